Context: an optimization exercise on an open-source flow, tuned for small area. The choices shown serve that exercise and are no tape-out recipe. In this exercise RTL edits were held to simulation tests only and were not proved equivalent to the original. The runs stand in the order in which they began. Some may have run side by side, so a run need not build on the results above it, and the first need not be the original design. The series may have gaps, and a smaller design here may also do less where the tests do not look. Power figures rest on the tool's default switching activity, not on a simulated workload.

## config.mk

```make
export PLATFORM = sky130hd
export DESIGN_NAME = scanline_buf_ctrl
export DESIGN_NICKNAME = scanline_buf_ctrl
export VERILOG_FILES = /design/flow/design.v
export SDC_FILE = /design/flow/constraint.sdc
export NUM_CORES = 4
export LEC_CHECK = 0
export CAP_MARGIN = 20
export CORE_MARGIN = 2
export CORE_UTILIZATION = 40
export SLEW_MARGIN = 20
```

## constraint.sdc

```tcl
create_clock -name core_clock -period 3.5 [get_ports {clk}]
set_input_delay 0.7000 -clock core_clock [delete_from_list [all_inputs] [get_ports {clk}]]
set_output_delay 0.7000 -clock core_clock [all_outputs]
set_load 0.01 [all_outputs]
```

## design.v

```verilog
module scanline_buf_ctrl #(
    parameter int unsigned REPEAT      = 2,
    parameter int unsigned LINE_LEN    = 256,
    parameter logic [5:0]  BLANK_COLOR = 6'h0F
) (
    input  logic       clk,
    input  logic       rst_n,
    input  logic       ppu_pix_valid,
    input  logic [7:0] ppu_pix_x,
    input  logic [5:0] ppu_pix_data,
    input  logic       ppu_line_done,
    input  logic       flush,
    input  logic [7:0] vga_addr,
    input  logic       vga_line_end,
    output logic [5:0] vga_pixel,
    output logic       disp_valid,
    output logic [7:0] underrun_cnt,
    output logic       overrun
);
    typedef enum logic [1:0] {
        EMPTY   = 2'd0,
        PENDING = 2'd1,
        SHOW    = 2'd2
    } state_t;
    localparam logic [1:0] REP_LAST = 2'(REPEAT - 1);
    state_t     state_q;
    logic       wr_bank_q;
    logic       disp_bank_q;
    logic       first_line_q;
    logic       disp_valid_q;
    logic       show_q;
    logic [1:0] rep_cnt_q;
    logic [5:0] mem_q [0:511];
    logic [5:0] rd_data_q;
    logic line_end;
    logic line_done;
    logic swap_pt;
    logic wr_en;
    assign line_end  = vga_line_end;
    assign line_done = ppu_line_done;
    assign swap_pt   = line_end &&
                       ((rep_cnt_q == REP_LAST) || (state_q == PENDING && first_line_q));
    assign wr_en     = ppu_pix_valid && (state_q != PENDING) &&
                       (32'(ppu_pix_x) < LINE_LEN);
    always_ff @(posedge clk or negedge rst_n) begin
        if (!rst_n) begin
            state_q      <= EMPTY;
            wr_bank_q    <= 1'b0;
            disp_bank_q  <= 1'b1;
            rep_cnt_q    <= 2'd0;
            first_line_q <= 1'b0;
            disp_valid_q <= 1'b0;
        end else if (flush) begin
            state_q      <= EMPTY;
            rep_cnt_q    <= 2'd0;
            first_line_q <= 1'b0;
            disp_valid_q <= 1'b0;
        end else begin
            case (state_q)
                EMPTY: begin
                    if (line_end) begin
                        rep_cnt_q <= (rep_cnt_q == REP_LAST) ? 2'd0 : rep_cnt_q + 2'd1;
                    end
                    if (line_done) begin
                        state_q      <= PENDING;
                        first_line_q <= 1'b1;
                    end
                end
                PENDING: begin
                    if (swap_pt) begin
                        disp_bank_q  <= wr_bank_q;
                        wr_bank_q    <= ~wr_bank_q;
                        rep_cnt_q    <= 2'd0;
                        disp_valid_q <= 1'b1;
                        first_line_q <= 1'b0;
                        state_q      <= SHOW;
                    end else if (line_end) begin
                        rep_cnt_q <= rep_cnt_q + 2'd1;
                    end
                end
                SHOW: begin
                    if (swap_pt) begin
                        rep_cnt_q <= 2'd0;
                        if (line_done) begin
                            disp_bank_q <= wr_bank_q;
                            wr_bank_q   <= ~wr_bank_q;
                        end
                    end else begin
                        if (line_end) begin
                            rep_cnt_q <= rep_cnt_q + 2'd1;
                        end
                        if (line_done) begin
                            state_q <= PENDING;
                        end
                    end
                end
                default: state_q <= EMPTY;
            endcase
        end
    end
    logic [7:0] underrun_cnt_q;
    logic       overrun_q;
    always_ff @(posedge clk or negedge rst_n) begin
        if (!rst_n) begin
            underrun_cnt_q <= 8'd0;
            overrun_q      <= 1'b0;
        end else if (!flush) begin
            if (state_q == SHOW && swap_pt && !line_done && underrun_cnt_q != 8'hFF) begin
                underrun_cnt_q <= underrun_cnt_q + 8'd1;
            end
            if (state_q == PENDING && line_done) begin
                overrun_q <= 1'b1;
            end
        end
    end
    assign underrun_cnt = underrun_cnt_q;
    assign overrun      = overrun_q;
    always_ff @(posedge clk) begin
        if (wr_en) begin
            mem_q[{wr_bank_q, ppu_pix_x}] <= ppu_pix_data;
        end
        rd_data_q <= mem_q[{disp_bank_q, vga_addr}];
    end
    always_ff @(posedge clk or negedge rst_n) begin
        if (!rst_n) begin
            show_q <= 1'b0;
        end else begin
            show_q <= disp_valid_q && !flush;
        end
    end
    assign vga_pixel  = show_q ? rd_data_q : BLANK_COLOR;
    assign disp_valid = disp_valid_q;
endmodule
```

## run.sh

```bash
#!/bin/bash
# synth_recipe.tcl (not shown) runs the flow's synth.tcl, then flattens the netlist and writes it again
# the make line also repeats each setting of config.mk as NAME=value (left out here)
make -C /OpenROAD-flow-scripts/flow DESIGN_CONFIG=/design/flow/config.mk WORK_HOME=/design/flow/orfs CLKGATE_MAP_FILE= SYNTH_SCRIPT=/design/flow/synth_recipe.tcl finish
```

==> results.txt, run 1 <==
GPL Wtd Cong = 0.900
Top routing layer in use = met5
CP endpoint kind = flop
GRT overflow = 0
Die area = 311000 µm²
Psw = 17000 µW
GRT Overall Usage = 0.207
Cell taking the most area after synthesis = edfxtp_1
Syn Inst Count = 6280
Hold Path Class = in -> reg
Relative slew slack = 0.392
Share of synthesized flip-flops with an asynchronous set or reset = 0.00581
Via count = 66200
Syn avg cell area = 19.6 µm²
CP max FO = 9
Static Leak = 0.0484 µW
# setup viols final = 0
Post-CTS Hold Fix Bufs = 0
Final ANT Viol Nets = 0
WL met1 = 137000 µm
RSZ-0062 raised after global routing = false
Starting Density = 0.402
Peak VDD IR = 421 µV
Final instance area = 146000 µm²
Gate power share = 0.062
Filler cells = 25100
Most frequent cells in the layout = edfxtp_1 (3072), buf_4 (1008), nor2_1 (552)
WL/cell = 27.9 µm
Io pins = 44
Core ar. = 306000 µm²
Htree depth = 5
Share of layout cells above drive strength 1 = 0.274
First-pass DRT Iterations = 6
Area post-placement = 136000 µm²
Most used DFF post-synth = edfxtp_1
PostCTS Resize Cnt = 0
Power per Cell Area = 538 nW/µm²
Worst setup margin = 0.373 ns
Final WL = 327000 µm
Clock root cell = clkbuf_16
Clock tree from TritonCTS = done
DP Cell Count = 11200
Worst Path Required = 4.29 ns
Status = no timing/DRC/antenna violations
Worst Tran Pin Value = 0.910 ns
Via-to-Cell Ratio = 5.65
CTS clk-pin slew, worst paths = 0.06 ns
Cell area after synthesis = 123000 µm²
Cell Int Power = 61400 µW
Worst Setup Start Kind = flop
Final period util = 0.893
Total power = 78400 µW
Clock Power Share = 0.415
Buffers on Ports = 43
Layout Skew = 0.0371 ns
Max_cap viols = 0
Iter 0 DRT Violations = 7528
Fin. max-slew vios = 0
Sink Count = 3096
Fin nets = 7405
Post-DP HPWL = 214000 µm
Die Ht = 558 µm
Sw Ratio = 0.217
Initial antenna violation count = 12
Tmin final = 3.13 ns
CTS max path bufs = 4
Post-layout util = 0.477
Top cells by area, synth = edfxtp_1 (75%), mux4_2 (8.6%), mux2i_1 (4.3%)
Synthesized flop and latch total = 3096
# DRC = 0
Yosys warning total = 1
Routed met2 length = 157000 µm
Postcts setup bufs = 0
Worst-Skew Late Latency = 0.87 ns
WL met3 = 25000 µm
First-pass GRT wire length = 471000 µm
Commonest non-fill, non-tap cell in the layout = edfxtp_1
Vias in the first global route = 66700
Sequential power share = 0.523
Worst EP arrival = 3.91 ns
Std-Cell Rows = 203
WS Path Type = reg -> reg
TritonCTS Buffers = 313
Post-synth EDFFs = 3072
Die width = 558 µm
Netlist cell types = 79
P&R area growth vs syn = 18.7%
Synth top area share = 0.751
Final hold vios = 0
Layout Cells excl Fill = 11700
Sequential element share of the synthesized area = 0.756
Largest net degree at the start of global routing = 121
Pre-CTS setup slack = -0.375 ns
Max Fclk = 0.320 GHz
==> cells in the mapped netlist (all sizes together) (19+ instances only) <==
cell	instances
nand3	32
a2111oi	19
a22oi	26
a211oi	29
mux4	526
clkbuf	179
nand4	33
a21oi	117
nand2	120
a211o	22
o221ai	187
buf	229
o21ai	65
and2	22
nor3	110
nor2	554
edfxtp	3072
mux2i	524
nor4	48
o22ai	153
o31ai	19
==> critical path, stage by stage (launching register included) <==
cell and delay, ns:
dfstp_2 0.71, nor2b_1 0.63, buf_12 0.20, o31ai_1 0.07, nor4_1 0.35, buf_4 0.17
nand4_1 0.11, and4_1 0.37, buf_4 0.18, nor4_2 0.23
==> registers in the layout, summed over array words and instances (netlist names) <==
register        count
disp_bank_q         1
state_q             2
wr_bank_q           1
rd_data_q           6
underrun_cnt_q      8
mem_q            3072
first_line_q        1
show_q              1
overrun_q           1
disp_valid_q        1
rep_cnt_q           2
==> per-layer routing <==
layer | track usage | up-vias
met5 | 0 | -
li1 | - | 28200
met3 | 0.0347 | 471
met4 | 0.0536 | 8
met2 | 0.338 | 2770
met1 | 0.290 | 34800
==> cell families (layout without fill, tap and decap cells) <==
logic type                 Yosys count  count (layout)  share of synthesized area
AOI/OAI and AO/OA                  708             708                     0.0410
xor gates and xnor gates             7               7                   0.000499
adders and majority gates            6               6                   0.000611
buffers and inverters              419            1738                     0.0243
DFF                               3096            3096                      0.756
muxes                             1052            1052                      0.141
other                                0               5                          0
and+or+nand+nor                    992             992                     0.0366
==> power by group through the flow <==
stage | registers (µW) | clock network, µW | logic (µW)
after floorplan | 41700 | 0 | 2410
after global placement | 41800 | 0 | 4800
after detailed placement | 41800 | 0 | 4870
after CTS | 41000 | 33100 | 4870
after global routing | 41000 | 34500 | 5110
final | 41000 | 32500 | 4860
==> final timing paths <==
| path | from | end | slack, ns | depth (start not counted) |
|---|---|---|---|---|
| max | disp_bank_q | rd_data_q[0] | 0.37 | 9 |
| min | ppu_pix_data[3] | mem_q[246][3] | 0.31 | 1 |
| max reg2reg | disp_bank_q | rd_data_q[0] | 0.37 | 9 |
| min reg2reg | overrun_q | overrun_q | 0.49 | 1 |
| max in group asynchronous | rst_n | underrun_cnt_q[7] | 2.60 | 1 |
| min in group asynchronous | rst_n | overrun_q | 0.34 | 1 |
==> stage by stage <==
| step | hold WS (ns) | setup TNS [ns] |
|---|---|---|
| 2_1_floorplan | 0.404 | 0 |
| 3_3_place_gp | 0.460 | -1.66 |
| 3_5_place_dp | 0.474 | -1.64 |
| 4_1_cts | 0.260 | 0 |
| 5_1_grt | 0.278 | 0 |
| 6_report | 0.309 | 0 |
==> layout make-up <==
type | instances | area [µm²] | share of cell area
Inverter | 10 | 45.0 | 0.000309
Tap cell | 4100 | 5130 | 0.0352
Antenna cell | 5 | 12.5 | 0.0000858
Sequential cell | 3096 | 92800 | 0.637
Clock buffer | 395 | 8400 | 0.0576
Clock inverter | 148 | 1450 | 0.00996
Timing Repair Buffer | 1185 | 10700 | 0.0736
Multi-Input combinational cell | 2765 | 27200 | 0.186
==> run 2: changes to the inputs <==
--- a/design.v
+++ b/design.v
@@ -25,5 +25,6 @@
     localparam logic [1:0] REP_LAST = 2'(REPEAT - 1);
+    localparam int unsigned NWORDS = 512;
+    localparam int unsigned NGRP   = (NWORDS + 2) / 3;
     state_t     state_q;
-    logic       wr_bank_q;
-    logic       disp_bank_q;
+    logic       wr_bank_q;       
     logic       first_line_q;
@@ -31,4 +32,4 @@
     logic       show_q;
+    logic       pol_q;
     logic [1:0] rep_cnt_q;
-    logic [5:0] mem_q [0:511];
     logic [5:0] rd_data_q;
@@ -48,3 +49,2 @@
             wr_bank_q    <= 1'b0;
-            disp_bank_q  <= 1'b1;
             rep_cnt_q    <= 2'd0;
@@ -70,3 +70,2 @@
                     if (swap_pt) begin
-                        disp_bank_q  <= wr_bank_q;
                         wr_bank_q    <= ~wr_bank_q;
@@ -84,4 +83,3 @@
                         if (line_done) begin
-                            disp_bank_q <= wr_bank_q;
-                            wr_bank_q   <= ~wr_bank_q;
+                            wr_bank_q <= ~wr_bank_q;
                         end
@@ -117,7 +115,57 @@
     assign overrun      = overrun_q;
+    always_ff @(posedge clk or negedge rst_n) begin
+        if (!rst_n) pol_q <= 1'b0;
+        else        pol_q <= ~pol_q;
+    end
+    logic [NWORDS-1:0] we, we_n, rsel;
+    logic [8:0]        waddr, raddr;
+    logic [5:0]        wdat;         
+    assign waddr = {wr_bank_q, ppu_pix_x};
+    assign raddr = {~wr_bank_q, vga_addr};
+    assign wdat  = ppu_pix_data ^ {6{pol_q}};
+    always_comb begin
+        for (int w = 0; w < NWORDS; w++) begin
+            we[w]   = wr_en && (waddr == 9'(w));
+            we_n[w] = ~we[w];
+            rsel[w] = (raddr == 9'(w));
+        end
+    end
+    logic [6*NWORDS-1:0] cell_q, cell_d;
+    for (genvar w = 0; w < NWORDS; w++) begin : g_word
+        for (genvar b = 0; b < 6; b++) begin : g_bit
+            scanline_buf_wcell u_cell (
+                .q   (cell_q[6*w+b]),
+                .we  (we[w]),
+                .we_n(we_n[w]),
+                .x   (wdat[b]),
+                .d   (cell_d[6*w+b])
+            );
+        end
+    end
     always_ff @(posedge clk) begin
-        if (wr_en) begin
-            mem_q[{wr_bank_q, ppu_pix_x}] <= ppu_pix_data;
-        end
-        rd_data_q <= mem_q[{disp_bank_q, vga_addr}];
+        cell_q <= cell_d;
+    end
+    logic [5:0] rd_pix;
+    for (genvar b = 0; b < 6; b++) begin : g_rbit
+        logic [NGRP-1:0] grp_n;
+        for (genvar g = 0; g < NGRP; g++) begin : g_grp
+            if (3*g+2 < NWORDS) begin : g_3
+                scanline_buf_rd3 u_rd (
+                    .s0(rsel[3*g]),   .d0(cell_q[6*(3*g)+b]),
+                    .s1(rsel[3*g+1]), .d1(cell_q[6*(3*g+1)+b]),
+                    .s2(rsel[3*g+2]), .d2(cell_q[6*(3*g+2)+b]),
+                    .y (grp_n[g])
+                );
+            end else begin : g_2
+                scanline_buf_rd2 u_rd (
+                    .s0(rsel[3*g]),   .d0(cell_q[6*(3*g)+b]),
+                    .s1(rsel[3*g+1]), .d1(cell_q[6*(3*g+1)+b]),
+                    .y (grp_n[g])
+                );
+            end
+        end
+        assign rd_pix[b] = ~(&grp_n);
+    end
+    always_ff @(posedge clk) begin
+        rd_data_q <= rd_pix ^ {6{pol_q}};
     end
@@ -133 +181,22 @@
 endmodule
+module scanline_buf_wcell (
+    input  logic q,
+    input  logic we,
+    input  logic we_n,
+    input  logic x,
+    output logic d
+);
+    assign d = ~((q | we) & (we_n | x));
+endmodule
+module scanline_buf_rd3 (
+    input  logic s0, d0, s1, d1, s2, d2,
+    output logic y
+);
+    assign y = ~((s0 & d0) | (s1 & d1) | (s2 & d2));
+endmodule
+module scanline_buf_rd2 (
+    input  logic s0, d0, s1, d1,
+    output logic y
+);
+    assign y = ~((s0 & d0) | (s1 & d1));
+endmodule
--- a/config.mk
+++ b/config.mk
@@ -9,3 +9,5 @@
 export CORE_MARGIN = 2
-export CORE_UTILIZATION = 40
+export CORE_UTILIZATION = 60
 export SLEW_MARGIN = 20
+export SYNTH_HIERARCHICAL = 1
+export SYNTH_MINIMUM_KEEP_SIZE = 0
==> run 2 against run 1 <==
Largest cell class unchanged. Power decreased by 0.85%. Worst setup slack worse by 0.64 ns. Maximum frequency fell by 17%. The layout now fails its checks (negative setup slack).
==> results.txt, run 2 <==
First-pass DRT Iterations = 17 (+11)
Vias in the first global route = 89700 (+34%)
Netlist cell types = 38 (-52%)
Final hold vios = 0 (unchanged)
SO Viols = negative setup slack
Critical Path Max Stage Delay = 0.64 ns (-0.07 ns)
GPL Wtd Cong = 1.02 (+13%)
Peak VDD IR = 556 µV (+32%)
Worst setup margin = -0.264 ns (-0.637 ns)
Worst Tran Pin Value = 0.959 ns (+0.0491 ns)
Die width = 415 µm (-26%)
Area post-placement = 112000 µm² (-17%)
Worst EP arrival = 4.57 ns (+0.66 ns)
Tmin final = 3.76 ns (+0.637 ns)
Io pins = 44 (unchanged)
Complex-gate fraction of the synthesized area = 0.292 (+0.251)
Initial antenna violation count = 19 (+7)
Max_cap viols = 0 (unchanged)
Worst Setup Start Kind = flop
Post-layout util = 0.741 (+0.264)
Top cells by area, synth = dfxtp_1 (61%), o22ai_1 (19%), a222oi_1 (10%)
Most numerous cell in the Yosys netlist = dfxtp_1
Syn Inst Count = 9468 (+51%)
CTS max path bufs = 4 (unchanged)
XOR/XNOR Fraction of Synth Area = 0.00173 (+0.00123)
Share of layout cells above drive strength 1 = 0.140 (-0.135)
Post-synth top cells = dfxtp_1 (3078), o22ai_1 (3072), a222oi_1 (1020)
Total power = 77700 µW (-0.85%)
Clock root cell = clkbuf_16
First-pass GRT wire length = 570000 µm (+21%)
Via count = 96500 (+46%)
Worst Path Required = 4.31 ns (+0.02 ns)
Syn avg cell area = 10.7 µm² (-45%)
Share of synthesized flip-flops with an asynchronous set or reset = 0.00581 (unchanged)
Die area = 172000 µm² (-45%)
Mux cell area share after synthesis = 0.000617 (-0.140)
Setup TNS = -0.804 ns (-0.804 ns)
GRT Overall Usage = 0.428 (+0.221)
Post-synth EDFFs = 0 (-100%)
Final ANT Viol Nets = 0 (unchanged)
Htree depth = 5 (unchanged)
Max reg flops = 3072 (unchanged)
Starting Density = 0.605 (+0.203)
Yosys warning total = 7 (+6)
Final period util = 1.08 (+0.182)
Status = complete, but fails checks
Die Ht = 415 µm (-26%)
Static Leak = 0.0491 µW (+1.5%)
Largest net degree at the start of global routing = 96 (-21%)
Final instance area = 124000 µm² (-15%)
Fin nets = 10500 (+42%)
Most frequent cells in the layout = dfxtp_1 (3078), o22ai_1 (3072), a222oi_1 (1020)
Post-CTS Hold Fix Bufs = 0 (unchanged)
P&R area growth vs syn = 22.4%
Worst path cell trace = buf_12, and3_4, nand2_1, buf_12, buf_4, nor2_1, a222oi_1, nand4_1, nor4_4, buf_4, nand4_1, nor3_4, xnor2_1
RSZ-0062 raised after global routing = true
Power per Cell Area = 626 nW/µm² (+16%)
Crit-path slowest cell = nor4_4
CP max FO = 7 (-2)
Worst-Skew Late Latency = 0.96 ns (+0.09 ns)
Clock tree from TritonCTS = done
Post-DP HPWL = 256000 µm (+19%)
Std-Cell Rows = 150 (-26%)
Sink Count = 3096 (unchanged)
CTS clk-pin slew, worst paths = 0.06 ns (about the same)
Core ar. = 168000 µm² (-45%)
Adder-Cell Fraction of Synth Area = 0.000740 (+0.000129)
Cell taking the most area after synthesis = dfxtp_1
WS Path Type = reg -> reg
Sequential element share of the synthesized area = 0.612 (-0.144)
CP endpoint kind = flop
Largest family of logic cells by synthesized area = compound AO/OA/AOI/OAI gates
WL/cell = 30.2 µm (+8.3%)
Fin. max-slew vios = 0 (unchanged)
TritonCTS Buffers = 312 (-0.32%)
Iter 0 DRT Violations = 17500 (+130%)
GRT overflow = 0 (unchanged)
Most flop-heavy register = cell_q
Cell area after synthesis = 101000 µm² (-17%)
Buffers on Ports = 43 (unchanged)
Final WL = 391000 µm (+20%)
Max Fclk = 0.266 GHz (-17%)
Most used DFF post-synth = dfxtp_1
Commonest non-fill, non-tap cell in the layout = dfxtp_1
Layout Skew = 0.0316 ns (-0.00544 ns)
Synthesized flop and latch total = 3096 (unchanged)
Via-to-Cell Ratio = 7.47 (+32%)
Relative slew slack = 0.361 (-0.0308)
Biggest regs = cell_q (3072), underrun_cnt_q (8), rd_data_q (6)
Hold slack final = 0.246 ns (-0.0624 ns)
# setup viols final = 6 (+6)
Hold Path Class = in -> async
Simple-gate share of the synthesized area = 0.0671 (+0.0305)
Synth top area share = 0.608 (-0.144)
# DRC = 0 (unchanged)
-- run 2: final timing paths --
path                                start                 to  slack (ns)  depth (start not counted)
worst min-delay path                rst_n  underrun_cnt_q[4]        0.25                          1
worst min register to register      pol_q              pol_q        0.42                          1
max in group asynchronous           rst_n          wr_bank_q        2.68                          1
worst max-delay path            wr_bank_q       rd_data_q[2]       -0.26                         13
worst max register to register  wr_bank_q       rd_data_q[2]       -0.26                         13
min in group core_clock             pol_q              pol_q        0.42                          1
-- run 2: layer usage --
layer	routed length, µm	global-route usage	vias up
met5	98	0	-
met4	27000	0.259	14
met3	53200	0.110	1578
met2	164000	0.626	7351
met1	146000	0.571	45900
li1	-	-	41700
-- run 2: per-module statistics from Yosys, one instance, submodules excluded --
module / copies in the design / flip-flops and latches
scanline_buf_wcell: 3072 / 0
scanline_buf_ctrl: 1 / 3096
scanline_buf_rd3: 1020 / 0
scanline_buf_rd2: 6 / 0
-- run 2: where the power goes --
part	leakage [µW]	internal, µW	switching, µW	total (µW)
Combinational	0.0156	1830	2530	4360
Sequential	0.0283	37500	1490	39000
Clock	0.00514	20400	13900	34400
-- run 2: critical path: cells and delay by family, from the launching register on --
| kind | cells | cell delay, ns |
|---|---|---|
| and+or+nand+nor | 7 | 2.00 |
| buffers and inverters | 4 | 0.66 |
| AOI/OAI and AO/OA | 1 | 0.41 |
| DFF | 1 | 0.42 |
| xor gates and xnor gates | 1 | 0.11 |
-- run 2: final cells by class --
type | instances | area (µm²)
inverters | 519 | 1950
well taps | 2204 | 2760
fillers | 11600 | 43500
repair buffers | 870 | 8950
flip-flops and latches | 3096 | 62100
multi-input cells | 5682 | 37900
clock buffers | 432 | 9040
diodes | 12 | 30.0
clock inverters | 109 | 1440
-- run 2: metrics by stage --
stage | cells | setup WS (ns)
6_report | 12900 | -0.264
5_1_grt | 12900 | -0.230
4_1_cts | 12900 | -0.147
3_5_place_dp | 12300 | -1.56
3_3_place_gp | 12300 | -1.64
2_1_floorplan | 9468 | -4.10
-- run 2: cell families (layout without fill, tap and decap cells) --
| group | count (synthesis) | in the layout |
|---|---|---|
| and+or+nand+nor | 1540 | 1540 |
| buffers and inverters | 690 | 1930 |
| other | 0 | 12 |
| DFF | 3096 | 3096 |
| adders and majority gates | 6 | 6 |
| muxes | 6 | 6 |
| xor gates and xnor gates | 20 | 20 |
| AOI/OAI and AO/OA | 4110 | 4110 |
-- run 2: timing repair --
item	4_1_cts	5_1_grt
gates resized for setup	99	108
setup endpoints to repair	6	6
pin swaps	48	96
setup buffers	14	23
gates cloned	3	3
==> run 3: changes to the inputs <==
--- a/design.v
+++ b/design.v
@@ -26,3 +26,2 @@
     localparam int unsigned NWORDS = 512;
-    localparam int unsigned NGRP   = (NWORDS + 2) / 3;
     state_t     state_q;
@@ -119,7 +118,7 @@
     end
-    logic [NWORDS-1:0] we, we_n, rsel;
-    logic [8:0]        waddr, raddr;
+    logic [NWORDS-1:0] we, we_n;
+    logic [255:0]      rsel;
+    logic [8:0]        waddr;
     logic [5:0]        wdat;         
     assign waddr = {wr_bank_q, ppu_pix_x};
-    assign raddr = {~wr_bank_q, vga_addr};
     assign wdat  = ppu_pix_data ^ {6{pol_q}};
@@ -129,3 +128,5 @@
             we_n[w] = ~we[w];
-            rsel[w] = (raddr == 9'(w));
+        end
+        for (int a = 0; a < 256; a++) begin
+            rsel[a] = (vga_addr == 8'(a));
         end
@@ -149,23 +150,48 @@
     for (genvar b = 0; b < 6; b++) begin : g_rbit
-        logic [NGRP-1:0] grp_n;
-        for (genvar g = 0; g < NGRP; g++) begin : g_grp
-            if (3*g+2 < NWORDS) begin : g_3
+        logic [1:0] bank_n;
+        for (genvar k = 0; k < 2; k++) begin : g_bank
+            logic [85:0] l1_n;      
+            logic [21:0] l2;        
+            logic [10:0] l3_n;      
+            logic [2:0]  l4;        
+            for (genvar g = 0; g < 84; g++) begin : g_l1
                 scanline_buf_rd3 u_rd (
-                    .s0(rsel[3*g]),   .d0(cell_q[6*(3*g)+b]),
-                    .s1(rsel[3*g+1]), .d1(cell_q[6*(3*g+1)+b]),
-                    .s2(rsel[3*g+2]), .d2(cell_q[6*(3*g+2)+b]),
-                    .y (grp_n[g])
+                    .s0(rsel[3*g]),   .d0(cell_q[6*(256*k+3*g)+b]),
+                    .s1(rsel[3*g+1]), .d1(cell_q[6*(256*k+3*g+1)+b]),
+                    .s2(rsel[3*g+2]), .d2(cell_q[6*(256*k+3*g+2)+b]),
+                    .y (l1_n[g])
                 );
-            end else begin : g_2
+            end
+            for (genvar g = 0; g < 2; g++) begin : g_l1b
                 scanline_buf_rd2 u_rd (
-                    .s0(rsel[3*g]),   .d0(cell_q[6*(3*g)+b]),
-                    .s1(rsel[3*g+1]), .d1(cell_q[6*(3*g+1)+b]),
-                    .y (grp_n[g])
+                    .s0(rsel[252+2*g]),   .d0(cell_q[6*(256*k+252+2*g)+b]),
+                    .s1(rsel[252+2*g+1]), .d1(cell_q[6*(256*k+252+2*g+1)+b]),
+                    .y (l1_n[84+g])
                 );
             end
-        end
-        assign rd_pix[b] = ~(&grp_n);
+            for (genvar g = 0; g < 21; g++) begin : g_l2
+                scanline_buf_nand4 u_g (.a(l1_n[4*g]), .b(l1_n[4*g+1]), .c(l1_n[4*g+2]),
+                                        .d(l1_n[4*g+3]), .y(l2[g]));
+            end
+            scanline_buf_nand2 u_l2b (.a(l1_n[84]), .b(l1_n[85]), .y(l2[21]));
+            for (genvar g = 0; g < 11; g++) begin : g_l3
+                scanline_buf_nor2 u_g (.a(l2[2*g]), .b(l2[2*g+1]), .y(l3_n[g]));
+            end
+            for (genvar g = 0; g < 2; g++) begin : g_l4
+                scanline_buf_nand4 u_g (.a(l3_n[4*g]), .b(l3_n[4*g+1]), .c(l3_n[4*g+2]),
+                                        .d(l3_n[4*g+3]), .y(l4[g]));
+            end
+            scanline_buf_nand3 u_l4b (.a(l3_n[8]), .b(l3_n[9]), .c(l3_n[10]), .y(l4[2]));
+            scanline_buf_nor3 u_l5 (.a(l4[0]), .b(l4[1]), .c(l4[2]), .y(bank_n[k]));
+        end
+        scanline_buf_wcell u_bsel (
+            .q   (bank_n[1]),
+            .we  (wr_bank_q),
+            .we_n(~wr_bank_q),
+            .x   (bank_n[0]),
+            .d   (rd_pix[b])
+        );
     end
     always_ff @(posedge clk) begin
-        rd_data_q <= rd_pix ^ {6{pol_q}};
+        rd_data_q <= rd_pix;
     end
@@ -178,3 +204,3 @@
     end
-    assign vga_pixel  = show_q ? rd_data_q : BLANK_COLOR;
+    assign vga_pixel  = show_q ? (rd_data_q ^ {6{~pol_q}}) : BLANK_COLOR;
     assign disp_valid = disp_valid_q;
@@ -202 +228,16 @@
 endmodule
+module scanline_buf_nand4 (input logic a, b, c, d, output logic y);
+    assign y = ~(a & b & c & d);
+endmodule
+module scanline_buf_nand3 (input logic a, b, c, output logic y);
+    assign y = ~(a & b & c);
+endmodule
+module scanline_buf_nand2 (input logic a, b, output logic y);
+    assign y = ~(a & b);
+endmodule
+module scanline_buf_nor3 (input logic a, b, c, output logic y);
+    assign y = ~(a | b | c);
+endmodule
+module scanline_buf_nor2 (input logic a, b, output logic y);
+    assign y = ~(a | b);
+endmodule
--- a/config.mk
+++ b/config.mk
@@ -7,6 +7,6 @@
 export LEC_CHECK = 0
-export CAP_MARGIN = 20
+export CAP_MARGIN = 10
 export CORE_MARGIN = 2
-export CORE_UTILIZATION = 60
-export SLEW_MARGIN = 20
+export CORE_UTILIZATION = 50
+export SLEW_MARGIN = 10
 export SYNTH_HIERARCHICAL = 1
==> run 3 against run 2 <==
Still fails the layout checks on negative setup slack. Sequential share of layout area is 0.29 points lower. Worst setup slack better by 0.22 ns. Core utilization is 12 points lower. Cell area is 0.58% higher. Maximum frequency is 6.3% higher. Final cell count is 3.9% higher. Flip-flop and latch count stayed put. Die area is 20% higher. Critical path type is now in -> reg. Largest cell class unchanged. Largest power group unchanged.
==> results.txt, run 3 <==
Cell taking the most area after synthesis = dfxtp_1
CP max FO = 16 (+9)
Via count = 99300 (+2.8%)
# setup viols final = 4 (-2)
WL met1 = 168000 µm (+15%)
Most flop-heavy register = cell_q
Post-DP HPWL = 294000 µm (+15%)
Share of synthesized flip-flops with an asynchronous set or reset = 0.00581 (unchanged)
Routed met2 length = 185000 µm (+13%)
GRT overflow = 0 (unchanged)
Core ar. = 202000 µm² (+20%)
Synth top area share = 0.608 (about the same)
Final period util = 1.01 (-0.0638)
SO Viols = negative setup slack
First-pass GRT wire length = 634000 µm (+11%)
Syn avg cell area = 10.8 µm² (+0.56%)
Fin nets = 10500 (+0.20%)
First-pass DRT Iterations = 17 (unchanged)
Max reg flops = 3072 (unchanged)
Die Ht = 454 µm (+9.4%)
WS Path Type = in -> reg
Max Fclk = 0.282 GHz (+6.3%)
Peak VDD IR = 577 µV (+3.6%)
Io pins = 44 (unchanged)
Worst EP arrival = 4.34 ns (-0.23 ns)
R2r startpoint = state_q[0]
Sequential element share of the synthesized area = 0.612 (about the same)
Starting Density = 0.502 (-0.103)
Std-Cell Rows = 165 (+10%)
CTS max path bufs = 4 (unchanged)
Vias in the first global route = 92800 (+3.5%)
Worst setup margin = -0.0408 ns (+0.223 ns)
RSZ-0062 raised after global routing = true
Biggest regs = cell_q (3072), underrun_cnt_q (8), rd_data_q (6)
Final ANT Viol Nets = 0 (unchanged)
CTS clk-pin slew, worst paths = 0.06 ns (about the same)
Syn Inst Count = 9409 (-0.62%)
CP endpoint kind = flop
Htree depth = 5 (unchanged)
Buffers on Ports = 43 (unchanged)
Top routing layer in use = met5
Static Leak = 0.0446 µW (-9.2%)
Critical R2R Capture = cell_q[2322]
Largest net degree at the start of global routing = 98 (+2.1%)
Die width = 454 µm (+9.4%)
Cell area after synthesis = 101000 µm² (about the same)
Final WL = 442000 µm (+13%)
Worst Setup Start Kind = input pin
Final hold vios = 0 (unchanged)
Layout Skew = 0.0482 ns (+0.0166 ns)
Worst Path Required = 4.30 ns (about the same)
Clock root cell = clkbuf_16
GRT Overall Usage = 0.410 (-0.0180)
Post-layout util = 0.618 (-0.122)
Most frequent cells in the layout = o22ai_1 (3078), dfxtp_1 (3078), a222oi_1 (1008)
Synthesized flop and latch total = 3096 (unchanged)
Postcts setup bufs = 0 (-14)
Iter 0 DRT Violations = 17600 (+0.34%)
Pre-CTS setup slack = -1.05 ns (+0.514 ns)
R2R Setup Slk = 0.38 ns (+0.64 ns)
Relative slew slack = 0.182 (-0.179)
Via-to-Cell Ratio = 7.39 (-1.0%)
Max_cap viols = 0 (unchanged)
Worst-Skew Late Latency = 0.94 ns (-0.02 ns)
Post-CTS Hold Fix Bufs = 0 (unchanged)
Netlist cell types = 43 (+13%)
Worst Tran Pin Value = 1.22 ns (+0.264 ns)
Clock tree from TritonCTS = done
Die area = 206000 µm² (+20%)
Share of layout cells above drive strength 1 = 0.146 (+0.00594)
Sink Count = 3096 (unchanged)
TritonCTS Buffers = 325 (+4.2%)
Fin. max-slew vios = 0 (unchanged)
Yosys warning total = 7 (unchanged)
P&R area growth vs syn = 23.2%
WL met3 = 55000 µm (+3.4%)
Most used DFF post-synth = dfxtp_1
Power per Cell Area = 629 nW/µm² (+0.47%)
Post-synth EDFFs = 0 (unchanged)
GPL Wtd Cong = 1.01 (-0.23%)
Initial antenna violation count = 16 (-3)
Hold Path Class = in -> async
Post-synth top cells = dfxtp_1 (3078), o22ai_1 (3078), a222oi_1 (1008)
Tmin final = 3.54 ns (-0.223 ns)
Setup TNS = -0.0718 ns (+0.733 ns)
R2R cell count = 8 (-5)
WL/cell = 32.9 µm (+8.8%)
# DRC = 0 (unchanged)
Top cells by area, synth = dfxtp_1 (61%), o22ai_1 (19%), a222oi_1 (10%)
Status = complete, but fails checks
[run 3: changes by cell type in the layout (fill, tap and decap cells not counted), sizes merged, moves of 12 or more]
cell / delta
inv: -513
nor2: +390
buf: +104
nor4: -58
clkbuf: +31
nand2: +29
nand3: +20
a22oi: +18
a222oi: -12
nand4: +12
[run 3: per-layer routing]
layer | vias up | GRT usage
li1 | 42200 | -
met1 | 48100 | 0.537
met2 | 7401 | 0.597
met3 | 1617 | 0.107
met4 | 2 | 0.269
met5 | - | 0
[run 3: per-stage QoR]
step                hold WS [ns]  area, µm²  std cells  power [µW]
finish                     0.248     125000      13400       78500
global route               0.298     125000      13400       80300
CTS                        0.238     125000      13400       78400
detailed placement         0.436     114000      12800       43800
global placement           0.428     114000      12800       43700
floorplan                  0.404     101000       9409       41500
[run 3: timing repair]
action                                  4_1_cts  5_1_grt
pin swaps                                     2       15
gates resized for setup                       3       32
endpoints found under the setup margin        4        5
[run 3: worst max-delay path, cell delays in order]
cell             delay (ns)
clkdlybuf4s50_1        0.58
nor2b_1                0.27
nand2_1                0.12
buf_12                 0.19
nor2_1                 0.18
buf_4                  0.20
a222oi_1               0.49
nand4_1                0.28
nor2_1                 0.16
buf_4                  0.20
nand4_1                0.37
buf_4                  0.29
nor3_2                 0.16
o22ai_1                0.09
[run 3: cell families after synthesis]
family,count (synthesis),share of synthesized area
multiplexers,3,0.000309
adder cells (fa/ha/maj),6,0.000741
AND/OR/NAND/NOR,1944,0.0824
XOR/XNOR,21,0.00181
flip-flops,3096,0.612
buffers and inverters,213,0.00872
AO/OA/AOI/OAI,4126,0.294
[run 3: cell type report]
cell class              count  area, µm²
inverters                   8       30.0
well taps                2672       3340
diodes                     19       47.5
multi-input cells        6100      38900
clock inverters            97       1240
fillers                 16600      77100
clock buffers             466       9560
repair buffers            971       9680
flip-flops and latches   3096      62100
[run 3: how the worst max path moves through the flow]
| stage | start | to | slack, ns | cells past startpoint |
|---|---|---|---|---|
| after floorplan | ppu_pix_data[5] | cell_q[911] | -4.10 | 2 |
| after global placement | vga_addr[2] | rd_data_q[2] | -1.30 | 14 |
| after detailed placement | vga_addr[2] | rd_data_q[2] | -1.05 | 15 |
| after CTS | vga_addr[2] | rd_data_q[2] | 0.01 | 15 |
| after global routing | vga_addr[5] | rd_data_q[2] | -0.01 | 14 |
| final | vga_addr[5] | rd_data_q[2] | -0.04 | 14 |
[run 3: report_power, final]
part	leakage, µW	internal (µW)	switching (µW)
clock	0.00533	21000	14300
sequential	0.0283	37500	1520
combinational	0.0109	1700	2560
[run 3: Yosys stat by module, one instance, submodules excluded]
module | flops+latches | copies in the design | area [µm²]
scanline_buf_nor3 | 0 | 12 | 10.0
scanline_buf_rd2 | 0 | 24 | 12.5
scanline_buf_ctrl | 3096 | 1 | 69300
scanline_buf_nor2 | 0 | 132 | 3.75
scanline_buf_nand4 | 0 | 276 | 6.26
scanline_buf_rd3 | 0 | 1008 | 10.0
scanline_buf_nand2 | 0 | 12 | 3.75
scanline_buf_nand3 | 0 | 12 | 5.00
scanline_buf_wcell | 0 | 3078 | 6.26
==> run 4: changes to the inputs <==
==> flow/run.sh (new file) <==
#!/bin/bash
# The standard layout (standard.sh), with one change: clock tree synthesis
# builds larger sink clusters and inserts no dummy loads, so the clock tree
# uses far fewer buffers. Each step's output goes to a log file here.
set -euo pipefail
export CTS_ARGS="-sink_clustering_enable -repair_clock_nets -dont_use_dummy_load -sink_clustering_size 25 -sink_clustering_max_diameter 60"
for step in synth floorplan place cts route finish; do
  bash standard.sh "$step" > "log_${step}.log" 2>&1
done
==> standard.sh (new file) <==
#!/bin/bash
# synth_recipe.tcl (not shown) runs the flow's synth.tcl, then flattens the netlist and writes it again
# the make line also repeats each setting of config.mk as NAME=value (left out here)
make -C /OpenROAD-flow-scripts/flow DESIGN_CONFIG=/design/flow/config.mk WORK_HOME=/design/flow/orfs CLKGATE_MAP_FILE= SYNTH_SCRIPT=/design/flow/synth_recipe.tcl "${@:-finish}"
--- a/config.mk
+++ b/config.mk
@@ -10,2 +10,3 @@
 export CORE_UTILIZATION = 50
+export GPL_TIMING_DRIVEN = 0
 export SLEW_MARGIN = 10
removed: run.sh
==> run 4 against run 3 <==
Worst hold slack improved by 0.19 ns. Worst setup slack got worse by 0.15 ns. Maximum frequency decreased by 4.1%. The layout still fails its checks (negative setup slack). Non-clock buffer count decreased by 462. Highest routed layer unchanged. Sequential power about the same. Global-route usage increased by 1.1 points.
==> results.txt, run 4 <==
XOR/XNOR Fraction of Synth Area = 0.00181 (unchanged)
Via-to-Cell Ratio = 7.70 (+4.2%)
Clock tree from TritonCTS = done
Multi-input logic area = 39700 µm² (+2.1%)
# DRC = 0 (unchanged)
Die Ht = 454 µm (unchanged)
Yosys warning total = 7 (unchanged)
WL/cell = 36.0 µm (+9.4%)
First-pass DRT Iterations = 12 (-5)
Share of layout cells above drive strength 1 = 0.103 (-0.0426)
Layout Cells excl Fill = 12600 (-6.2%)
Sink Count = 3096 (unchanged)
# setup viols final = 230 (+226)
Final ANT Viol Nets = 0 (unchanged)
RSZ-0062 raised after global routing = true
Peak VDD IR = 638 µV (+11%)
Max Fclk = 0.271 GHz (-4.1%)
TritonCTS Buffers = 178 (-45%)
Complex-gate fraction of the synthesized area = 0.294 (unchanged)
Final hold vios = 0 (unchanged)
CP Depth = 11 (-3)
Critical R2R Capture = cell_q[1634]
Via count = 97100 (-2.2%)
Biggest regs = cell_q (3072), underrun_cnt_q (8), rd_data_q (6)
Worst-Skew Late Latency = 0.89 ns (-0.05 ns)
Hold Path Class = in -> async
Syn avg cell area = 10.8 µm² (unchanged)
Critical Path Max Stage Delay = 0.52 ns (-0.06 ns)
WL met3 = 61500 µm (+12%)
Synth top area share = 0.608 (unchanged)
R2r startpoint = state_q[0]
R2R Setup Slk = -0.17 ns (-0.55 ns)
Simple-gate share of the synthesized area = 0.0824 (unchanged)
Worst Setup Start Kind = input pin
Std-Cell Rows = 165 (unchanged)
Worst EP arrival = 4.42 ns (+0.08 ns)
Seq. cell area = 62100 µm² (unchanged)
Buffers on Ports = 43 (unchanged)
WS Path Type = in -> reg
Power per Cell Area = 545 nW/µm² (-13%)
Starting Density = 0.502 (unchanged)
Core ar. = 202000 µm² (unchanged)
Most flop-heavy register = cell_q
Die width = 454 µm (unchanged)
Post-synth top cells = dfxtp_1 (3078), o22ai_1 (3078), a222oi_1 (1008)
Iter 0 DRT Violations = 17500 (-0.51%)
Cell taking the most area after synthesis = dfxtp_1
First-pass GRT wire length = 638000 µm (+0.62%)
WL met1 = 169000 µm (+0.59%)
Largest net degree at the start of global routing = 30 (-69%)
CTS max path bufs = 3 (-1)
GRT Overall Usage = 0.421 (+0.0106)
Share of synthesized flip-flops with an asynchronous set or reset = 0.00581 (unchanged)
Layout Skew = 0.0603 ns (+0.0121 ns)
Netlist cell types = 43 (unchanged)
GPL Wtd Cong = 0.977 (-3.5%)
Max_cap viols = 0 (unchanged)
Status = complete, but fails checks
Io pins = 44 (unchanged)
CP max FO = 12 (-4)
Most used DFF post-synth = dfxtp_1
Die area = 206000 µm² (unchanged)
Worst path cell trace = clkdlybuf4s15_2, nor2_2, nand3_4, buf_4, nor2_2, a222oi_1, nand4_1, nor2_4, nand4_1, nor3_2, o22ai_1
CP Buf/Inv Count = 2 (-3)
Routed met2 length = 184000 µm (-0.44%)
Top routing layer in use = met5
Worst Setup EP = rd_data_q[5]
Static Leak = 0.0400 µW (-10%)
GRT overflow = 0 (unchanged)
Worst setup margin = -0.191 ns (-0.150 ns)
Most frequent cells in the layout = o22ai_1 (3078), dfxtp_1 (3078), a222oi_1 (1008)
Tmin final = 3.69 ns (+0.150 ns)
Htree depth = 4 (-1)
Worst Tran Pin Value = 1.39 ns (+0.172 ns)
R2R cell count = 8 (unchanged)
Top cells by area, synth = dfxtp_1 (61%), o22ai_1 (19%), a222oi_1 (10%)
Pre-CTS setup slack = -2.03 ns (-0.986 ns)
Family with the most delay on the worst path = simple AND/OR/NAND/NOR gates
DP Cell Count = 12400 (-3.7%)
Largest family of logic cells by synthesized area = compound AO/OA/AOI/OAI gates
Synthesized flop and latch total = 3096 (unchanged)
Mux cell area share after synthesis = 0.000309 (unchanged)
Clock root cell = clkbuf_16
Hold slack final = 0.440 ns (+0.192 ns)
Adder-Cell Fraction of Synth Area = 0.000741 (unchanged)
Crit path launch = vga_addr[3]
Final period util = 1.05 (+0.0430)
Crit-path slowest cell = a222oi_1
Fin. max-slew vios = 0 (unchanged)
Post-synth EDFFs = 0 (unchanged)
Post-DP HPWL = 328000 µm (+12%)
Fin nets = 9927 (-5.8%)
CTS clk-pin slew, worst paths = 0.09 ns (+0.03 ns)
P&R area growth vs syn = 15.8%
Vias in the first global route = 88800 (-4.4%)
Cell area after synthesis = 101000 µm² (unchanged)
Final WL = 453000 µm (+2.7%)
SO Viols = negative setup slack
Syn Inst Count = 9409 (unchanged)
Initial antenna violation count = 37 (+21)
Max reg flops = 3072 (unchanged)
CP endpoint kind = flop
Sequential element share of the synthesized area = 0.612 (unchanged)
Worst Path Required = 4.23 ns (-0.07 ns)
Filler cells = 16800 (+1.5%)
Relative slew slack = 0.0666 (-0.115)
run 4: worst min-delay path by stage:
| stage | start | endpoint | cells after the start |
|---|---|---|---|
| 2_1_floorplan | rst_n | disp_valid_q | 0 |
| 6_report | rst_n | underrun_cnt_q[0] | 1 |
| 4_1_cts | rst_n | underrun_cnt_q[0] | 1 |
| 5_1_grt | cell_q[2905] | cell_q[2905] | 1 |
| 3_3_place_gp | cell_q[1934] | cell_q[1934] | 1 |
| 3_5_place_dp | cell_q[2531] | cell_q[2531] | 1 |
run 4: layout make-up:
cell class	count	share of cell area
flip-flops and latches	3096	0.529
well taps	2672	0.0285
diodes	36	0.000768
multi-input cells	6100	0.338
repair buffers	304	0.0556
plain buffers	205	0.00975
clock buffers	178	0.0379
inverters	8	0.000256
run 4: logic make-up after synthesis:
kind of cell,after synthesis
xor+xnor,21
fa+ha+maj,6
compound gates,4126
simple gates,1944
flops,3096
mux,3
buf+inv,213
run 4: worst reg2reg max path, stage by stage (launching register included):
cell	delay, ns
dfrtp_1	0.41
ha_1	0.38
buf_2	0.31
nand3b_1	0.42
nor3_2	0.43
nand2_1	0.41
clkbuf_1	0.53
nor2_1	0.51
o22ai_1	0.16
run 4: what timing repair did:
action	in CTS	in global routing
pin swaps	21	32
gates resized for setup	320	153
setup buffers	4	6
gates cloned	0	0
hold buffers	0	0
endpoints found under the setup margin	37	429
run 4: modules after synthesis (local to each module, per instance):
module | cells | flops+latches
scanline_buf_nand2 | 1 | 0
scanline_buf_nor3 | 1 | 0
scanline_buf_nor2 | 1 | 0
scanline_buf_rd3 | 1 | 0
scanline_buf_rd2 | 1 | 0
scanline_buf_nand3 | 1 | 0
scanline_buf_ctrl | 4855 | 3096
scanline_buf_nand4 | 1 | 0
scanline_buf_wcell | 1 | 0
run 4: where the power goes:
group          switching, µW  leakage [µW]  internal [µW]
combinational           2730       0.00947           1890
clock                  11400       0.00219           9010
sequential              1370        0.0283          37500
run 4: stage by stage:
stage               total power (µW)   util  cell area [µm²]  TNS, ns
floorplan                      41500      -           101000        -
detailed placement             43900  0.552           111000  -713.81
global placement               43300  0.521           105000        -
finish                         63900  0.581           117000   -14.18
global route                   65400  0.581           117000    -1.86
CTS                            63600  0.578           117000  -0.0382
run 4: layer usage:
metal / vias to the layer above / global-route usage
met3: 1623 / 0.135
li1: 40600 / -
met5: - / 0
met2: 7272 / 0.591
met4: 20 / 0.302
met1: 47500 / 0.543
==> run 5: changes to the inputs <==
--- a/design.v
+++ b/design.v
@@ -118,16 +118,34 @@
     end
-    logic [NWORDS-1:0] we, we_n;
+    logic [NWORDS-1:0] we;
+    logic [63:0]       row_n;
+    logic [5:0]        col_x [0:7];
     logic [255:0]      rsel;
     logic [8:0]        waddr;
-    logic [5:0]        wdat;         
-    assign waddr = {wr_bank_q, ppu_pix_x};
-    assign wdat  = ppu_pix_data ^ {6{pol_q}};
-    always_comb begin
-        for (int w = 0; w < NWORDS; w++) begin
-            we[w]   = wr_en && (waddr == 9'(w));
-            we_n[w] = ~we[w];
-        end
-        for (int a = 0; a < 256; a++) begin
-            rsel[a] = (vga_addr == 8'(a));
-        end
+    logic [5:0]        wdat_n;       
+    logic [7:0]        wsel_hi;      
+    logic [7:0]        wsel_mid;     
+    logic [7:0]        wsel_col;     
+    logic [7:0]        wsel_col_n;
+    assign waddr  = {wr_bank_q, ppu_pix_x};
+    assign wdat_n = ~(ppu_pix_data ^ {6{pol_q}});
+    scanline_buf_dec3 u_wdec_hi  (.en(wr_en), .a(waddr[8:6]), .y(wsel_hi));
+    scanline_buf_dec3 u_wdec_mid (.en(1'b1),  .a(waddr[5:3]), .y(wsel_mid));
+    scanline_buf_dec3 u_wdec_col (.en(1'b1),  .a(waddr[2:0]), .y(wsel_col));
+    assign wsel_col_n = ~wsel_col;
+    for (genvar r = 0; r < 64; r++) begin : g_wrow
+        scanline_buf_nand2 u_row (.a(wsel_hi[r/8]), .b(wsel_mid[r%8]), .y(row_n[r]));
+    end
+    for (genvar c = 0; c < 8; c++) begin : g_wcol
+        for (genvar b = 0; b < 6; b++) begin : g_bit
+            scanline_buf_nand2 u_colx (.a(wdat_n[b]), .b(wsel_col[c]), .y(col_x[c][b]));
+        end
+    end
+    for (genvar w = 0; w < NWORDS; w++) begin : g_we
+        scanline_buf_nor2 u_we (.a(row_n[w/8]), .b(wsel_col_n[w%8]), .y(we[w]));
+    end
+    logic [15:0] rlo_n, rhi_n;
+    scanline_buf_dec4 u_rdec_lo (.a(vga_addr[3:0]), .y_n(rlo_n));
+    scanline_buf_dec4 u_rdec_hi (.a(vga_addr[7:4]), .y_n(rhi_n));
+    for (genvar a = 0; a < 256; a++) begin : g_rsel
+        scanline_buf_nor2 u_rsel (.a(rlo_n[a%16]), .b(rhi_n[a/16]), .y(rsel[a]));
     end
@@ -139,4 +157,4 @@
                 .we  (we[w]),
-                .we_n(we_n[w]),
-                .x   (wdat[b]),
+                .we_n(row_n[w/8]),
+                .x   (col_x[w%8][b]),
                 .d   (cell_d[6*w+b])
@@ -243 +261,28 @@
 endmodule
+module scanline_buf_dec4 (
+    input  logic [3:0]  a,
+    output logic [15:0] y_n
+);
+    logic [3:0] a_n;
+    assign a_n = ~a;
+    for (genvar i = 0; i < 16; i++) begin : g_out
+        scanline_buf_nand4 u_g (
+            .a(i[0] ? a[0] : a_n[0]),
+            .b(i[1] ? a[1] : a_n[1]),
+            .c(i[2] ? a[2] : a_n[2]),
+            .d(i[3] ? a[3] : a_n[3]),
+            .y(y_n[i])
+        );
+    end
+endmodule
+module scanline_buf_dec3 (
+    input  logic       en,
+    input  logic [2:0] a,
+    output logic [7:0] y
+);
+    always_comb begin
+        for (int i = 0; i < 8; i++) begin
+            y[i] = en && (a == 3'(i));
+        end
+    end
+endmodule
==> flow/run.sh (replaced) <==
#!/bin/bash
# The standard layout (standard.sh), with two changes:
# - the port buffers are buf_2 cells rather than the flow's default delay
#   cells, which the resizer cannot later swap for a faster buffer;
# - clock tree synthesis builds larger sink clusters and inserts no dummy
#   loads, so the clock tree uses far fewer buffers.
# Each step's output goes to a log file here.
set -euo pipefail
export BUFFER_PORTS_ARGS="-buffer_cell sky130_fd_sc_hd__buf_2"
export CTS_ARGS="-sink_clustering_enable -repair_clock_nets -dont_use_dummy_load -sink_clustering_size 25 -sink_clustering_max_diameter 60"
for step in synth floorplan place cts route finish; do
  bash standard.sh "$step" > "log_${step}.log" 2>&1
done
--- a/config.mk
+++ b/config.mk
@@ -9,4 +9,4 @@
 export CORE_MARGIN = 2
-export CORE_UTILIZATION = 50
-export GPL_TIMING_DRIVEN = 0
+export CORE_UTILIZATION = 45
+export SETUP_SLACK_MARGIN = 0.1
 export SLEW_MARGIN = 10
==> run 5 against run 4 <==
Still fails the layout checks on negative setup slack. Maximum frequency increased by 3.4%. Core utilization decreased by 5.4 points. Power decreased by 7.3%. Synthesized area decreased by 2.6%. Routed wire length increased by 3.4%. Worst setup slack improved by 0.12 ns. First-iteration DRC count increased by 8.1%. Final cell count decreased by 0.46%. Worst hold slack got worse by 0.30 ns. Non-clock buffer count increased by 270. Critical endpoint is now rd_data_q[1].
==> results.txt, run 5 <==
Status = complete, but fails checks
SO Viols = negative setup slack
Synth top area share = 0.624 (+0.0162)
Final instance area = 115000 µm² (-2.2%)
Worst EP arrival = 4.31 ns (-0.11 ns)
Io pins = 44 (unchanged)
GRT Overall Usage = 0.401 (-0.0202)
WL/cell = 37.4 µm (+3.9%)
Worst setup margin = -0.0691 ns (+0.122 ns)
CTS clk-pin slew, worst paths = 0.10 ns (about the same)
Core ar. = 218000 µm² (+7.8%)
First-pass GRT wire length = 655000 µm (+2.7%)
Top cells by area, synth = dfxtp_1 (62%), o22ai_1 (20%), a222oi_1 (10%)
Area post-placement = 110000 µm² (-1.1%)
Most frequent cells in the layout = o22ai_1 (3078), dfxtp_1 (3078), a222oi_1 (1008)
Seq. cell area = 62100 µm² (about the same)
Initial antenna violation count = 21 (-43%)
Sequential element share of the synthesized area = 0.629 (+0.0163)
Syn Inst Count = 8700 (-7.5%)
Synthesized flop and latch total = 3096 (unchanged)
Worst Setup Start Kind = input pin
Worst Setup EP = rd_data_q[1]
Worst Path Required = 4.24 ns (about the same)
Fin nets = 9706 (-2.2%)
Setup TNS = -0.0691 ns (+14.11 ns)
Largest net degree at the start of global routing = 65 (+120%)
WS Path Type = in -> reg
GRT overflow = 0 (unchanged)
Post-DP HPWL = 282000 µm (-14%)
# setup viols final = 1 (-99.6%)
# DRC = 0 (unchanged)
CTS max path bufs = 3 (unchanged)
Sink Count = 3096 (unchanged)
Fin. max-slew vios = 0 (unchanged)
Static Leak = 0.0406 µW (+1.5%)
GPL Wtd Cong = 0.979 (+0.16%)
Max_cap viols = 0 (unchanged)
Clock tree from TritonCTS = done
Crit path launch = vga_addr[1]
R2R Setup Slk = 0.31 ns (+0.48 ns)
Post-layout util = 0.527 (-0.0539)
Peak VDD IR = 587 µV (-8.0%)
Via count = 97000 (-0.016%)
Iter 0 DRT Violations = 18900 (+8.1%)
Hold Path Class = in -> reg
Power per Cell Area = 516 nW/µm² (-5.2%)
Syn avg cell area = 11.3 µm² (+5.3%)
Clock root cell = clkbuf_16
Final ANT Viol Nets = 0 (unchanged)
Die width = 472 µm (+4.0%)
Final period util = 1.02 (-0.0349)
CP endpoint kind = flop
DP Cell Count = 12300 (-0.27%)
Tmin final = 3.57 ns (-0.122 ns)
Filler cells = 19100 (+13%)
Cell taking the most area after synthesis = dfxtp_1
Share of synthesized flip-flops with an asynchronous set or reset = 0.00581 (unchanged)
Biggest regs = cell_q (3072), underrun_cnt_q (8), rd_data_q (6)
Relative slew slack = 0.0758 (+0.00912)
Layout Cells excl Fill = 12500 (-0.46%)
Netlist cell types = 47 (+9.3%)
CP max FO = 12 (unchanged)
Die area = 223000 µm² (+8.2%)
Starting Density = 0.454 (-0.0483)
R2r startpoint = state_q[0]
Final WL = 469000 µm (+3.4%)
P&R area growth vs syn = 16.2%
Worst Tran Pin Value = 1.38 ns (-0.0136 ns)
Buffers on Ports = 43 (unchanged)
Vias in the first global route = 89300 (+0.58%)
Share of layout cells above drive strength 1 = 0.118 (+0.0148)
Die Ht = 472 µm (+4.0%)
Most used DFF post-synth = dfxtp_1
Max reg flops = 3072 (unchanged)
Worst-Skew Late Latency = 0.87 ns (-0.02 ns)
Most flop-heavy register = cell_q
TritonCTS Buffers = 181 (+1.7%)
Multi-input logic area = 37100 µm² (-6.5%)
Via-to-Cell Ratio = 7.74 (+0.45%)
Post-synth top cells = dfxtp_1 (3078), o22ai_1 (3078), a222oi_1 (1008)
R2R cell count = 8 (unchanged)
Layout Skew = 0.0617 ns (+0.00134 ns)
Post-synth EDFFs = 0 (unchanged)
Std-Cell Rows = 171 (+3.6%)
First-pass DRT Iterations = 14 (+2)
Cell area after synthesis = 98700 µm² (-2.6%)
Htree depth = 4 (unchanged)
Critical R2R Capture = cell_q[1583]
RSZ-0062 raised after global routing = false
Max Fclk = 0.280 GHz (+3.4%)
Yosys warning total = 9 (+2)
Final hold vios = 0 (unchanged)
run 5: cell types whose count changed after synthesis, moves of 15 or more:
cell	change
inv_1	+16
buf_1	-15
nand2_1	-463
nand3_1	-23
nor2_1	-48
clkbuf_1	-125
buf_2	-60
nand4_1	+31
run 5: how the worst min path moves through the flow:
stage,cells past startpoint,from,slack [ns],to
floorplan,0,rst_n,0.40,disp_valid_q
global placement,1,cell_q[365],0.43,cell_q[365]
detailed placement,1,cell_q[108],0.44,cell_q[108]
CTS,2,flush,0.10,state_q[0]
global route,2,flush,0.13,state_q[0]
finish,2,flush,0.14,state_q[0]
run 5: final cells by class:
cell class	instances	share of cell area
clock buffers	181	0.0395
repair buffers	779	0.0636
flip-flops and latches	3096	0.541
well taps	2854	0.0311
inverters	24	0.00100
diodes	17	0.000371
multi-input cells	5590	0.324
run 5: modules after synthesis (local to each module, per instance), a selection:
module / copies in the design / flip-flops and latches
scanline_buf_nor3: 12 / 0
scanline_buf_nand4: 308 / 0
scanline_buf_dec3: 3 / 0
scanline_buf_wcell: 3078 / 0
scanline_buf_nand3: 12 / 0
scanline_buf_ctrl: 1 / 3096
scanline_buf_rd3: 1008 / 0
scanline_buf_nor2: 900 / 0
run 5: metrics by stage:
stage	total power (µW)	worst slack, ns	hold WS (ns)
2_1_floorplan	37900	0.370	0.404
3_5_place_dp	39200	-0.637	0.436
6_report	59200	-0.0691	0.138
3_3_place_gp	39100	-0.714	0.428
5_1_grt	60500	0.103	0.130
4_1_cts	59100	0.281	0.102
run 5: kinds of logic (layout without fill, tap and decap cells):
kind of cell / count (synthesis) / in the layout / share of synthesized area
AO/OA/AOI/OAI: 4126 / 4126 / 0.302
XOR/XNOR: 19 / 19 / 0.00169
adder cells (fa/ha/maj): 6 / 6 / 0.000760
buffers and inverters: 29 / 984 / 0.00123
flip-flops: 3096 / 3096 / 0.629
multiplexers: 6 / 6 / 0.000646
other: 1 / 33 / 0.0000380
AND/OR/NAND/NOR: 1417 / 1417 / 0.0654
run 5: critical path: stages:
cell and delay (ns):
buf_2 0.19, inv_1 0.17, nand4_1 0.18, buf_12 0.28, nor2_1 0.24, buf_4 0.21, a222oi_1 0.58, nand4_1 0.28
nor2_1 0.54, nand4_1 0.50, nor3_2 0.30, o22ai_1 0.09
run 5: repair_timing:
action | in CTS | in global routing
endpoints found under the hold margin | 18 | 0
gates resized for setup | 1 | 0
setup buffers | 0 | 0
setup endpoints to repair | 2 | 0
hold buffers | 1 | 0
run 5: metal layers:
metal / GRT usage / share of wire / vias to the layer above
met5: 0 / 0.00026 / -
met4: 0.292 / 0.090 / 18
met3: 0.105 / 0.14 / 2166
met2: 0.574 / 0.41 / 7962
met1: 0.520 / 0.37 / 47300
li1: - / - / 39600
run 5: power by group:
part	internal (µW)	switching [µW]
sequential	35900	445
combinational	681	1460
clock	9150	11600
total	45700	13500
==> run 6: changes to the inputs <==
--- a/config.mk
+++ b/config.mk
@@ -10,3 +10,3 @@
 export CORE_UTILIZATION = 45
-export SETUP_SLACK_MARGIN = 0.1
+export SETUP_SLACK_MARGIN = 0.25
 export SLEW_MARGIN = 10
==> run 6 against run 5 <==
The run now finishes clean. Non-clock buffer count did not move. Final cell count barely moved. Via count fell by 0.21%. Critical path depth rose by 2. Power barely moved. Clock power barely moved. Routed wire length barely moved. Largest power group unchanged.
==> results.txt, run 6 <==
First-pass DRT Iterations = 17 (+3)
Layout Cells excl Fill = 12500 (-0.024%)
CTS clk-pin slew, worst paths = 0.10 ns (about the same)
Via count = 96800 (-0.21%)
Hold Path Class = in -> reg
Cell area after synthesis = 98700 µm² (unchanged)
Final hold vios = 0 (unchanged)
# DRC = 0 (unchanged)
Synth top area share = 0.624 (unchanged)
Die Ht = 472 µm (unchanged)
Final ANT Viol Nets = 0 (unchanged)
Biggest regs = cell_q (3072), underrun_cnt_q (8), rd_data_q (6)
Most flop-heavy register = cell_q
GPL Wtd Cong = 0.979 (unchanged)
Iter 0 DRT Violations = 19300 (+2.3%)
WL/cell = 37.4 µm (about the same)
Status = no timing/DRC/antenna violations
CP endpoint kind = flop
Power per Cell Area = 516 nW/µm² (about the same)
GRT Overall Usage = 0.401 (unchanged)
Total power = 59300 µW (about the same)
Post-DP HPWL = 282000 µm (unchanged)
Synthesized flop and latch total = 3096 (unchanged)
Hold slack final = 0.135 ns (-0.00286 ns)
Fin. max-slew vios = 0 (unchanged)
Max Fclk = 0.294 GHz (+4.9%)
Initial antenna violation count = 21 (unchanged)
Critical Path Max Stage Delay = 0.44 ns (-0.14 ns)
CTS max path bufs = 3 (unchanged)
Largest net degree at the start of global routing = 65 (unchanged)
CP max FO = 9 (-3)
Starting Density = 0.454 (unchanged)
Share of synthesized flip-flops with an asynchronous set or reset = 0.00581 (unchanged)
Setup TNS = 0 ns (+0.0691 ns)
Static Leak = 0.0406 µW (about the same)
RSZ-0062 raised after global routing = false
DP Cell Count = 12300 (unchanged)
Post-synth EDFFs = 0 (unchanged)
P&R area growth vs syn = 16.3% (about the same)
Worst Tran Pin Value = 1.32 ns (-0.0593 ns)
# setup viols final = 0 (-1)
WS Path Type = in -> reg
Std-Cell Rows = 171 (unchanged)
Post-synth top cells = dfxtp_1 (3078), o22ai_1 (3078), a222oi_1 (1008)
Max reg flops = 3072 (unchanged)
First-pass GRT wire length = 655000 µm (unchanged)
Io pins = 44 (unchanged)
Most frequent cells in the layout = o22ai_1 (3078), dfxtp_1 (3078), a222oi_1 (1008)
Vias in the first global route = 89300 (unchanged)
Worst Path Required = 4.25 ns (about the same)
Crit-path slowest cell = nand4_1
Syn avg cell area = 11.3 µm² (unchanged)
Worst path cell trace = buf_2, inv_1, nand4_1, buf_12, nor2_1, buf_4, a222oi_1, nand4_1, nor2_1, buf_4, nand4_1, buf_4, nor3_2, o22ai_1
Top cells by area, synth = dfxtp_1 (62%), o22ai_1 (20%), a222oi_1 (10%)
Clock tree from TritonCTS = done
Most used DFF post-synth = dfxtp_1
Family with the most delay on the worst path = simple AND/OR/NAND/NOR gates
Peak VDD IR = 590 µV (+0.45%)
Final WL = 469000 µm (about the same)
Relative slew slack = 0.115 (+0.0397)
Syn Inst Count = 8700 (unchanged)
Die area = 223000 µm² (unchanged)
Via-to-Cell Ratio = 7.72 (-0.19%)
TritonCTS Buffers = 181 (unchanged)
Yosys warning total = 9 (unchanged)
Layout Skew = 0.0643 ns (+0.00260 ns)
GRT overflow = 0 (unchanged)
Final period util = 0.972 (-0.0475)
Tmin final = 3.40 ns (-0.166 ns)
Die width = 472 µm (unchanged)
Sequential element share of the synthesized area = 0.629 (unchanged)
Htree depth = 4 (unchanged)
Worst Setup Start Kind = input pin
Netlist cell types = 47 (unchanged)
Buffers on Ports = 43 (unchanged)
Worst EP arrival = 4.15 ns (-0.16 ns)
Cell taking the most area after synthesis = dfxtp_1
Clock root cell = clkbuf_16
Share of layout cells above drive strength 1 = 0.118 (+0.000620)
Core ar. = 218000 µm² (unchanged)
Worst-Skew Late Latency = 0.87 ns (about the same)
Sink Count = 3096 (unchanged)
Max_cap viols = 0 (unchanged)
Post-layout util = 0.528 (about the same)
CP Buf/Inv Count = 6 (+2)
Postcts setup bufs = 0 (unchanged)
Fin nets = 9706 (unchanged)
## run 6: cell types whose count changed in the layout (fill, tap and decap cells not counted)
| cell | previous run | this run |
|---|---|---|
| buf_4 | 610 | 608 |
| buf_6 | 1 | 3 |
| diode_2 | 17 | 14 |
| nor2_1 | 898 | 892 |
| nor2_2 | 6 | 11 |
| nor2_4 | 1 | 2 |
## run 6: what timing repair did
action / 4_1_cts / 5_1_grt
endpoints found under the setup margin: 6 / 4
resized for setup: 1 / 9
pin swaps: 0 / 6
hold endpoints to repair: 18 / 0
hold buffers: 1 / 0
## run 6: layout make-up
cell class / instances / area (µm²)
fill: 19100 / 103000
sequential: 3096 / 62100
multi-input combinational: 5590 / 37200
timing repair buffer: 779 / 7310
clock buffer: 181 / 4530
tap: 2854 / 3570
inverter: 24 / 115
antenna: 14 / 35.0
## run 6: modules after synthesis, one instance, submodules excluded
module              copies in the design  cell area, µm²  flip-flops and latches  cells inside
scanline_buf_nand2                   124            3.75                       0             1
scanline_buf_dec4                      2            15.0                       0             4
scanline_buf_nand4                   308            6.26                       0             1
scanline_buf_nand3                    12            5.00                       0             1
scanline_buf_dec3                      3            96.3                       0             8
scanline_buf_wcell                  3078            6.26                       0             1
scanline_buf_nor3                     12            10.0                       0             1
scanline_buf_rd3                    1008            10.0                       0             1
scanline_buf_rd2                      24            12.5                       0             1
scanline_buf_ctrl                      1           62800                    3096          3202
scanline_buf_nor2                    900            3.75                       0             1
## run 6: worst register-to-register path: cells and delay by family, from the launching register on
family / cells / cell delay (ns)
simple gates: 4 / 1.64
buf+inv: 2 / 0.51
flops: 1 / 0.41
fa+ha+maj: 1 / 0.31
compound gates: 1 / 0.18
## run 6: layer usage
metal	share of wire	vias to the layer above	global-route usage
met5	0.00019	-	0
met3	0.14	2184	0.105
met1	0.37	47000	0.520
li1	-	39600	-
met4	0.091	16	0.292
met2	0.41	8014	0.574
## run 6: report_power, final
group | total (µW) | internal, µW | switching (µW) | leakage [µW]
combinational | 2140 | 681 | 1460 | 0.00992
sequential | 36300 | 35900 | 446 | 0.0284
clock | 20800 | 9150 | 11600 | 0.00223
total | 59300 | 45700 | 13600 | 0.0406
## run 6: final timing paths
kind | start | to | slack (ns) | depth (start not counted)
max | vga_addr[1] | rd_data_q[1] | 0.1 | 14
max reg2reg | state_q[0] | cell_q[1583] | 0.32 | 8
max in group asynchronous | rst_n | pol_q | 2.68 | 2
min reg2reg | cell_q[2705] | cell_q[2705] | 0.44 | 1
min | flush | state_q[0] | 0.13 | 2
min in group asynchronous | rst_n | underrun_cnt_q[5] | 0.38 | 2
## run 6: logic make-up (layout without fill, tap and decap cells)
kind of cell,Yosys count,after routing,share of synthesized area
AOI/OAI and AO/OA,4126,4126,0.302
xor gates and xnor gates,19,19,0.00169
adders and majority gates,6,6,0.000760
buffers and inverters,29,984,0.00123
DFF,3096,3096,0.629
muxes,6,6,0.000646
other,1,30,0.0000380
and+or+nand+nor,1417,1417,0.0654
## run 6: stage by stage
step	setup slack (ns)	cell area, µm²
6_report	0.0973	115000
5_1_grt	0.256	115000
4_1_cts	0.281	115000
3_5_place_dp	-0.637	110000
3_3_place_gp	-0.714	110000
2_1_floorplan	0.370	98800
==> run 7: changes to the inputs <==
--- a/config.mk
+++ b/config.mk
@@ -9,4 +9,4 @@
 export CORE_MARGIN = 2
-export CORE_UTILIZATION = 45
-export SETUP_SLACK_MARGIN = 0.25
+export CORE_UTILIZATION = 40
+export SETUP_SLACK_MARGIN = 0.45
 export SLEW_MARGIN = 10
==> run 7 against run 6 <==
Combinational power increased by 7%. Still clean on timing, DRC and antenna. Flip-flop and latch count did not move. Final cell count grew 4.7%. Clock skew rose by 0.029 ns. First-iteration DRC count rose by 0.33%. Register-to-register slack got worse by 0.06 ns. Via count grew 1.7%. Power barely moved. Worst setup slack better by 0.16 ns. Largest power group unchanged.
==> results.txt, run 7 <==
Psw = 13600 µW (+0.46%)
Peak VDD IR = 518 µV (-12%)
Most flop-heavy register = cell_q
Syn Inst Count = 8700 (unchanged)
First-pass GRT wire length = 666000 µm (+1.6%)
Netlist cell types = 47 (unchanged)
Share of synthesized flip-flops with an asynchronous set or reset = 0.00581 (unchanged)
Most used DFF post-synth = dfxtp_1
Worst Setup Start Kind = flop
Via count = 98500 (+1.7%)
Worst EP arrival = 3.95 ns (-0.20 ns)
WL/cell = 36.5 µm (-2.5%)
Final instance area = 118000 µm² (+3.0%)
Biggest regs = cell_q (3072), underrun_cnt_q (8), rd_data_q (6)
Relative slew slack = 0.162 (+0.0466)
Status = no timing/DRC/antenna violations
GRT overflow = 0 (unchanged)
Final ANT Viol Nets = 0 (unchanged)
Fin. max-slew vios = 0 (unchanged)
Core ar. = 246000 µm² (+13%)
First-pass DRT Iterations = 14 (-3)
Top cells by area, synth = dfxtp_1 (62%), o22ai_1 (20%), a222oi_1 (10%)
Fin nets = 9929 (+2.3%)
Sequential element share of the synthesized area = 0.629 (unchanged)
Final WL = 479000 µm (+2.1%)
Mux cell area share after synthesis = 0.000646 (unchanged)
Yosys warning total = 9 (unchanged)
Initial antenna violation count = 14 (-33%)
Synth top area share = 0.624 (unchanged)
Area post-placement = 113000 µm² (+2.6%)
Simple-gate share of the synthesized area = 0.0654 (unchanged)
Hold Path Class = in -> reg
Static Leak = 0.0422 µW (+4.0%)
Vias in the first global route = 90500 (+1.3%)
Std-Cell Rows = 182 (+6.4%)
CTS max path bufs = 3 (unchanged)
GPL Wtd Cong = 1.00 (+2.1%)
Complex-gate fraction of the synthesized area = 0.302 (unchanged)
Multi-input logic area = 37500 µm² (+0.93%)
Sequential power share = 0.613 (about the same)
Post-DP HPWL = 299000 µm (+6.2%)
Sink Count = 3096 (unchanged)
CP endpoint kind = flop
Post-synth EDFFs = 0 (unchanged)
RSZ-0062 raised after global routing = true
Layout Skew = 0.0934 ns (+0.0291 ns)
Largest family of logic cells by synthesized area = compound AO/OA/AOI/OAI gates
Most frequent cells in the layout = o22ai_1 (3078), dfxtp_1 (3078), a222oi_1 (1008)
XOR/XNOR Fraction of Synth Area = 0.00169 (unchanged)
Clock Power Share = 0.349 (-0.002)
GRT Overall Usage = 0.362 (-0.0389)
Clock root cell = clkbuf_16
Share of layout cells above drive strength 1 = 0.149 (+0.0302)
TritonCTS Buffers = 178 (-1.7%)
Gate power share = 0.039 (+0.003)
Max_cap viols = 0 (unchanged)
Die area = 251000 µm² (+12%)
Cell area after synthesis = 98700 µm² (unchanged)
Tmin final = 3.24 ns (-0.158 ns)
Die Ht = 501 µm (+6.0%)
Die width = 501 µm (+6.0%)
Iter 0 DRT Violations = 19400 (+0.33%)
Final hold vios = 0 (unchanged)
Synthesized flop and latch total = 3096 (unchanged)
Buffers on Ports = 43 (unchanged)
Adder-Cell Fraction of Synth Area = 0.000760 (unchanged)
P&R area growth vs syn = 19.8%
Seq. cell area = 62100 µm² (about the same)
Syn avg cell area = 11.3 µm² (unchanged)
Post-synth top cells = dfxtp_1 (3078), o22ai_1 (3078), a222oi_1 (1008)
Setup TNS = 0 ns (unchanged)
Worst-Skew Late Latency = 0.93 ns (+0.06 ns)
Largest net degree at the start of global routing = 65 (unchanged)
Worst Tran Pin Value = 1.25 ns (-0.0697 ns)
Sw Ratio = 0.230 (+0.00107)
Starting Density = 0.402 (-0.0519)
Filler cells = 22000 (+15%)
Via-to-Cell Ratio = 7.50 (-2.8%)
Cell taking the most area after synthesis = dfxtp_1
Clock tree from TritonCTS = done
Cell Int Power = 45600 µW (-0.15%)
CP max FO = 38 (+29)
# setup viols final = 0 (unchanged)
Max Fclk = 0.308 GHz (+4.9%)
WS Path Type = reg -> reg
CTS clk-pin slew, worst paths = 0.09 ns (about the same)
Worst Path Required = 4.21 ns (-0.04 ns)
Io pins = 44 (unchanged)
Power per Cell Area = 501 nW/µm² (-3.0%)
Htree depth = 4 (unchanged)
# DRC = 0 (unchanged)
Max reg flops = 3072 (unchanged)
Final period util = 0.927 (-0.0452)
run 7: power by group through the flow:
stage                     Combinational (µW)  Sequential [µW]  Clock [µW]
after CTS                               2140            36300       20500
after global placement                  2080            37100           0
after floorplan                          960            37000           0
after detailed placement                2130            37100           0
after global routing                    2290            36400       21800
final                                   2300            36300       20700
run 7: what timing repair did:
| item | 4_1_cts | 5_1_grt |
|---|---|---|
| setup buffers | 2 | 24 |
| endpoints found under the setup margin | 80 | 197 |
| pin swaps | 16 | 64 |
| hold buffers | 1 | 0 |
| hold endpoints to repair | 18 | 0 |
| gates resized for setup | 25 | 138 |
run 7: worst paths after layout:
kind                             start                end  slack, ns  depth (start not counted)
setup / recovery            state_q[0]        cell_q[144]       0.26                          7
hold / removal                   flush         state_q[0]       0.12                          2
setup reg to reg            state_q[0]        cell_q[144]       0.26                          7
hold reg to reg            cell_q[697]        cell_q[697]       0.44                          1
max in group asynchronous        rst_n              pol_q       2.67                          2
min in group asynchronous        rst_n  underrun_cnt_q[2]       0.35                          2
run 7: layout make-up:
cell class | count | share of cell area
diodes | 15 | 0.000317
clock buffers | 178 | 0.0377
inverters | 24 | 0.00104
multi-input cells | 5590 | 0.317
flip-flops and latches | 3096 | 0.525
well taps | 3220 | 0.0341
repair buffers | 1005 | 0.0851
run 7: cell families (layout without fill, tap and decap cells):
| family | Yosys count | after routing |
|---|---|---|
| AO/OA/AOI/OAI | 4126 | 4126 |
| XOR/XNOR | 19 | 19 |
| adder cells (fa/ha/maj) | 6 | 6 |
| buffers and inverters | 29 | 1207 |
| flip-flops | 3096 | 3096 |
| multiplexers | 6 | 6 |
| other | 1 | 31 |
| AND/OR/NAND/NOR | 1417 | 1417 |
run 7: metrics by stage:
step | util | total power [µW] | hold WS, ns | cells | setup WS, ns
finish | 0.481 | 59300 | 0.121 | 13100 | 0.256
floorplan | - | 37900 | 0.404 | 8715 | 0.370
global placement | 0.460 | 39200 | 0.428 | 12900 | -0.685
detailed placement | 0.460 | 39200 | 0.436 | 12900 | -0.728
CTS | 0.479 | 59000 | 0.0769 | 13100 | 0.440
global route | 0.481 | 60400 | 0.137 | 13100 | 0.276
run 7: modules after synthesis (local to each module, per instance):
| module | cell area, µm² | copies in the design | flops+latches |
|---|---|---|---|
| scanline_buf_nor2 | 3.75 | 900 | 0 |
| scanline_buf_nand4 | 6.26 | 308 | 0 |
| scanline_buf_wcell | 6.26 | 3078 | 0 |
| scanline_buf_ctrl | 62800 | 1 | 3096 |
| scanline_buf_nand2 | 3.75 | 124 | 0 |
| scanline_buf_dec4 | 15.0 | 2 | 0 |
| scanline_buf_dec3 | 96.3 | 3 | 0 |
| scanline_buf_nor3 | 10.0 | 12 | 0 |
| scanline_buf_nand3 | 5.00 | 12 | 0 |
| scanline_buf_rd3 | 10.0 | 1008 | 0 |
| scanline_buf_rd2 | 12.5 | 24 | 0 |
run 7: layer usage:
layer  wire length, µm  GRT usage  vias to the layer above
met1            176000      0.471                    48400
met3             68800      0.107                     2000
met4             40000      0.246                        6
met5                34          0                        -
li1                  -          -                    40000
met2            194000      0.514                     8156
run 7: critical path: stages (launching register included):
cell and delay (ns):
dfrtp_1 0.42, ha_1 0.21, and2b_1 0.53, nor4b_2 0.30, buf_4 0.34, nand2_2 0.47
nor2_1 0.61, o22ai_1 0.17

static timing again, ports no longer ideal:
The results above use ideal ports. As a check the final layouts listed here were re-extracted and re-timed, cells and wires unchanged. Step 1 (the two cells are an assumption about what drives the block):
set clk [get_ports {clk}]
set_driving_cell -lib_cell sky130_fd_sc_hd__clkbuf_16 $clk
set_driving_cell -lib_cell sky130_fd_sc_hd__buf_2 [delete_from_list [all_inputs] $clk]
Step 2 adds t to the input delays and takes it off the output delays; t is the mean of the earliest and latest rising clock arrival at the registers after step 1. Input paths then give back, and output paths get back, about the clock's delay inside the block. a / b / c = ideal ports / drivers / drivers and shift; a / b = the first two.
run | t (ns) | slack for setup (ns) | worst hold slack (ns) | latest minus earliest clock arrival (ns) | slew at the worst register clock pin (ns)
run 1 | 0.940 | 0.373 / 0.373 / -0.538 | 0.309 / 0.261 / 0.494 | 0.046 / 0.046 | 0.07 / 0.07
run 2 | 1.038 | -0.264 / -0.264 / -1.164 | 0.246 / 0.170 / 0.423 | 0.046 / 0.046 | 0.07 / 0.07
run 3 | 1.019 | -0.041 / -0.103 / -0.999 | 0.248 / 0.189 / 0.440 | 0.064 / 0.063 | 0.07 / 0.07
run 4 | 0.959 | -0.191 / -0.174 / -1.100 | 0.440 / 0.374 / 0.444 | 0.066 / 0.067 | 0.10 / 0.10
run 5 | 0.952 | -0.069 / 0.001 / -0.951 | 0.138 / 0.062 / 0.442 | 0.098 / 0.098 | 0.11 / 0.11
run 6 | 0.955 | 0.097 / 0.145 / -0.809 | 0.135 / 0.059 / 0.443 | 0.098 / 0.099 | 0.10 / 0.10
run 7 | 0.965 | 0.256 / 0.205 / -0.760 | 0.121 / 0.041 / 0.443 | 0.138 / 0.138 | 0.11 / 0.11
Met with ideal ports but missed after step 2: setup timing in run 1, run 6 and run 7. The setup slack of run 7, which loses most, moves by -0.051 ns with the drivers and by -1.016 ns with both steps.
